What follows belongs to an exercise in optimizing a design on an open flow for small area, a short achievable clock period and few clock cycles; a production flow would make more cautious choices. In this exercise RTL edits were held to simulation tests only and were not proved equivalent to the original. The runs stand in the order in which they began. Some may have run side by side, so a run need not build on the results above it, and the first need not be the original design. Not every run is shown, and edits may drop behaviour that the tests do not exercise. Power figures rest on the tool's default switching activity, not on a simulated workload.

===== flow/design.v =====
`timescale 1ns / 1ps
`default_nettype none
module brp_ram #(
  parameter int WIDTH = 8,
  parameter int DEPTH = 32,
  parameter int AW    = $clog2(DEPTH)
) (
  input  wire logic             clk,
  input  wire logic             we,
  input  wire logic [AW-1:0]    waddr,
  input  wire logic [WIDTH-1:0] wdata,
  input  wire logic             re,
  input  wire logic [AW-1:0]    raddr,
  output logic      [WIDTH-1:0] rdata
);
  logic [WIDTH-1:0] mem [DEPTH];
  always_ff @(posedge clk) begin
    if (we) begin
      mem[waddr] <= wdata;
    end
  end
  always_ff @(posedge clk) begin
    if (re) begin
      rdata <= mem[raddr];
    end
  end
endmodule
`default_nettype wire
`timescale 1ns / 1ps
`default_nettype none
module buffer_recycle_pool_with_aging (
  input  wire logic                         clk,
  input  wire logic                         rst,
  input  wire logic                         in_valid,
  output logic                              in_stall,
  input  wire logic [1:0]                   operation,
  input  wire logic [15:0]                  vertex_count,
  input  wire logic [7:0]                   vertex_size,
  input  wire logic [31:0]                  handle,
  output logic                              out_valid,
  input  wire logic                         out_stall,
  output logic [3:0]                        status,
  output logic [31:0]                       out_handle,
  output logic [23:0]                       buffer_size,
  output logic [23:0]                       copy_bytes,
  output logic                              last,
  input  wire logic                         psel,
  input  wire logic                         penable,
  input  wire logic                         pwrite,
  input  wire logic [2:0]                   paddr,
  input  wire logic [31:0]                  pwdata,
  output logic [31:0]                       prdata,
  output logic                              pready
);
  localparam int FD    = 32;
  localparam int UD    = 64;
  localparam int TAG_W = 12;
  localparam logic [23:0] RESERVE_RESET   = 24'd258944;
  localparam logic [7:0]  AGE_LIMIT_RESET = 8'd3;
  localparam logic [1:0] OP_ALLOC   = 2'd0;
  localparam logic [1:0] OP_RELEASE = 2'd1;
  localparam logic [1:0] OP_TICK    = 2'd2;
  localparam logic [1:0] OP_FLUSH   = 2'd3;
  localparam logic [3:0] ST_REUSED  = 4'd0;
  localparam logic [3:0] ST_NEW     = 4'd1;
  localparam logic [3:0] ST_FAILED  = 4'd2;
  localparam logic [3:0] ST_FULL    = 4'd3;
  localparam logic [3:0] ST_POOLED  = 4'd4;
  localparam logic [3:0] ST_PASS    = 4'd5;
  localparam logic [3:0] ST_AGED    = 4'd6;
  localparam logic [3:0] ST_FLUSHED = 4'd7;
  localparam logic [3:0] ST_NOTHING = 4'd8;
  localparam logic [1:0] PH_A = 2'd0;
  localparam logic [1:0] PH_B = 2'd1;
  localparam logic [1:0] PH_R = 2'd2;
  localparam logic [1:0] PH_S = 2'd3;
  logic [23:0] reserve_size;
  logic [7:0]  age_limit;
  assign pready = 1'b1;
  assign prdata = paddr[2] ? {24'd0, age_limit} : {8'd0, reserve_size};
  always_ff @(posedge clk) begin
    if (rst) begin
      reserve_size <= RESERVE_RESET;
      age_limit    <= AGE_LIMIT_RESET;
    end else if (psel && penable && pwrite) begin
      if (paddr[2]) age_limit <= pwdata[7:0];
      else          reserve_size <= pwdata[23:0];
    end
  end
  logic        s0_v, s1_v, d_v;
  logic [1:0]  s0_op, s1_op, d_op;
  logic [31:0] s0_h, s1_h, d_h;
  logic [23:0] s0_ps, s0_pc;    
  logic [23:0] s1_b, d_b;
  logic [23:0] d_req;         
  logic [23:0] req;           
  logic        d_fast;
  logic [1:0]  ph;
  logic        rt;            
  logic        d_take, s1_take, s0_take, in_acc;
  assign in_stall = s0_v;
  assign in_acc   = in_valid && !s0_v;
  assign s1_take  = !s1_v;
  assign s0_take  = s0_v && s1_take;
  always_ff @(posedge clk) begin
    if (rst) begin
      s0_v <= 1'b0;
      s1_v <= 1'b0;
    end else begin
      if (in_acc)       s0_v <= 1'b1;
      else if (s0_take) s0_v <= 1'b0;
      if (s1_take)      s1_v <= s0_v;
      else if (d_take)  s1_v <= 1'b0;
    end
  end
  logic [7:0][23:0] pp;
  logic [23:0] cs1s, cs1c, cs2s, cs2c, cs3s, cs3c, cs4s, cs4c, cs5s, cs5c, cs6s, cs6c;
  logic [23:0] in_bytes;       
  always_comb begin
    for (int k = 0; k < 8; k++)
      pp[k] = vertex_size[k] ? (24'(vertex_count) << k) : 24'd0;
    cs1s = pp[0] ^ pp[1] ^ pp[2];
    cs1c = ((pp[0] & pp[1]) | (pp[0] & pp[2]) | (pp[1] & pp[2])) << 1;
    cs2s = pp[3] ^ pp[4] ^ pp[5];
    cs2c = ((pp[3] & pp[4]) | (pp[3] & pp[5]) | (pp[4] & pp[5])) << 1;
    cs3s = cs1s ^ cs1c ^ cs2s;
    cs3c = ((cs1s & cs1c) | (cs1s & cs2s) | (cs1c & cs2s)) << 1;
    cs4s = cs2c ^ pp[6] ^ pp[7];
    cs4c = ((cs2c & pp[6]) | (cs2c & pp[7]) | (pp[6] & pp[7])) << 1;
    cs5s = cs3s ^ cs3c ^ cs4s;
    cs5c = ((cs3s & cs3c) | (cs3s & cs4s) | (cs3c & cs4s)) << 1;
    cs6s = cs5s ^ cs5c ^ cs4c;
    cs6c = ((cs5s & cs5c) | (cs5s & cs4c) | (cs5c & cs4c)) << 1;
  end
  assign in_bytes = s0_ps + s0_pc;
  always_ff @(posedge clk) begin
    if (in_acc) begin
      s0_op  <= operation;
      s0_h   <= handle;
      s0_ps  <= cs6s;
      s0_pc  <= cs6c;
    end
    if (s0_take) begin
      s1_op <= s0_op;
      s1_h  <= s0_h;
      s1_b  <= in_bytes;
    end
  end
  logic [23:0] s1_hb;       
  logic [24:0] s1_p;        
  logic        s1_lownz;    
  logic [24:0] rsv_sfx;     
  logic        s1_ple;
  logic [23:0] s1_req;
  logic        s1_fast;
  logic [23:0] s1_gem;
  always_comb begin
    logic seen;
    seen = 1'b0;
    for (int j = 23; j >= 0; j--) begin
      s1_hb[j] = s1_b[j] && !seen;
      seen = seen || s1_b[j];
    end
    s1_lownz = |(s1_b & ~s1_hb);
    if (s1_b == 24'd0)   s1_p = 25'd1;
    else if (s1_lownz)   s1_p = {s1_hb, 1'b0};
    else                 s1_p = {1'b0, s1_hb};
    rsv_sfx[24] = 1'b0;
    for (int j = 23; j >= 0; j--) rsv_sfx[j] = rsv_sfx[j+1] || reserve_size[j];
    s1_ple  = |(s1_p & rsv_sfx);
    s1_req  = s1_ple ? s1_p[23:0] : s1_b;
    s1_fast = s1_ple || (!s1_lownz && s1_b != 24'd0);
    s1_gem[0] = s1_req[0];
    for (int j = 1; j < 24; j++) s1_gem[j] = s1_gem[j-1] || s1_req[j];
  end
  logic [FD-1:0][31:0] fh;
  logic [FD-1:0][23:0] fs;
  logic [FD-1:0][7:0]  fa;
  logic [FD-1:0]       fp2;     
  logic [5:0]          fcnt;    
  logic [FD-1:0]       fv;      
  logic [UD-1:0][31:0] uh;
  logic [UD-1:0][23:0] us;
  logic [UD-1:0]       up2;     
  logic [6:0]          ucnt;    
  logic [UD-1:0]       uv;
  logic [UD-1:0] p_oh;          
  logic          found;         
  logic          more;          
  logic [31:0]   l_h;           
  logic [23:0]   l_s;
  logic [7:0]    l_a;
  logic          l_p2;
  logic [FD-1:0] f_last_oh, f_app_oh;
  logic [UD-1:0] u_last_oh, u_app_oh;
  always_comb begin
    for (int i = 0; i < FD; i++) begin
      fv[i]        = (6'(i) < fcnt);
      f_last_oh[i] = (fcnt == 6'(i + 1));
      f_app_oh[i]  = (fcnt == 6'(i));
    end
    for (int i = 0; i < UD; i++) begin
      uv[i]        = (7'(i) < ucnt);
      u_last_oh[i] = (ucnt == 7'(i + 1));
      u_app_oh[i]  = (ucnt == 7'(i));
    end
  end
  assign req = d_fast ? (d_req & ~(d_req << 1)) : d_req;
  logic [7:0] age_t;           
  logic [FD-1:0] fit_fast, aged;
  logic [UD-1:0] um, u_skip;
  always_comb begin
    for (int i = 0; i < FD; i++) begin
      fit_fast[i] = fv[i] && (|(fs[i] & d_req)) && !(|(fs[i] & (d_req << 3)))
                    && (!(|(fs[i] & (d_req << 2))) || fp2[i]);
      aged[i]     = fv[i] && (fa[i] >= age_t) && (age_limit != 8'hff);
    end
    u_skip[UD-1] = rt && p_oh[UD-1];
    for (int i = UD-2; i >= 0; i--) u_skip[i] = u_skip[i+1] || (rt && p_oh[i]);
    for (int i = 0; i < UD; i++)
      um[i] = uv[i] && !u_skip[i] && (uh[i][TAG_W-1:0] == d_h[TAG_W-1:0]);
  end
  logic [UD-1:0] cand, c_oh;
  logic          c_any, c_more;
  always_comb begin
    logic seen, two;
    case (d_op)
      OP_ALLOC:   cand = {{(UD-FD){1'b0}}, fit_fast};
      OP_RELEASE: cand = um;
      default:    cand = {{(UD-FD){1'b0}}, aged};
    endcase
    seen = 1'b0;
    for (int i = 0; i < UD; i++) begin
      c_oh[i] = cand[i] && !seen;
      seen = seen || cand[i];
    end
    c_any  = seen;
    seen = 1'b0;
    two  = 1'b0;
    for (int i = 0; i < FD; i++) begin
      two  = two || (aged[i] && seen);
      seen = seen || aged[i];
    end
    c_more = two;
  end
  logic [FD-1:0] fsel;
  logic [UD-1:0] usel;
  logic [31:0]   fr_h, ur_h;
  logic [23:0]   fr_s, ur_s;
  logic [7:0]    fr_a;
  logic          fr_p2, ur_p2;
  always_comb begin
    fsel = p_oh[FD-1:0];
    usel = p_oh;
    fr_h = '0; fr_s = '0; fr_a = '0; fr_p2 = 1'b0;
    for (int i = 0; i < FD; i++) begin
      fr_p2 = fr_p2 | (fp2[i] & fsel[i]);
      fr_h = fr_h | (fh[i] & {32{fsel[i]}});
      fr_s = fr_s | (fs[i] & {24{fsel[i]}});
      fr_a = fr_a | (fa[i] & {8{fsel[i]}});
    end
    ur_h = '0; ur_s = '0; ur_p2 = 1'b0;
    for (int i = 0; i < UD; i++) begin
      ur_p2 = ur_p2 | (up2[i] & usel[i]);
      ur_h = ur_h | (uh[i] & {32{usel[i]}});
      ur_s = ur_s | (us[i] & {24{usel[i]}});
    end
  end
  logic fit_slow, u_ok;
  assign fit_slow = (d_req <= d_b) && ({2'b00, d_b} <= {d_req, 2'b00});
  assign u_ok     = (ur_h[31:TAG_W] == d_h[31:TAG_W]);
  logic go;
  assign go = (d_op == OP_FLUSH) ? (!out_valid || !out_stall) : !out_valid;
  logic ph_a, ph_b, ph_r, ph_s, is_alloc, is_rel, is_tick, is_flush;
  assign ph_a     = (ph == PH_A);
  assign ph_b     = (ph == PH_B);
  assign ph_r     = (ph == PH_R);
  assign ph_s     = (ph == PH_S);
  assign is_alloc = (d_op == OP_ALLOC);
  assign is_rel   = (d_op == OP_RELEASE);
  assign is_tick  = (d_op == OP_TICK);
  assign is_flush = (d_op == OP_FLUSH);
  logic act;
  assign act = d_v && (!ph_b || go);
  logic u_full, f_full, new_ok;
  logic wf_move, wf_app, wu_move, wu_app, f_inc;
  assign u_full  = ucnt[6];
  assign f_full  = fcnt[5];
  assign new_ok  = (d_h != 32'd0);
  assign wf_move = ph_b && found && ((is_alloc && !u_full) || is_tick);
  assign wf_app  = ph_b && is_rel;
  assign wu_move = (ph_b && is_rel && found) || (ph_a && is_rel && rt);
  assign wu_app  = ph_b && is_alloc && !u_full && (found || new_ok);
  assign f_inc   = ph_a && is_tick;
  logic hit;
  assign hit = found && u_ok;
  logic          emit, done, wlast;
  logic [3:0]    w_st;
  logic [31:0]   w_h;
  logic [23:0]   w_s, w_c;
  always_comb begin
    w_st = ST_NOTHING; w_h = '0; w_s = '0; w_c = '0;
    emit = 1'b1; done = 1'b1; wlast = 1'b1;
    case (d_op)
      OP_ALLOC: begin
        if (u_full) begin
          w_st = ST_FULL; w_h = d_h; w_s = req;
        end else if (found) begin
          w_st = ST_REUSED; w_h = fr_h; w_s = fr_s; w_c = d_fast ? d_b : d_req;
        end else if (!new_ok) begin
          w_st = ST_FAILED; w_s = req;
        end else begin
          w_st = ST_NEW; w_h = d_h; w_s = req; w_c = d_fast ? d_b : d_req;
        end
      end
      OP_RELEASE: begin
        w_h = d_h;
        w_st = (hit && !f_full) ? ST_POOLED : ST_PASS;
        w_s = hit ? ur_s : 24'd0;
        emit = !found || u_ok;
        done = emit;
      end
      default: begin
        if (found) begin
          w_st = is_tick ? ST_AGED : ST_FLUSHED; w_h = fr_h; w_s = fr_s;
          wlast = !more;
          done = !more;
        end
      end
    endcase
  end
  logic [1:0]    ph_next;
  logic [UD-1:0] p_next;
  logic          found_next, more_next, rt_next;
  always_comb begin
    ph_next = ph;
    p_next = c_oh;
    found_next = c_any;
    more_next = c_more;
    rt_next = rt;
    case (ph)
      PH_A: begin
        ph_next = PH_B;
        if (is_alloc && !d_fast) begin
          p_next = {{(UD-1){1'b0}}, 1'b1};
          found_next = fv[0];
          if (!u_full && fv[0]) ph_next = PH_S;
        end
        if (is_flush) begin
          p_next = {{(UD-1){1'b0}}, 1'b1};
          found_next = fv[0];
          more_next = fv[1];
        end
      end
      PH_R: begin
        ph_next = PH_B;
        if (is_alloc) begin
          p_next = p_oh;
          found_next = 1'b1;
          if (!fit_slow) begin
            if (|(p_oh[FD-1:0] & f_last_oh)) begin
              found_next = 1'b0;
            end else begin
              p_next = {p_oh[UD-2:0], 1'b0};
              ph_next = PH_S;
            end
          end
        end
      end
      PH_S: begin
        p_next = p_oh;
        found_next = found;
        ph_next = PH_R;
      end
      default: begin
        p_next = p_oh;
        found_next = found;
        more_next = more;
        ph_next = PH_A;
        if (is_rel && found && !u_ok) begin
          rt_next = 1'b1;
        end
        if (is_tick && found && more) begin
          ph_next = PH_R;
          p_next = {{(UD-FD){1'b0}}, f_last_oh >> 1};   
        end
        if (is_flush && found && more) begin
          ph_next = PH_B;
          p_next = {p_oh[UD-2:0], 1'b0};
          more_next = |(fv & {p_oh[FD-3:0], 2'b00});
        end
      end
    endcase
  end
  assign d_take = !d_v || (ph_b && go && done);
  logic [FD-1:0] f_last_nx0, f_last_nx1;
  logic [UD-1:0] u_last_nx0, u_last_nx1, p_load0, p_load1;
  always_comb begin
    f_last_nx0 = f_last_oh;
    u_last_nx0 = u_last_oh;
    if (act && ph_b) begin
      if (is_flush && !more)  f_last_nx0 = '0;
      else if (wf_move)       f_last_nx0 = f_last_oh >> 1;
      if (wu_app)             u_last_nx0 = u_app_oh;
    end
    f_last_nx1 = f_full ? f_last_oh : f_app_oh;
    u_last_nx1 = u_last_oh >> 1;
    if (s1_op == OP_RELEASE) begin
      p_load0 = u_last_nx0;
      p_load1 = u_last_nx1;
    end else begin
      p_load0 = {{(UD-FD){1'b0}}, f_last_nx0};
      p_load1 = {{(UD-FD){1'b0}}, f_last_nx1};
    end
  end
  logic [31:0] fw_h, uw_h;
  logic [23:0] fw_s, uw_s;
  logic        uw_p2;
  logic [7:0]  fw_a;
  logic        fw_p2;
  always_comb begin
    if (is_rel) begin
      fw_h = d_h; fw_s = ur_s; fw_a = 8'd0; fw_p2 = ur_p2;
      uw_h = l_h; uw_s = l_s; uw_p2 = l_p2;
    end else begin
      fw_h = l_h; fw_s = l_s; fw_a = l_a; fw_p2 = l_p2;
      uw_h = found ? fr_h : d_h;
      uw_s = found ? fr_s : req;
      uw_p2 = found ? fr_p2 : d_fast;
    end
  end
  for (genvar i = 0; i < FD; i++) begin : g_f
    logic we;
    assign we = act && ((wf_move && p_oh[i]) || (wf_app && f_app_oh[i]));
    always_ff @(posedge clk) begin
      if (we) begin
        fh[i]  <= fw_h;
        fs[i]  <= fw_s;
        fa[i]  <= fw_a;
        fp2[i] <= fw_p2;
      end else if (act && f_inc && fa[i] != 8'hff) begin
        fa[i] <= fa[i] + 8'd1;
      end
    end
  end
  for (genvar i = 0; i < UD; i++) begin : g_u
    logic we;
    assign we = act && ((wu_move && p_oh[i]) || (wu_app && u_app_oh[i]));
    always_ff @(posedge clk) begin
      if (we) begin
        uh[i] <= uw_h;
        us[i] <= uw_s;
        up2[i] <= uw_p2;
      end
    end
  end
  always_ff @(posedge clk) begin
    if (rst) begin
      fcnt <= '0;
      ucnt <= '0;
      d_v <= 1'b0;
      ph <= PH_A;
      out_valid <= 1'b0;
    end else begin
      if (act) begin
        if (ph_b) begin
          if (is_flush) begin
            if (!more) fcnt <= '0;
          end else if (wf_move) begin
            fcnt <= fcnt - 6'd1;
          end else if (is_rel && hit && !f_full) begin
            fcnt <= fcnt + 6'd1;
          end
          if (is_rel) begin
            if (hit) ucnt <= ucnt - 7'd1;
          end else if (wu_app) begin
            ucnt <= ucnt + 7'd1;
          end
        end
        ph <= ph_next;
      end
      if (d_take) d_v <= s1_v;
      if (act && ph_b && emit)          out_valid <= 1'b1;
      else if (out_valid && !out_stall) out_valid <= 1'b0;
    end
  end
  always_ff @(posedge clk) begin
    if (d_take) begin
      d_op    <= s1_op;
      d_h     <= s1_h;
      d_b     <= s1_b;
    end else if (act && ph_s) begin
      d_b     <= fr_s;
    end
    if (d_take) begin
      d_req   <= s1_fast ? s1_gem : s1_req;
      d_fast  <= s1_fast;
      rt      <= 1'b0;
    end else if (act) begin
      rt      <= rt_next;
    end
    if (act && ph_b && is_rel && found) begin
      if (u_ok) p_oh <= p_load1;      
    end else if (d_take) begin
      p_oh <= p_load0;
    end else if (act) begin
      p_oh <= p_next;
    end
    if (act) begin
      found <= found_next;
      more  <= more_next;
    end
    age_t <= (d_v && (act ? ph_next : ph) == PH_R) ? age_limit + 8'd1 : age_limit;
    if (act && (ph_a || (ph_r && !is_alloc) || (ph_b && is_rel))) begin
      if (is_rel) begin
        l_h <= ur_h; l_s <= ur_s; l_a <= 8'd0; l_p2 <= ur_p2;
      end else begin
        l_h <= fr_h; l_s <= fr_s; l_p2 <= fr_p2;
        l_a <= (f_inc && fr_a != 8'hff) ? fr_a + 8'd1 : fr_a;
      end
    end
    if (act && ph_b) begin
      status      <= w_st;
      out_handle  <= w_h;
      buffer_size <= w_s;
      copy_bytes  <= w_c;
      last        <= wlast;
    end
  end
endmodule
`default_nettype wire

===== flow/run.sh =====
#!/bin/bash
# synth_recipe.tcl (not shown) runs the flow's synth.tcl, then flattens the netlist and writes it again
# the make line also repeats each setting of config.mk as NAME=value (left out here)
make -C /OpenROAD-flow-scripts/flow DESIGN_CONFIG=/design/flow/config.mk WORK_HOME=/design/flow/orfs CLKGATE_MAP_FILE= SYNTH_SCRIPT=/design/flow/synth_recipe.tcl finish

===== flow/config.mk =====
export PLATFORM = sky130hd
export DESIGN_NAME = buffer_recycle_pool_with_aging
export DESIGN_NICKNAME = buffer_recycle_pool_with_aging
export VERILOG_FILES = /design/flow/design.v
export SDC_FILE = /design/flow/constraint.sdc
export NUM_CORES = 8
export LEC_CHECK = 0
export CAP_MARGIN = 20
export CORE_MARGIN = 2
export CORE_UTILIZATION = 40
export CTS_CLUSTER_DIAMETER = 70
export CTS_CLUSTER_SIZE = 25
export PLACE_DENSITY = 0.45
export SETUP_SLACK_MARGIN = 5
export SLEW_MARGIN = 20
export TNS_END_PERCENT = 100

===== flow/constraint.sdc =====
create_clock -name core_clock -period 10.0 [get_ports {clk}]
set_input_delay 2.0000 -clock core_clock [delete_from_list [all_inputs] [get_ports {clk}]]
set_output_delay 2.0000 -clock core_clock [all_outputs]
set_load 0.01 [all_outputs]

==> qor.txt, run 1 <==
Sink Count - 6221
DR iter-0 viols - 46200
worst hold path class - reg2reg
H-tree depth - 5
DR pass1 iterations - 11
SO Faults - max-slew violations
origin of the worst setup path - p_oh[29]
r2r setup slk - 4700 ps
CTS tree - done
most frequent CP cell - buf_4
DP HPWL - 1010000 um
required time worst endpoint - 10850 ps
I/O pin count - 220
synth unique cells - 101
min Tclk post-route - 5300 ps
hold buffers post-CTS - 0
GP Congestion - 1.09
Clk Latency, worst-skew pair - 1190 ps
RR Startpoint - p_oh[29]
CORE AREA - 0.676 mm2
largest net degree at the start of global routing - 78
Syn Inst Count - 18800
Synth area leaders - edfxtp_1 68%, a22oi_1 5.0%, a221oi_1 3.7%
fin crit share - 53.0%
critical path depth in cells - 10
Power Density - 197 mW/mm2
critical path launch point type - flop
Die X - 827 um
Post-synth EDFFs - 6161
Final Cell Area - 0.313 mm2
Max stage delay on crit path - 880 ps
Area Overhead vs Synth - 15.7%
CP delay by family, top - buffers and inverters
Setup crit end - us[463]
area leader, netlist - edfxtp_1
max cap viols - 0
Synth top area share - 68.3%
reg-to-reg critical path endpoint - us[463]
number of buffers created by CTS - 477
Die Y - 827 um
Routed WL per cell - 57.2 um
r2r worst-path depth - 10
fmax - 0.189 GHz
clock skew - 102 ps
Root Driver - clkbuf_16
final hold vios - 0
vias per cell - 7.53
Yosys reg bits - 6221
worst-path cell chain - buf_4, buf_4, buf_4, buf_4, a22oi_1, nand4_1, or4_1, a21oi_1, o21ai_4, buf_4
static leakage - 100 nW
synthesized area - 0.271 mm2
Slew Viols, Final - 11
vias in the first global route - 192000
DRC violations left - 0
Die ar. - 0.684 mm2
relative slew slack - -4.45%
DP Area - 0.289 mm2
main flop type after synthesis - edfxtp_1
Power Total - 61.6 mW
DR vias - 217000
Final ANT Viol Nets - 0
Post-synth ARST share - 0%
final wirelength - 1650000 um
IO Port Bufs - 200
Starting Density - 40.1%
CP max stage cell - or4_1
slew at the pin with the worst max-slew slack - 1570 ps
Syn Area/Cell - 14.4 um2
clk slew on worst S/H paths - 80 ps
share of cells above drive strength 1 - 13.7%
GR Util All Layers - 46.5%
worst vdd ir - 0.179 mV
CP arrival - 6150 ps
Crit. End Element - flop
status - failed layout checks
dpl ws - 2990 ps
total number of placement rows - 302
kind of critical path - reg2reg
CP bufs+invs - 5
grt ovf - 0
Fill cells - 59800
initial antenna violation count - 193
Seq/Total Area, Yosys - 68.7%
Longest Clk Path Bufs - 4
first-pass GRT wire length - 2080000 um
Final WS setup - 4700 ps
unrepaired setup endpoints after global routing - yes
Syn. warnings - 1
Fin Setup TNS - 0 ps
Final setup viols - 0
crit-path max FO - 64
# nets final - 19900
[through the flow]
step | utilization [%] | cells | hold slack (ps)
6_report | 46.4 | 28900 | 417
5_1_grt | 46.4 | 28700 | 425
4_1_cts | 46.0 | 28600 | 422
3_5_place_dp | 42.8 | 27500 | 405
3_3_place_gp | 42.8 | 27500 | 402
2_1_floorplan | - | 18800 | 400
[cell usage in the layout (no fill, tap or decap), drive strengths merged, types with 45 or more instances in the layout]
cell type      count
a211oi            45
a21o              84
a21oi            491
a221oi          1137
a22o            1119
a22oi           1811
a31oi             45
and2             137
and3             108
buf             1169
clkbuf           503
clkdlybuf4s50    174
clkinv           169
dfxtp             60
diode            153
edfxtp          6161
fa                87
ha               380
inv              414
mux2i             70
nand2            801
nand2b            77
nand3            410
nand4            719
nor2             836
nor2b             53
nor3             209
nor4             194
o21a              49
o21ai            354
o22ai             54
or4              135
xnor2            532
xor2             482
[repair_timing]
item / 4_1_cts / 5_1_grt
setup buffers: 178 / 88
pin swaps: 78 / 44
endpoints found under the setup margin: 5019 / 1522
cloned: 50 / 10
gates resized for setup: 467 / 204
[how the worst min path moves through the flow]
stage / from / to / depth (start not counted)
final: s0_op[1] / s1_op[1] / 0
after global routing: s1_h[8] / d_h[8] / 0
after floorplan: s1_h[0] / d_h[0] / 0
after CTS: s0_op[1] / s1_op[1] / 0
after global placement: s0_h[6] / s1_h[6] / 0
after detailed placement: s1_h[16] / d_h[16] / 0
[power by group]
| part | switching, mW | total [mW] | internal, mW |
|---|---|---|---|
| logic | 7.80 | 10.4 | 2.58 |
| registers | 0.233 | 29.6 | 29.4 |
| clock network | 11.4 | 21.6 | 10.3 |
[per-layer routing]
| metal | routed length, um | vias to the layer above | global-route usage (%) |
|---|---|---|---|
| li1 | - | 78200 | - |
| met1 | 609000 | 115000 | 61.0 |
| met2 | 679000 | 19900 | 66.0 |
| met3 | 219000 | 4635 | 14.7 |
| met4 | 142000 | 58 | 31.1 |
| met5 | 518 | - | 0.112 |
[synth_stat cells (60+ instances only)]
master,number
clkbuf_1,898
xor2_1,482
and3_1,108
buf_1,401
nand2b_1,77
nand3_1,410
a22o_1,1107
or4_1,135
nor2_1,831
nand4_1,719
nor3_1,207
a21oi_1,491
xnor2_1,532
a221oi_1,1137
nand2_1,797
and2_1,136
dfxtp_1,60
buf_2,63
fa_1,87
edfxtp_1,6161
inv_1,243
a21o_1,81
ha_1,380
o21ai_0,347
a22oi_1,1811
nor4_1,190
mux2i_1,69
[logic make-up after synthesis]
| kind of cell | share of synthesized area [%] |
|---|---|
| other | 0.00277 |
| muxes | 0.438 |
| DFF | 68.7 |
| xor gates and xnor gates | 3.28 |
| buffers and inverters | 2.28 |
| adders and majority gates | 2.43 |
| AOI/OAI and AO/OA | 15.7 |
| and+or+nand+nor | 7.16 |
[worst register-to-register path, cell delays in order (launching register included)]
cell,delay (ps)
edfxtp_1,400
buf_4,390
buf_4,600
buf_4,570
buf_4,560
a22oi_1,350
nand4_1,200
or4_1,880
a21oi_1,280
o21ai_4,180
buf_4,520
[flip-flops by register name (all words and copies together), names as in the netlist, 32 cells and up]
signal and count:
up2 64, l_h 32, fa 256, us 1536, d_h 32, s0_h 32, fp2 32, out_handle 32
s1_h 32, fs 768, p_oh 64, fh 1024, uh 2048
[final cells by class]
type | count | area (um2) | share of cell area [%]
antenna | 153 | 383 | 0.122
timing repair buffer | 1396 | 14700 | 4.68
inverter | 246 | 972 | 0.310
tap | 8968 | 11200 | 3.58
sequential | 6221 | 186000 | 59.4
timing repair inverter | 2 | 17.5 | 0.00559
clock inverter | 408 | 5110 | 1.63
multi-input combinational | 11000 | 82800 | 26.4
clock buffer | 492 | 12100 | 3.85
Testbench counts, summed over its fixed seeds: cycles 6,584.
==> run 2, diff against run 1 <==
--- a/flow/design.v
+++ b/flow/design.v
@@ -96,7 +96,8 @@
   logic [23:0] req;           
   logic        d_fast;
   logic [1:0]  ph;
-  logic        rt;            
+  logic        rt1;           
+  logic        rt2;           
   logic        d_take, s1_take, s0_take, in_acc;
   assign in_stall = s0_v;
   assign in_acc   = in_valid && !s0_v;
@@ -215,10 +216,10 @@
                     && (!(|(fs[i] & (d_req << 2))) || fp2[i]);
       aged[i]     = fv[i] && (fa[i] >= age_t) && (age_limit != 8'hff);
     end
-    u_skip[UD-1] = rt && p_oh[UD-1];
-    for (int i = UD-2; i >= 0; i--) u_skip[i] = u_skip[i+1] || (rt && p_oh[i]);
+    u_skip[UD-1] = p_oh[UD-1];
+    for (int i = UD-2; i >= 0; i--) u_skip[i] = u_skip[i+1] || p_oh[i];
     for (int i = 0; i < UD; i++)
-      um[i] = uv[i] && !u_skip[i] && (uh[i][TAG_W-1:0] == d_h[TAG_W-1:0]);
+      um[i] = uv[i] && !(rt2 && p_oh[i]) && (uh[i][TAG_W-1:0] == d_h[TAG_W-1:0]);
   end
   logic [UD-1:0] cand, c_oh;
   logic          c_any, c_more;
@@ -280,8 +281,9 @@
   assign is_rel   = (d_op == OP_RELEASE);
   assign is_tick  = (d_op == OP_TICK);
   assign is_flush = (d_op == OP_FLUSH);
-  logic act;
-  assign act = d_v && (!ph_b || go);
+  logic act, act_w;
+  assign act   = d_v && (!ph_b || go);
+  assign act_w = d_v && (!ph_b || !out_valid);
   logic u_full, f_full, new_ok;
   logic wf_move, wf_app, wu_move, wu_app, f_inc;
   assign u_full  = ucnt[6];
@@ -289,7 +291,7 @@
   assign new_ok  = (d_h != 32'd0);
   assign wf_move = ph_b && found && ((is_alloc && !u_full) || is_tick);
   assign wf_app  = ph_b && is_rel;
-  assign wu_move = (ph_b && is_rel && found) || (ph_a && is_rel && rt);
+  assign wu_move = (ph_b && is_rel && found) || (ph_a && is_rel && rt1);
   assign wu_app  = ph_b && is_alloc && !u_full && (found || new_ok);
   assign f_inc   = ph_a && is_tick;
   logic hit;
@@ -331,16 +333,22 @@
   end
   logic [1:0]    ph_next;
   logic [UD-1:0] p_next;
-  logic          found_next, more_next, rt_next;
+  logic          found_next, more_next, rt1_next, rt2_next;
   always_comb begin
     ph_next = ph;
     p_next = c_oh;
     found_next = c_any;
     more_next = c_more;
-    rt_next = rt;
+    rt1_next = 1'b0;
+    rt2_next = 1'b0;
     case (ph)
       PH_A: begin
         ph_next = PH_B;
+        if (rt1) begin
+          ph_next = PH_A;
+          p_next = u_skip;
+          rt2_next = 1'b1;
+        end
         if (is_alloc && !d_fast) begin
           p_next = {{(UD-1){1'b0}}, 1'b1};
           found_next = fv[0];
@@ -378,7 +386,7 @@
         more_next = more;
         ph_next = PH_A;
         if (is_rel && found && !u_ok) begin
-          rt_next = 1'b1;
+          rt1_next = 1'b1;
         end
         if (is_tick && found && more) begin
           ph_next = PH_R;
@@ -431,21 +439,21 @@
   end
   for (genvar i = 0; i < FD; i++) begin : g_f
     logic we;
-    assign we = act && ((wf_move && p_oh[i]) || (wf_app && f_app_oh[i]));
+    assign we = act_w && ((wf_move && p_oh[i]) || (wf_app && f_app_oh[i]));
     always_ff @(posedge clk) begin
       if (we) begin
         fh[i]  <= fw_h;
         fs[i]  <= fw_s;
         fa[i]  <= fw_a;
         fp2[i] <= fw_p2;
-      end else if (act && f_inc && fa[i] != 8'hff) begin
+      end else if (act_w && f_inc && fa[i] != 8'hff) begin
         fa[i] <= fa[i] + 8'd1;
       end
     end
   end
   for (genvar i = 0; i < UD; i++) begin : g_u
     logic we;
-    assign we = act && ((wu_move && p_oh[i]) || (wu_app && u_app_oh[i]));
+    assign we = act_w && ((wu_move && p_oh[i]) || (wu_app && u_app_oh[i]));
     always_ff @(posedge clk) begin
       if (we) begin
         uh[i] <= uw_h;
@@ -495,9 +503,11 @@
     if (d_take) begin
       d_req   <= s1_fast ? s1_gem : s1_req;
       d_fast  <= s1_fast;
-      rt      <= 1'b0;
+      rt1     <= 1'b0;
+      rt2     <= 1'b0;
     end else if (act) begin
-      rt      <= rt_next;
+      rt1     <= rt1_next;
+      rt2     <= rt2_next;
     end
     if (act && ph_b && is_rel && found) begin
       if (u_ok) p_oh <= p_load1;      
@@ -511,7 +521,7 @@
       more  <= more_next;
     end
     age_t <= (d_v && (act ? ph_next : ph) == PH_R) ? age_limit + 8'd1 : age_limit;
-    if (act && (ph_a || (ph_r && !is_alloc) || (ph_b && is_rel))) begin
+    if (act && ((ph_a && !rt2) || (ph_r && !is_alloc) || (ph_b && is_rel))) begin
       if (is_rel) begin
         l_h <= ur_h; l_s <= ur_s; l_a <= 8'd0; l_p2 <= ur_p2;
       end else begin
==> flow/flow/run.sh (new file) <==
#!/bin/bash
set -e
export BUFFER_PORTS_ARGS="-buffer_cell sky130_fd_sc_hd__buf_4"
export CTS_ARGS="-sink_clustering_enable -repair_clock_nets -sink_clustering_size 25 -sink_clustering_max_diameter 70 -dont_use_dummy_load"
export SETUP_SLACK_MARGIN=5.4
bash standard.sh > standard.log 2>&1
==> flow/standard.sh (new file) <==
#!/bin/bash
# synth_recipe.tcl (not shown) runs the flow's synth.tcl, then flattens the netlist and writes it again
# the make line also repeats each setting of config.mk as NAME=value (left out here)
make -C /OpenROAD-flow-scripts/flow DESIGN_CONFIG=/design/flow/config.mk WORK_HOME=/design/flow/orfs CLKGATE_MAP_FILE= SYNTH_SCRIPT=/design/flow/synth_recipe.tcl "${@:-finish}"
--- a/flow/config.mk
+++ b/flow/config.mk
@@ -11,6 +11,5 @@
 export CTS_CLUSTER_DIAMETER = 70
 export CTS_CLUSTER_SIZE = 25
 export PLACE_DENSITY = 0.45
-export SETUP_SLACK_MARGIN = 5
 export SLEW_MARGIN = 20
 export TNS_END_PERCENT = 100
removed: flow/run.sh
==> run 2 against run 1 <==
Compared with the run above: the run now finishes clean; final cell count about the same; die area up 0.33%; first-iteration DRC count grew 0.57%; critical endpoint is now p_oh[34].
==> qor.txt, run 2 <==
Seq/Total Area, Yosys - 68.5% (-0.22 points)
crit-path max FO - 19 (-70%)
Fin Setup TNS - 0 ps (unchanged)
synth unique cells - 103 (+2.0%)
DR iter-0 viols - 46500 (+0.57%)
Starting Density - 40.2% (+0.066 points)
share of cells above drive strength 1 - 15.6% (+1.9 points)
critical path launch point type - flop
Crit. End Element - flop
Synth area leaders - edfxtp_1 68%, a22oi_1 6.0%, a221oi_1 3.0%
Syn. warnings - 1 (unchanged)
largest registers - uh x2048, us x1536, fh x1024
Die X - 828 um (+0.17%)
clock skew - 152 ps (+50.1 ps)
Power Total - 59.1 mW (-4.1%)
most frequent CP cell - buf_12
initial antenna violation count - 209 (+8.3%)
worst-path cell chain - buf_12, buf_4, a221oi_1, nand4_1, or4_4, xor2_4, nor4_4, and3_4, a21oi_4, o21a_4, buf_12, clkbuf_16, nor3_1, a21oi_1, o32ai_2
DP HPWL - 983000 um (-2.2%)
IO Port Bufs - 200 (unchanged)
most frequent cells in the layout - 6161 x edfxtp_1, 2175 x a22oi_1, 1138 x buf_4
largest net degree at the start of global routing - 94 (+21%)
grt ovf - 0 (unchanged)
worst hold path class - reg2reg
fin crit share - 50.4% (-2.6 points)
Area Overhead vs Synth - 15.8% (about the same)
Sink Count - 6222 (+0.016%)
min Tclk post-route - 5040 ps (-259 ps)
number of buffers created by CTS - 478 (+0.21%)
Routed WL per cell - 57.8 um (+1.0%)
required time worst endpoint - 10840 ps (about the same)
total number of placement rows - 302 (unchanged)
most frequent cell after synthesis - edfxtp_1
relative slew slack - 7.63% (+12 points)
Syn Area/Cell - 14.4 um2 (-0.55%)
Max stage delay on crit path - 640 ps (-240 ps)
GR Util All Layers - 46.1% (-0.40 points)
Syn Inst Count - 18900 (+0.88%)
slew at the pin with the worst max-slew slack - 1370 ps (-193 ps)
DR vias - 222000 (+2.1%)
Root Driver - clkbuf_16
final wirelength - 1670000 um (+0.94%)
fmax - 0.198 GHz (+5.1%)
Most flops, register - uh
H-tree depth - 5 (unchanged)
area leader, netlist - edfxtp_1
Yosys reg bits - 6222 (+0.016%)
DRC violations left - 0 (unchanged)
Power Density - 188 mW/mm2 (-4.5%)
Synth top area share - 68.1% (-0.23 points)
status - complete, no violations
Die Y - 828 um (+0.17%)
DR pass1 iterations - 11 (unchanged)
Longest Clk Path Bufs - 4 (unchanged)
kind of critical path - reg2reg
synthesized area - 0.272 mm2 (+0.33%)
Final setup viols - 0 (unchanged)
Slew Viols, Final - 0 (-11)
max reg flops - 2048 (unchanged)
CP arrival - 5880 ps (-270 ps)
worst vdd ir - 0.161 mV (-10%)
# nets final - 20300 (+2.0%)
Post-synth ARST share - 0% (unchanged)
clk slew on worst S/H paths - 80 ps (about the same)
max cap viols - 0 (unchanged)
Die ar. - 0.686 mm2 (+0.33%)
vias per cell - 7.69 (+2.1%)
CORE AREA - 0.677 mm2 (+0.17%)
r2r setup slk - 4960 ps (+260 ps)
Fill cells - 59700 (-0.15%)
GP Congestion - 1.08 (-0.10%)
final hold vios - 0 (unchanged)
vias in the first global route - 193000 (+0.72%)
main flop type after synthesis - edfxtp_1
synth cell count leaders - 6161 x edfxtp_1, 2187 x a22oi_1, 940 x a221oi_1
static leakage - 101 nW (+0.59%)
most common cell after layout, fill and taps aside - edfxtp_1
I/O pin count - 220 (unchanged)
Clk Latency, worst-skew pair - 1210 ps (+20 ps)
unrepaired setup endpoints after global routing - yes
Post-synth EDFFs - 6161 (unchanged)
CP max stage cell - or4_4
first-pass GRT wire length - 2080000 um (+0.30%)
CTS tree - done
Final ANT Viol Nets - 0 (unchanged)
run 2: cell types whose count changed after synthesis, moves of 53 or more:
cell / previous run / this run
a22oi_1: 1811 / 2187
a221oi_1: 1137 / 940
a22o_1: 1107 / 928
buf_2: 63 / 161
nand3_1: 410 / 499
a21oi_1: 491 / 554
clkbuf_1: 898 / 845
run 2: metrics by stage:
stage | area [um2] | cells | hold WS (ps) | utilization, % | worst slack [ps]
2_1_floorplan | 273000 | 18900 | 400 | - | 4150
3_3_place_gp | 290000 | 27600 | 402 | 42.8 | 2690
3_5_place_dp | 290000 | 27600 | 405 | 42.8 | 2740
4_1_cts | 309000 | 28400 | 400 | 45.6 | 5050
5_1_grt | 314000 | 28700 | 401 | 46.5 | 5130
6_report | 315000 | 28800 | 394 | 46.5 | 4960
run 2: repair_timing:
item	in CTS	in global routing
resized for setup	669	537
gates cloned	65	46
setup endpoints to repair	8619	2182
hold buffers	0	0
pin swaps	85	145
setup buffers	254	169
run 2: power breakdown:
| group | total [mW] | switching, mW | internal (mW) |
|---|---|---|---|
| registers | 29.6 | 0.215 | 29.4 |
| clock network | 17.7 | 9.34 | 8.35 |
| logic | 11.8 | 8.74 | 3.03 |
run 2: logic make-up after synthesis:
| group | Yosys count | synth area share, % |
|---|---|---|
| buffers and inverters | 1657 | 2.39 |
| AND/OR/NAND/NOR | 3720 | 6.94 |
| XOR/XNOR | 1011 | 3.26 |
| other | 2 | 0.00276 |
| AO/OA/AOI/OAI | 5733 | 16.0 |
| multiplexers | 118 | 0.462 |
| adder cells (fa/ha/maj) | 470 | 2.40 |
| flip-flops | 6222 | 68.5 |
run 2: critical path: cells and delay by family (launching register included):
| kind | cells | cell delay (ps) |
|---|---|---|
| and+or+nand+nor | 5 | 1990 |
| AOI/OAI and AO/OA | 5 | 1140 |
| DFF | 1 | 530 |
| xor gates and xnor gates | 1 | 210 |
| buffers and inverters | 4 | 800 |
run 2: cell type report:
| cell class | instances | area, um2 | area share [%] |
|---|---|---|---|
| sequential | 6222 | 186000 | 59.2 |
| multi-input combinational | 11100 | 85400 | 27.1 |
| timing repair buffer | 1689 | 18500 | 5.88 |
| clock buffer | 478 | 12000 | 3.80 |
| tap | 8968 | 11200 | 3.57 |
| inverter | 240 | 997 | 0.317 |
| antenna | 148 | 370 | 0.118 |
| timing repair inverter | 2 | 27.5 | 0.00875 |
run 2: layer usage:
| metal | GRT usage (%) | routed length [um] | up-vias |
|---|---|---|---|
| met3 | 17.9 | 245000 | 5375 |
| met4 | 28.7 | 139000 | 102 |
| li1 | - | - | 78700 |
| met5 | 0.250 | 1250 | - |
| met1 | 60.4 | 611000 | 116000 |
| met2 | 64.0 | 669000 | 21200 |
run 2: path summary, 6_finish.rpt:
kind,start,endpoint,cells after the start
setup / recovery,p_oh[46],p_oh[34],15
hold / removal,s0_h[23],s1_h[23],0
setup reg to reg,p_oh[46],p_oh[34],15
hold reg to reg,s0_h[23],s1_h[23],0
Testbench counts for the RTL of run 2, summed over its fixed seeds: cycles 6,591.
==> run 3, diff against run 2 <==
--- a/flow/design.v
+++ b/flow/design.v
@@ -403,19 +403,27 @@
   assign d_take = !d_v || (ph_b && go && done);
   logic [FD-1:0] f_last_nx0, f_last_nx1;
   logic [UD-1:0] u_last_nx0, u_last_nx1, p_load0, p_load1;
+  logic [5:0]    fcnt_nx;
   always_comb begin
     f_last_nx0 = f_last_oh;
     u_last_nx0 = u_last_oh;
+    fcnt_nx = fcnt;
     if (act && ph_b) begin
       if (is_flush && !more)  f_last_nx0 = '0;
       else if (wf_move)       f_last_nx0 = f_last_oh >> 1;
       if (wu_app)             u_last_nx0 = u_app_oh;
+      if (is_flush && !more)  fcnt_nx = '0;
+      else if (wf_move)       fcnt_nx = fcnt - 6'd1;
+      else if (is_rel && found && !f_full) fcnt_nx = fcnt + 6'd1;
     end
     f_last_nx1 = f_full ? f_last_oh : f_app_oh;
     u_last_nx1 = u_last_oh >> 1;
     if (s1_op == OP_RELEASE) begin
       p_load0 = u_last_nx0;
       p_load1 = u_last_nx1;
+    end else if (s1_op == OP_FLUSH) begin
+      p_load0 = {{(UD-1){1'b0}}, 1'b1};
+      p_load1 = {{(UD-1){1'b0}}, 1'b1};
     end else begin
       p_load0 = {{(UD-FD){1'b0}}, f_last_nx0};
       p_load1 = {{(UD-FD){1'b0}}, f_last_nx1};
@@ -485,8 +493,9 @@
             ucnt <= ucnt + 7'd1;
           end
         end
-        ph <= ph_next;
       end
+      if (d_take)   ph <= (s1_op == OP_FLUSH) ? PH_B : PH_A;
+      else if (act) ph <= ph_next;
       if (d_take) d_v <= s1_v;
       if (act && ph_b && emit)          out_valid <= 1'b1;
       else if (out_valid && !out_stall) out_valid <= 1'b0;
@@ -516,7 +525,10 @@
     end else if (act) begin
       p_oh <= p_next;
     end
-    if (act) begin
+    if (d_take) begin
+      found <= (fcnt_nx != 6'd0);
+      more  <= (fcnt_nx > 6'd1);
+    end else if (act) begin
       found <= found_next;
       more  <= more_next;
     end
--- a/flow/config.mk
+++ b/flow/config.mk
@@ -5,11 +5,11 @@
 export SDC_FILE = /design/flow/constraint.sdc
 export NUM_CORES = 8
 export LEC_CHECK = 0
-export CAP_MARGIN = 20
+export CAP_MARGIN = 30
 export CORE_MARGIN = 2
 export CORE_UTILIZATION = 40
 export CTS_CLUSTER_DIAMETER = 70
 export CTS_CLUSTER_SIZE = 25
 export PLACE_DENSITY = 0.45
-export SLEW_MARGIN = 20
+export SLEW_MARGIN = 40
 export TNS_END_PERCENT = 100
==> run 3 against run 2 <==
Compared with the run above: largest power group unchanged; fmax is 0.55% lower; die area rose by 0.19%; combinational power decreased by 13%; critical path type unchanged; routed wire length up 2.5%.
==> qor.txt, run 3 <==
CP arrival - 5900 ps (+20 ps)
critical path launch point type - flop
CORE AREA - 0.680 mm2 (+0.44%)
M3 GR Usage - 17.5% (-0.36 points)
CP delay by family, top - simple AND/OR/NAND/NOR gates
final wirelength - 1710000 um (+2.5%)
Root Driver - clkbuf_16
most frequent cell after synthesis - edfxtp_1
synth cell count leaders - 6161 x edfxtp_1, 2211 x a22oi_1, 960 x clkbuf_1
Syn Inst Count - 19100 (+1.0%)
logic gate share of total power - 17.8% (-2.1 points)
Area Overhead vs Synth - 16.9%
Most flops, register - uh
first-pass GRT wire length - 2140000 um (+2.7%)
static leakage - 103 nW (+2.3%)
Starting Density - 40.1% (-0.10 points)
Slew Viols, Final - 0 (unchanged)
Post-synth ARST share - 0% (unchanged)
Post-synth EDFFs - 6161 (unchanged)
H-tree depth - 5 (unchanged)
met1 usage - 62.7% (+2.3 points)
most frequent CP cell - buf_12
fmax - 0.197 GHz (-0.55%)
relative slew slack - 31.7% (+24 points)
worst hold slack - 419 ps (+25.1 ps)
largest net degree at the start of global routing - 73 (-22%)
initial antenna violation count - 212 (+1.4%)
Crit. End Element - flop
Sink Count - 6222 (unchanged)
share of cells above drive strength 1 - 16.6% (+1.0 points)
met2 usage - 66.6% (+2.6 points)
crit-path max FO - 38 (+19)
max cap viols - 0 (unchanged)
Top Usage Layer GRT - met2
slew at the pin with the worst max-slew slack - 1020 ps (-349 ps)
unrepaired setup endpoints after global routing - yes
Die ar. - 0.687 mm2 (+0.19%)
Reg power frac - 51.6% (+1.4 points)
Clock Power Share - 30.7% (+0.8 points)
fin crit share - 50.7% (+0.28 points)
Final ANT Viol Nets - 0 (unchanged)
Longest Clk Path Bufs - 4 (unchanged)
Yosys reg bits - 6222 (unchanged)
Synth area leaders - edfxtp_1 68%, a22oi_1 6.1%, a221oi_1 3.0%
Synth top area share - 67.9% (-0.13 points)
DR iter-0 viols - 46700 (+0.44%)
worst-path cell chain - buf_12, a22o_1, a221oi_1, nand4_1, or4_4, xor2_2, nor4_4, nand3_4, buf_12, nor2_4, buf_12, nor2_4, o21ai_4, buf_12, buf_12, buf_8, buf_16, o221ai_4, o21ai_1, a21oi_1
worst vdd ir - 0.172 mV (+6.5%)
Power Density - 182 mW/mm2 (-3.3%)
worst hold path class - reg2reg
Final WS setup - 4930 ps (-27.8 ps)
GR Util All Layers - 47.6% (+1.5 points)
largest registers - uh x2048, us x1536, fh x1024
final hold vios - 0 (unchanged)
main flop type after synthesis - edfxtp_1
required time worst endpoint - 10830 ps (about the same)
Fin Setup TNS - 0 ps (unchanged)
Syn Area/Cell - 14.2 um2 (-0.81%)
DR vias - 222000 (+0.19%)
synth unique cells - 97 (-5.8%)
Clk Latency, worst-skew pair - 1170 ps (-40 ps)
most common cell after layout, fill and taps aside - edfxtp_1
clock skew - 129 ps (-23.1 ps)
DRC violations left - 0 (unchanged)
DR pass1 iterations - 10 (-1)
status - complete, no violations
synthesized area - 0.272 mm2 (+0.19%)
final core occ - 46.8% (+0.32 points)
Seq/Total Area, Yosys - 68.4% (-0.13 points)
Final setup viols - 0 (unchanged)
# nets final - 20600 (+1.5%)
area leader, netlist - edfxtp_1
Max stage delay on crit path - 640 ps (about the same)
Die X - 829 um (about the same)
hold buffers post-CTS - 0 (unchanged)
CTS tree - done
DP HPWL - 1060000 um (+7.8%)
grt ovf - 0 (unchanged)
P_sw - 17.2 mW (-6.2%)
min Tclk post-route - 5070 ps (+27.8 ps)
number of buffers created by CTS - 481 (+0.63%)
Power Total - 57.8 mW (-2.2%)
clk slew on worst S/H paths - 60 ps (-20 ps)
most frequent cells in the layout - 6161 x edfxtp_1, 2193 x a22oi_1, 1106 x buf_4
Routed WL per cell - 58.6 um (+1.4%)
vias in the first global route - 195000 (+1.1%)
vias per cell - 7.63 (-0.83%)
Syn. warnings - 1 (unchanged)
CP bufs+invs - 7 (+3)
I/O pin count - 220 (unchanged)
max reg flops - 2048 (unchanged)
GP Congestion - 1.09 (+0.15%)
Fill cells - 59800 (+0.21%)
Switching Share - 29.7% (-1.2 points)
Pint - 40.6 mW (-0.48%)
Die Y - 829 um (about the same)
CP max stage cell - or4_4
IO Port Bufs - 200 (unchanged)
total number of placement rows - 303 (+0.33%)
dpl ws - 2910 ps (+164 ps)
kind of critical path - reg2reg
-- run 3: cell count changes after synthesis, sizes merged, moves of 20 or more --
cell,previous run,this run
o221ai,32,62
nor2,796,776
buf,571,458
o32ai,25,3
a22oi,2187,2211
a31oi,80,43
a22o,928,907
o21ai,326,461
clkbuf,846,960
nand2,760,869
nand4,671,651
-- run 3: worst paths after layout --
path	startpoint	to	slack [ps]	cells after the start
max	p_oh[7]	p_oh[5]	4930	20
min reg2reg	s1_h[7]	d_h[7]	420	0
min	s1_h[7]	d_h[7]	420	0
max reg2reg	p_oh[7]	p_oh[5]	4930	20
-- run 3: cells by family after synthesis --
kind of cell	Yosys count	synth area share [%]
compound gates	5761	15.9
xor+xnor	1009	3.25
fa+ha+maj	471	2.40
buf+inv	1673	2.35
flops	6222	68.4
mux	119	0.465
other cells	2	0.00276
simple gates	3867	7.20
-- run 3: layout make-up --
class                   count  area [um2]  area share, %
inverters                 255        1010          0.318
clock buffers             481       12000           3.78
diodes                    118         295         0.0928
flip-flops and latches   6222      186000           58.5
well taps                8997       11300           3.54
multi-input cells       11300       87100           27.4
repair buffers           1801       20300           6.38
-- run 3: worst reg2reg max path: stages (launching register included) --
cell	delay (ps)
edfxtp_1	480
buf_12	220
a22o_1	730
a221oi_1	240
nand4_1	220
or4_4	640
xor2_2	200
nor4_4	350
nand3_4	110
buf_12	180
nor2_4	130
buf_12	130
nor2_4	50
o21ai_4	180
buf_12	170
buf_12	120
buf_8	110
buf_16	180
o221ai_4	120
o21ai_1	120
a21oi_1	90
-- run 3: power by group through the flow --
stage          Clock [mW]  Combinational [mW]  Sequential (mW)
2_1_floorplan           0                3.95             30.3
3_3_place_gp            0                8.43             30.5
3_5_place_dp            0                8.54             30.5
4_1_cts              17.7                9.36             29.8
5_1_grt              18.5                10.2             29.8
6_report             17.7                10.3             29.8
-- run 3: through the flow --
step | cell area (um2) | std cells
global placement | 291000 | 27900
finish | 318000 | 29100
detailed placement | 294000 | 28000
CTS | 315000 | 28900
floorplan | 273000 | 19100
global route | 318000 | 29000
-- run 3: repair_timing --
item                                    in CTS  in global routing
pin swaps                                  169                156
cloned                                      62                 19
endpoints found under the hold margin        0                  0
endpoints found under the setup margin    8773               1678
setup buffers                              320                103
gates resized for setup                    980                319
-- run 3: metal layers --
| layer | wire, um | share of wire, % |
|---|---|---|
| met5 | 1180 | 0.069 |
| met4 | 136000 | 7.9 |
| met3 | 244000 | 14 |
| met2 | 693000 | 41 |
| met1 | 632000 | 37 |
Testbench counts for the RTL of run 3, summed over its fixed seeds: cycles 6,568.
==> run 4, diff against run 3 <==
==> flow/flow/run.sh (replaced) <==
#!/bin/bash
set -e
export BUFFER_PORTS_ARGS="-buffer_cell sky130_fd_sc_hd__buf_4"
export CTS_ARGS="-sink_clustering_enable -repair_clock_nets -sink_clustering_size 16 -sink_clustering_max_diameter 60 -dont_use_dummy_load -sink_clustering_buffer sky130_fd_sc_hd__clkbuf_8"
export SETUP_SLACK_MARGIN=5.4
bash standard.sh > standard.log 2>&1
==> flow/config.mk (replaced) <==
export PLATFORM = sky130hd
export DESIGN_NAME = buffer_recycle_pool_with_aging
export DESIGN_NICKNAME = buffer_recycle_pool_with_aging
export VERILOG_FILES = /design/flow/design.v
export SDC_FILE = /design/flow/constraint.sdc
export NUM_CORES = 8
export LEC_CHECK = 0
export CAP_MARGIN = 20
export CORE_MARGIN = 2
export CORE_UTILIZATION = 40
export CTS_CLUSTER_DIAMETER = 60
export CTS_CLUSTER_SIZE = 16
export PLACE_DENSITY = 0.45
export SLEW_MARGIN = 20
export TNS_END_PERCENT = 100
==> run 4 against run 3 <==
Compared with the run above: the layout now fails its checks (max-capacitance violations, max-slew violations); critical path depth down 5; power down 4.3%; core utilization down 0.55 points; largest cell class unchanged.
==> qor.txt, run 4 <==
grt ovf - 0 (unchanged)
largest registers - uh x2048, us x1536, fh x1024
clock skew - 116 ps (-12.8 ps)
relative slew slack - -4.41% (-36 points)
CP max stage cell - nand4_1
Post-synth ARST share - 0% (unchanged)
most common cell after layout, fill and taps aside - edfxtp_1
GR Util All Layers - 47.6% (about the same)
Hold Path Sink - s1_b[2]
Synth top area share - 67.9% (unchanged)
Area Overhead vs Synth - 15.5%
Synth area leaders - edfxtp_1 68%, a22oi_1 6.1%, a221oi_1 3.0%
worst-path cell chain - buf_6, xnor2_1, nand4_1, a2111oi_4, o2111ai_4, o41ai_4, a31oi_2, buf_6, nand2_2, nor4b_4, nand2_2, or4b_4, or3_4, nand4b_1, a31oi_2
Starting Density - 40.1% (unchanged)
max cap viols - 1 (+1)
required time worst endpoint - 10940 ps (+110 ps)
worst hold path class - reg2reg
Max stage delay on crit path - 690 ps (+50 ps)
Sink Count - 6222 (unchanged)
most frequent cell after synthesis - edfxtp_1
hold buffers post-CTS - 0 (unchanged)
synth unique cells - 97 (unchanged)
worst hold path cell count - 0 (unchanged)
Fin Setup TNS - 0 ps (unchanged)
# nets final - 20700 (+0.59%)
Final Cell Area - 0.315 mm2 (-1.2%)
Routed WL per cell - 58.6 um (about the same)
RR Startpoint - d_h[11]
SO Faults - max-capacitance violations, max-slew violations
fin crit share - 51.4% (+0.74 points)
CTS tree - done
final wirelength - 1710000 um (+0.43%)
r2r setup slk - 4860 ps (-70 ps)
synthesized area - 0.272 mm2 (unchanged)
critical path launch point type - flop
Crit. End Element - flop
reg-to-reg critical path endpoint - p_oh[30]
Slew Viols, Final - 2 (+2)
Syn Inst Count - 19100 (unchanged)
initial antenna violation count - 206 (-2.8%)
static leakage - 102 nW (-1.4%)
synth cell count leaders - 6161 x edfxtp_1, 2211 x a22oi_1, 960 x clkbuf_1
total number of placement rows - 303 (unchanged)
GP Congestion - 1.09 (unchanged)
DP Area - 0.291 mm2 (-0.78%)
vias per cell - 7.66 (+0.34%)
most frequent cells in the layout - 6161 x edfxtp_1, 2194 x a22oi_1, 1177 x buf_4
Final ANT Viol Nets - 0 (unchanged)
I/O pin count - 220 (unchanged)
Longest Clk Path Bufs - 4 (unchanged)
M3 GR Usage - 17.6% (+0.027 points)
DR vias - 224000 (+0.76%)
vias in the first global route - 196000 (+0.56%)
area leader, netlist - edfxtp_1
met2 usage - 66.5% (-0.076 points)
Seq/Total Area, Yosys - 68.4% (unchanged)
r2r worst-path depth - 15 (-25%)
Worst Hold Launch - s0_ps[2]
CP bufs+invs - 2 (-5)
worst vdd ir - 0.208 mV (+21%)
kind of critical path - reg2reg
Yosys reg bits - 6222 (unchanged)
Final setup viols - 0 (unchanged)
DR iter-0 viols - 46800 (+0.25%)
H-tree depth - 6 (+1)
clk slew on worst S/H paths - 100 ps (+40 ps)
critical path depth in cells - 15 (-25%)
max reg flops - 2048 (unchanged)
Syn Area/Cell - 14.2 um2 (unchanged)
Most flops, register - uh
CP delay by family, top - simple AND/OR/NAND/NOR gates
Power Density - 176 mW/mm2 (-3.2%)
main flop type after synthesis - edfxtp_1
final core occ - 46.3% (-0.55 points)
met1 usage - 62.8% (about the same)
final hold vios - 0 (unchanged)
Top Usage Layer GRT - met2
Post-synth EDFFs - 6161 (unchanged)
CP arrival - 6080 ps (+180 ps)
largest net degree at the start of global routing - 75 (+2.7%)
Die Y - 829 um (unchanged)
fmax - 0.194 GHz (-1.4%)
DP HPWL - 1050000 um (-1.1%)
dpl ws - 2180 ps (-731 ps)
Final WS setup - 4860 ps (-74.0 ps)
share of cells above drive strength 1 - 16.9% (+0.30 points)
first-pass GRT wire length - 2140000 um (+0.16%)
status - failed layout checks
IO Port Bufs - 200 (unchanged)
number of buffers created by CTS - 600 (+25%)
CORE AREA - 0.680 mm2 (unchanged)
Die ar. - 0.687 mm2 (unchanged)
DRC violations left - 0 (unchanged)
crit-path max FO - 12 (-68%)
slew at the pin with the worst max-slew slack - 1550 ps (+527 ps)
min Tclk post-route - 5140 ps (+74.0 ps)
DR pass1 iterations - 10 (unchanged)
Clk Latency, worst-skew pair - 1180 ps (about the same)
Die X - 829 um (unchanged)
Syn. warnings - 1 (unchanged)
Root Driver - clkbuf_16
unrepaired setup endpoints after global routing - yes
[run 4: cell counts after synthesis]
No cell type changed its count.
[run 4: power by group]
group          total, mW  switching [mW]  internal [mW]  leakage (nW)
combinational       10.3            7.67           2.65          40.6
sequential          29.8           0.194           29.6          56.3
clock               15.2            9.20           5.98          4.67
total               55.3            17.1           38.2           102
[run 4: area by class of cell]
type,count,area (um2)
flip-flops and latches,6222,186000
multi-input cells,11300,86800
fillers,60300,365000
well taps,8997,11300
clock buffers,600,9030
repair buffers,1800,19800
diodes,118,295
inverters,255,1040
[run 4: logic make-up (layout without fill, tap and decap cells)]
group / Yosys count / in the layout / share of synthesized area [%]
flip-flops: 6222 / 6222 / 68.4
AO/OA/AOI/OAI: 5761 / 5771 / 15.9
AND/OR/NAND/NOR: 3867 / 3874 / 7.20
buffers and inverters: 1673 / 2655 / 2.35
XOR/XNOR: 1009 / 1009 / 3.25
adder cells (fa/ha/maj): 471 / 471 / 2.40
multiplexers: 119 / 119 / 0.465
other: 2 / 127 / 0.00276
[run 4: routing by layer]
layer	wire length, um	part of all wire (%)	up-vias
li1	-	-	79500
met1	634000	37	118000
met2	694000	40	21600
met3	247000	14	5172
met4	138000	8.0	96
met5	1130	0.066	-
[run 4: timing repair]
item | in CTS | in global routing
pin swaps | 181 | 160
gates resized for setup | 1024 | 449
cloned | 66 | 22
setup buffers | 359 | 152
endpoints found under the setup margin | 9416 | 2618
[run 4: worst max path at each step]
stage / from / to / slack (ps)
floorplan: d_op[1] / uh[1000] / 4460
global placement: ucnt[6] / p_oh[62] / 2180
detailed placement: ucnt[6] / p_oh[62] / 2180
CTS: p_oh[47] / p_oh[20] / 5100
global route: d_h[11] / p_oh[30] / 4910
finish: d_h[11] / p_oh[30] / 4860
[run 4: metrics by stage]
stage	hold slack, ps	total power [mW]	cells
6_report	422	55.3	29200
5_1_grt	420	55.9	29100
4_1_cts	421	54.2	28900
3_5_place_dp	405	38.9	27900
3_3_place_gp	400	38.9	27900
2_1_floorplan	400	34.2	19100
==> run 5, diff against run 4 <==
==> flow/flow/run.sh (replaced) <==
#!/bin/bash
set -e
export BUFFER_PORTS_ARGS="-buffer_cell sky130_fd_sc_hd__buf_4"
export CTS_ARGS="-sink_clustering_enable -repair_clock_nets -sink_clustering_size 25 -sink_clustering_max_diameter 70 -dont_use_dummy_load"
export SETUP_SLACK_MARGIN=5.4
bash standard.sh cts > standard_cts.log 2>&1
export SETUP_SLACK_MARGIN=5.7
bash standard.sh > standard.log 2>&1
--- a/flow/config.mk
+++ b/flow/config.mk
@@ -8,8 +8,8 @@
 export CAP_MARGIN = 20
 export CORE_MARGIN = 2
 export CORE_UTILIZATION = 40
-export CTS_CLUSTER_DIAMETER = 60
-export CTS_CLUSTER_SIZE = 16
+export CTS_CLUSTER_DIAMETER = 70
+export CTS_CLUSTER_SIZE = 25
 export PLACE_DENSITY = 0.45
 export SLEW_MARGIN = 20
 export TNS_END_PERCENT = 100
==> run 5 against run 4 <==
Compared with the run above: the run now finishes clean; routed wire length about the same; worst hold slack lost 12 ps; power increased by 4.3%; critical path depth increased by 4.
==> qor.txt, run 5 <==
# nets final - 20600 (-0.68%)
grt ovf - 0 (unchanged)
Seq/Total Area, Yosys - 68.4% (unchanged)
Final setup viols - 0 (unchanged)
worst vdd ir - 0.155 mV (-25%)
most frequent cell after synthesis - edfxtp_1
Slew Viols, Final - 0 (-2)
worst hold path class - reg2reg
relative slew slack - 3.10% (+7.5 points)
Starting Density - 40.1% (unchanged)
final std cells w/o fill - 29100 (-0.43%)
Root Driver - clkbuf_16
total number of placement rows - 303 (unchanged)
Pint - 40.5 mW (+5.9%)
Longest Clk Path Bufs - 4 (unchanged)
Final Cell Area - 0.318 mm2 (+1.1%)
Die X - 829 um (unchanged)
vias in the first global route - 195000 (-0.47%)
Clk Latency, worst-skew pair - 1180 ps (about the same)
CP arrival - 6050 ps (-30 ps)
worst-path cell chain - buf_12, a22o_1, a221oi_1, nand4_1, or4_4, xor2_4, nor4_4, nand3_4, buf_12, nor2_4, nor2_4, o21ai_4, buf_12, buf_4, buf_6, buf_16, buf_6, buf_16, clkbuf_16
Syn Inst Count - 19100 (unchanged)
status - complete, no violations
most common cell after layout, fill and taps aside - edfxtp_1
synthesized area - 0.272 mm2 (unchanged)
r2r worst-path depth - 19 (+4)
Area Overhead vs Synth - 16.7%
placed insts - 27900 (unchanged)
CP bufs+invs - 9 (+7)
final wirelength - 1710000 um (about the same)
vias per cell - 7.67 (+0.21%)
Power Total - 57.7 mW (+4.3%)
main flop type after synthesis - edfxtp_1
dpl ws - 2180 ps (unchanged)
Switching Share - 29.8% (-1.1 points)
fmax - 0.192 GHz (-1.5%)
area leader, netlist - edfxtp_1
Final WS setup - 4780 ps (-78.1 ps)
Synth top area share - 67.9% (unchanged)
Fin Setup TNS - 0 ps (unchanged)
Reg power frac - 51.7% (-2.2 points)
Post-synth EDFFs - 6161 (unchanged)
Crit. End Element - flop
final hold vios - 0 (unchanged)
largest net degree at the start of global routing - 75 (unchanged)
P_sw - 17.2 mW (+0.69%)
Worst Hold Launch - s1_h[29]
I/O pin count - 220 (unchanged)
static leakage - 103 nW (+1.1%)
synth unique cells - 97 (unchanged)
DR pass1 iterations - 8 (-2)
Die Y - 829 um (unchanged)
reg-to-reg critical path endpoint - d_h[10]
crit-path max FO - 40 (+28)
max cap viols - 0 (-1)
Final ANT Viol Nets - 0 (unchanged)
GR Util All Layers - 47.4% (-0.24 points)
IO Port Bufs - 200 (unchanged)
Syn Area/Cell - 14.2 um2 (unchanged)
critical path launch point type - flop
worst hold slack - 410 ps (-11.9 ps)
min Tclk post-route - 5220 ps (+78.1 ps)
Routed WL per cell - 58.8 um (+0.39%)
kind of critical path - reg2reg
largest registers - uh x2048, us x1536, fh x1024
Clock Power Share - 30.4% (+2.9 points)
clock skew - 171 ps (+55.4 ps)
most frequent CP cell - buf_12
CORE AREA - 0.680 mm2 (unchanged)
r2r setup slk - 4780 ps (-80 ps)
Sink Count - 6222 (unchanged)
Synth area leaders - edfxtp_1 68%, a22oi_1 6.1%, a221oi_1 3.0%
initial antenna violation count - 204 (-0.97%)
share of cells above drive strength 1 - 16.6% (-0.38 points)
Most flops, register - uh
clk slew on worst S/H paths - 80 ps (-20 ps)
DP HPWL - 1050000 um (unchanged)
DR vias - 223000 (-0.23%)
most frequent cells in the layout - 6161 x edfxtp_1, 2176 x a22oi_1, 1104 x buf_4
DRC violations left - 0 (unchanged)
unrepaired setup endpoints after global routing - yes
Die ar. - 0.687 mm2 (unchanged)
RR Startpoint - p_oh[55]
final core occ - 46.8% (+0.49 points)
Post-synth ARST share - 0% (unchanged)
Yosys reg bits - 6222 (unchanged)
number of buffers created by CTS - 471 (-22%)
logic gate share of total power - 17.9% (-0.8 points)
required time worst endpoint - 10830 ps (-110 ps)
synth cell count leaders - 6161 x edfxtp_1, 2211 x a22oi_1, 960 x clkbuf_1
Hold Path Sink - d_h[29]
CP delay by family, top - simple AND/OR/NAND/NOR gates
origin of the worst setup path - p_oh[55]
Syn. warnings - 1 (unchanged)
CTS tree - done
Max stage delay on crit path - 600 ps (-90 ps)
CP max stage cell - or4_4
GP Congestion - 1.09 (unchanged)
slew at the pin with the worst max-slew slack - 1450 ps (-98.3 ps)
DR iter-0 viols - 47200 (+0.68%)
DP Area - 0.291 mm2 (unchanged)
hold buffers post-CTS - 0 (unchanged)
Power Density - 181 mW/mm2 (+3.2%)
H-tree depth - 5 (-1)
first-pass GRT wire length - 2130000 um (-0.49%)
worst hold path cell count - 0 (unchanged)
max reg flops - 2048 (unchanged)
fin crit share - 52.2% (+0.78 points)
==> run 5: final cells by class <==
type,count,area [um2]
fill,59800,362000
sequential,6222,186000
multi-input combinational,11300,87400
timing repair buffer,1775,19800
clock buffer,471,11800
tap,8997,11300
inverter,255,1040
antenna,131,328
==> run 5: how the worst max path moves through the flow <==
stage | to | slack [ps] | depth (start not counted)
after floorplan | uh[1000] | 4460 | 11
after global placement | p_oh[62] | 2180 | 13
after detailed placement | p_oh[62] | 2180 | 13
after CTS | p_oh[3] | 4920 | 15
after global routing | p_oh[63] | 4840 | 19
final | d_h[10] | 4780 | 19
==> run 5: timing repair <==
item	4_1_cts	5_1_grt
endpoints found under the setup margin	9306	8146
gates resized for setup	957	719
setup buffers	336	149
pin swaps	160	186
hold endpoints to repair	0	0
gates cloned	61	42
==> run 5: power groups by stage <==
stage                     combinational (mW)  sequential (mW)  clock, mW
after global placement                  8.43             30.5          0
after detailed placement                8.44             30.5          0
after global routing                    10.2             29.8       18.3
after CTS                               9.26             29.8       17.5
after floorplan                         3.95             30.3          0
final                                   10.3             29.8       17.5
==> run 5: kinds of logic after synthesis <==
logic type               synth area share, %
flip-flops                              68.4
adder cells (fa/ha/maj)                 2.40
other                                0.00276
AND/OR/NAND/NOR                         7.20
XOR/XNOR                                3.25
multiplexers                           0.465
AO/OA/AOI/OAI                           15.9
buffers and inverters                   2.35
==> run 5: metal layers <==
metal | track usage (%) | up-vias | share of wire [%]
met5 | 0.558 | - | 0.072
met1 | 62.4 | 117000 | 37
met2 | 66.3 | 21500 | 40
li1 | - | 79500 | -
met4 | 29.0 | 92 | 8.2
met3 | 17.5 | 5108 | 15
==> run 6, diff against run 5 <==
==> flow/flow/run.sh (replaced) <==
#!/bin/bash
set -e
export BUFFER_PORTS_ARGS="-buffer_cell sky130_fd_sc_hd__buf_4"
export CTS_ARGS="-sink_clustering_enable -repair_clock_nets -sink_clustering_size 25 -sink_clustering_max_diameter 70 -dont_use_dummy_load"
export SETUP_SLACK_MARGIN=5.4
bash standard.sh > standard.log 2>&1
--- a/flow/config.mk
+++ b/flow/config.mk
@@ -11,5 +11,5 @@
 export CTS_CLUSTER_DIAMETER = 70
 export CTS_CLUSTER_SIZE = 25
 export PLACE_DENSITY = 0.45
-export SLEW_MARGIN = 20
+export SLEW_MARGIN = 30
 export TNS_END_PERCENT = 100
==> run 6 against run 5 <==
Compared with the run above: sequential share of layout area grew 0.27 points; clock skew decreased by 16 ps; via count is 0.49% lower; synthesized cell count stayed put; core utilization down 0.22 points; power shrank 0.28%; highest routed layer unchanged.
==> qor.txt, run 6 <==
status - complete, no violations
# nets final - 20500 (-0.30%)
Fill cells - 59900 (+0.22%)
Sink Count - 6222 (unchanged)
fin crit share - 53.3% (+1.1 points)
kind of critical path - reg2reg
DR pass1 iterations - 8 (unchanged)
final wirelength - 1700000 um (-0.81%)
Area Overhead vs Synth - 16.2%
worst hold path class - reg2reg
DP HPWL - 1050000 um (+0.13%)
Die ar. - 0.687 mm2 (unchanged)
min Tclk post-route - 5330 ps (+106 ps)
area leader, netlist - edfxtp_1
H-tree depth - 5 (unchanged)
most common cell after layout, fill and taps aside - edfxtp_1
DR iter-0 viols - 47400 (+0.49%)
main flop type after synthesis - edfxtp_1
worst hold slack - 406 ps (-3.82 ps)
worst vdd ir - 0.157 mV (+0.89%)
Most flops, register - uh
most frequent cells in the layout - 6161 x edfxtp_1, 2191 x a22oi_1, 1115 x buf_4
CTS tree - done
slew at the pin with the worst max-slew slack - 1260 ps (-197 ps)
Clk Latency, worst-skew pair - 1190 ps (about the same)
max cap viols - 0 (unchanged)
Yosys reg bits - 6222 (unchanged)
Power Total - 57.5 mW (-0.28%)
Fin Setup TNS - 0 ps (unchanged)
largest net degree at the start of global routing - 75 (unchanged)
most frequent cell after synthesis - edfxtp_1
grt ovf - 0 (unchanged)
Die X - 829 um (unchanged)
I/O pin count - 220 (unchanged)
Seq/Total Area, Yosys - 68.4% (unchanged)
CP arrival - 6210 ps (+160 ps)
synth cell count leaders - 6161 x edfxtp_1, 2211 x a22oi_1, 960 x clkbuf_1
Syn. warnings - 1 (unchanged)
Routed WL per cell - 58.5 um (-0.51%)
number of buffers created by CTS - 472 (+0.21%)
Syn Area/Cell - 14.2 um2 (unchanged)
Final ANT Viol Nets - 0 (unchanged)
r2r setup slk - 4670 ps (-110 ps)
crit-path max FO - 6 (-85%)
initial antenna violation count - 191 (-6.4%)
Synth top area share - 67.9% (unchanged)
first-pass GRT wire length - 2140000 um (+0.19%)
GR Util All Layers - 47.5% (+0.10 points)
required time worst endpoint - 10880 ps (+50 ps)
Post-synth EDFFs - 6161 (unchanged)
Synth area leaders - edfxtp_1 68%, a22oi_1 6.1%, a221oi_1 3.0%
DRC violations left - 0 (unchanged)
total number of placement rows - 303 (unchanged)
Starting Density - 40.1% (unchanged)
Die Y - 829 um (unchanged)
fmax - 0.188 GHz (-2.0%)
Root Driver - clkbuf_16
Longest Clk Path Bufs - 4 (unchanged)
Syn Inst Count - 19100 (unchanged)
relative slew slack - 16.0% (+13 points)
Slew Viols, Final - 0 (unchanged)
max reg flops - 2048 (unchanged)
GP Congestion - 1.09 (unchanged)
Final setup viols - 0 (unchanged)
vias per cell - 7.66 (-0.20%)
IO Port Bufs - 200 (unchanged)
final hold vios - 0 (unchanged)
hold buffers post-CTS - 0 (unchanged)
synth unique cells - 97 (unchanged)
synthesized area - 0.272 mm2 (unchanged)
share of cells above drive strength 1 - 16.2% (-0.37 points)
critical path launch point type - flop
DR vias - 222000 (-0.49%)
clk slew on worst S/H paths - 90 ps (about the same)
largest registers - uh x2048, us x1536, fh x1024
CORE AREA - 0.680 mm2 (unchanged)
Crit. End Element - flop
unrepaired setup endpoints after global routing - yes
static leakage - 102 nW (-0.55%)
Post-synth ARST share - 0% (unchanged)
vias in the first global route - 195000 (-0.099%)
clock skew - 156 ps (-15.6 ps)
Power Density - 182 mW/mm2 (+0.18%)
-- run 6: final timing paths --
kind / end / cells past startpoint / from
max: p_oh[56] / 17 / d_h[9]
min: s1_h[3] / 0 / s0_h[3]
max reg2reg: p_oh[56] / 17 / d_h[9]
min reg2reg: s1_h[3] / 0 / s0_h[3]
-- run 6: per-stage QoR --
stage	setup slack (ps)	area, um2	util (%)	cells
final	4670	316000	46.5	29000
after global routing	4910	316000	46.5	28900
after CTS	4970	313000	46.0	28800
after detailed placement	2610	292000	43.0	27900
after global placement	2180	291000	42.8	27900
after floorplan	4460	273000	-	19100
-- run 6: timing repair --
item	4_1_cts	5_1_grt
endpoints found under the setup margin	9092	2590
setup buffers	342	86
pin swaps	180	182
cloned	62	8
gates resized for setup	957	434
-- run 6: final cells by class --
class                      count  area (um2)  area share, %
inverter                     255        1030          0.325
timing repair buffer        1722       18600           5.88
sequential                  6222      186000           58.9
clock buffer                 472       11800           3.73
multi-input combinational  11300       87200           27.6
antenna                      107         268         0.0846
tap                         8997       11300           3.56
-- run 6: critical path, stage by stage (launching register included) --
cell      delay [ps]
edfxtp_1         410
buf_12           180
buf_4            180
xnor2_1          440
nand4_1          500
nor4_4           420
nand4_1          890
a21oi_4          610
a211oi_1         160
nand2_2          200
nor4b_4           70
buf_6            160
buf_6            130
buf_6            110
nand3_4          180
buf_6            150
o21ai_1           70
a21o_1           200
-- run 6: where the power goes --
part	switching [mW]	leakage, nW	internal (mW)	total, mW
clock network	9.33	5.82	8.24	17.6
logic	7.58	40.0	2.56	10.1
registers	0.195	56.3	29.6	29.8
-- run 6: routing by layer --
| metal | part of all wire, % | GRT usage, % | vias to the layer above |
|---|---|---|---|
| li1 | - | - | 79300 |
| met3 | 14 | 17.4 | 4983 |
| met1 | 37 | 62.8 | 117000 |
| met2 | 41 | 66.3 | 21200 |
| met5 | 0.030 | 0 | - |
| met4 | 8.0 | 28.9 | 76 |
-- run 6: kinds of logic after synthesis --
family	after synthesis	synth area share, %
AO/OA/AOI/OAI	5761	15.9
XOR/XNOR	1009	3.25
adder cells (fa/ha/maj)	471	2.40
buffers and inverters	1673	2.35
flip-flops	6222	68.4
multiplexers	119	0.465
other	2	0.00276
AND/OR/NAND/NOR	3867	7.20
==> run 7, diff against run 6 <==
--- a/flow/config.mk
+++ b/flow/config.mk
@@ -7,9 +7,9 @@
 export LEC_CHECK = 0
 export CAP_MARGIN = 20
 export CORE_MARGIN = 2
-export CORE_UTILIZATION = 40
+export CORE_UTILIZATION = 45
 export CTS_CLUSTER_DIAMETER = 70
 export CTS_CLUSTER_SIZE = 25
-export PLACE_DENSITY = 0.45
+export PLACE_DENSITY = 0.5
 export SLEW_MARGIN = 30
 export TNS_END_PERCENT = 100
==> run 7 against run 6 <==
Compared with the run above: the layout now fails its checks (max-slew violations); setup slack improved by 150 ps; count of clock-buffer cells in the layout fell by 17; critical path depth decreased by 6; design area shrank 0.35%; register-to-register slack better by 150 ps; via count is 1.6% higher; power fell by 0.96%; worst hold slack got worse by 31 ps; core utilization rose by 5.8 points; sequential share of layout area up 0.21 points.
==> qor.txt, run 7 <==
relative slew slack - -16.4% (-32 points)
Final Cell Area - 0.315 mm2 (-0.35%)
fin crit share - 51.7% (-1.5 points)
IO Port Bufs - 200 (unchanged)
Fill cells - 50700 (-15%)
fmax - 0.193 GHz (+3.0%)
DR vias - 226000 (+1.6%)
Clk Latency, worst-skew pair - 1180 ps (about the same)
Die X - 782 um (-5.7%)
Slew Viols, Final - 30 (+30)
most frequent cells in the layout - 6161 x edfxtp_1, 2197 x a22oi_1, 1223 x buf_4
main flop type after synthesis - edfxtp_1
Die ar. - 0.611 mm2 (-11%)
I/O pin count - 220 (unchanged)
vias in the first global route - 195000 (+0.11%)
worst hold slack - 375 ps (-31.2 ps)
Power Density - 181 mW/mm2 (-0.61%)
clk slew on worst S/H paths - 80 ps (about the same)
DP Area - 0.291 mm2 (-0.43%)
CORE AREA - 0.603 mm2 (-11%)
Syn Inst Count - 19100 (unchanged)
Synth area leaders - edfxtp_1 68%, a22oi_1 6.1%, a221oi_1 3.0%
CP arrival - 5560 ps (-650 ps)
Yosys reg bits - 6222 (unchanged)
Longest Clk Path Bufs - 4 (unchanged)
clock skew - 151 ps (-4.95 ps)
worst vdd ir - 0.187 mV (+20%)
Seq/Total Area, Yosys - 68.4% (unchanged)
DRC violations left - 0 (unchanged)
final hold vios - 0 (unchanged)
Die Y - 782 um (-5.7%)
SO Faults - max-slew violations
Crit. End Element - flop
H-tree depth - 5 (unchanged)
static leakage - 102 nW (+0.23%)
slew at the pin with the worst max-slew slack - 1750 ps (+490 ps)
Worst Hold Launch - s0_h[14]
kind of critical path - reg2reg
Post-synth EDFFs - 6161 (unchanged)
# nets final - 20600 (+0.36%)
Final ANT Viol Nets - 0 (unchanged)
worst hold path class - reg2reg
crit-path max FO - 58 (+52)
synth cell count leaders - 6161 x edfxtp_1, 2211 x a22oi_1, 960 x clkbuf_1
first-pass GRT wire length - 2050000 um (-4.0%)
Final setup viols - 0 (unchanged)
synthesized area - 0.272 mm2 (unchanged)
unrepaired setup endpoints after global routing - yes
number of buffers created by CTS - 455 (-3.6%)
CTS tree - done
total number of placement rows - 285 (-5.9%)
final wirelength - 1630000 um (-4.2%)
Synth top area share - 67.9% (unchanged)
max reg flops - 2048 (unchanged)
hold buffers post-CTS - 0 (unchanged)
area leader, netlist - edfxtp_1
Routed WL per cell - 57.8 um (-1.3%)
min Tclk post-route - 5170 ps (-155 ps)
largest net degree at the start of global routing - 81 (+8.0%)
Syn Area/Cell - 14.2 um2 (unchanged)
Syn. warnings - 1 (unchanged)
vias per cell - 8.01 (+4.6%)
DP HPWL - 985000 um (-6.3%)
DR pass1 iterations - 14 (+6)
final core occ - 52.3% (+5.8 points)
Root Driver - clkbuf_16
RR Startpoint - d_h[29]
Starting Density - 45.2% (+5.1 points)
grt ovf - 0 (unchanged)
required time worst endpoint - 10390 ps (-490 ps)
Post-synth ARST share - 0% (unchanged)
Most flops, register - uh
GP Congestion - 1.13 (+4.2%)
GR Util All Layers - 51.1% (+3.7 points)
largest registers - uh x2048, us x1536, fh x1024
initial antenna violation count - 178 (-6.8%)
synth unique cells - 97 (unchanged)
most common cell after layout, fill and taps aside - edfxtp_1
max cap viols - 0 (unchanged)
critical path launch point type - flop
status - failed layout checks
DR iter-0 viols - 49300 (+4.0%)
share of cells above drive strength 1 - 16.3% (+0.095 points)
Area Overhead vs Synth - 15.8%
Fin Setup TNS - 0 ps (unchanged)
Sink Count - 6222 (unchanged)
most frequent cell after synthesis - edfxtp_1
origin of the worst setup path - d_h[29]
[run 7: final timing paths]
path                                  to  slack, ps  cells past startpoint
worst min-delay path            s1_h[14]        370                      0
worst max register to register  uh[1091]       4830                     11
worst max-delay path            uh[1091]       4830                     11
worst min register to register  s1_h[14]        370                      0
[run 7: routing by layer]
layer	global-route usage, %	wire, um
met1	65.6	569000
met2	69.1	641000
met3	23.2	271000
met4	34.3	146000
met5	0.916	1920
[run 7: power by group]
part	switching (mW)	internal, mW
sequential	0.187	29.6
combinational	7.47	2.60
clock	9.14	7.96
total	16.8	40.1
[run 7: worst max-delay path, cell delays in order (launching register included)]
cell and delay (ps):
edfxtp_1 620, nor4_2 480, nand2_1 300, nor4_2 350
buf_4 290, nor2b_2 340, or3_4 280, nor2_4 80
buf_4 310, a22oi_1 320, nor2_4 60, buf_12 230
[run 7: stage by stage]
step	cells	setup WS [ps]	power, mW
6_report	28200	4830	56.9
5_1_grt	28100	5020	57.4
4_1_cts	27900	5170	55.7
3_5_place_dp	27000	2460	38.7
3_3_place_gp	26900	1930	38.6
2_1_floorplan	19100	4460	34.2
[run 7: layout make-up]
cell class	count	area (um2)	area share, %
multi-input combinational	11200	86400	27.4
inverter	255	1010	0.319
antenna	159	398	0.126
timing repair buffer	1822	19800	6.27
tap	8036	10100	3.19
clock buffer	455	11400	3.61
sequential	6222	186000	59.1
[run 7: kinds of logic (layout without fill, tap and decap cells)]
kind of cell / after synthesis / count (layout) / share of synthesized area (%)
flip-flops: 6222 / 6222 / 68.4
other: 2 / 168 / 0.00276
XOR/XNOR: 1009 / 1009 / 3.25
AND/OR/NAND/NOR: 3867 / 3876 / 7.20
AO/OA/AOI/OAI: 5761 / 5764 / 15.9
adder cells (fa/ha/maj): 471 / 471 / 2.40
multiplexers: 119 / 119 / 0.465
buffers and inverters: 1673 / 2532 / 2.35
[run 7: repair_timing]
action | in CTS | in global routing
endpoints found under the setup margin | 7817 | 1797
cloned | 57 | 31
pin swaps | 162 | 125
resized for setup | 851 | 427
setup buffers | 375 | 118
==> run 8, diff against run 7 <==
==> flow/flow/run.sh (replaced) <==
#!/bin/bash
set -e
export BUFFER_PORTS_ARGS="-buffer_cell sky130_fd_sc_hd__buf_4"
export CTS_ARGS="-sink_clustering_enable -repair_clock_nets -sink_clustering_size 25 -sink_clustering_max_diameter 70 -dont_use_dummy_load"
export SETUP_SLACK_MARGIN=5.2
bash standard.sh > standard.log 2>&1
--- a/flow/config.mk
+++ b/flow/config.mk
@@ -7,9 +7,9 @@
 export LEC_CHECK = 0
 export CAP_MARGIN = 20
 export CORE_MARGIN = 2
-export CORE_UTILIZATION = 45
+export CORE_UTILIZATION = 40
 export CTS_CLUSTER_DIAMETER = 70
 export CTS_CLUSTER_SIZE = 25
-export PLACE_DENSITY = 0.5
-export SLEW_MARGIN = 30
+export PLACE_DENSITY = 0.45
+export SLEW_MARGIN = 25
 export TNS_END_PERCENT = 100
==> run 8 against run 7 <==
Compared with the run above: now clean on timing, DRC and antenna; die area rose by 12%; final cell count rose by 2.4%; clock power increased by 4%; clock skew shrank 1.6 ps; global-route usage is 4.9 points lower; worst hold slack gained 32 ps; design area down 0.75%; register-to-register slack better by 60 ps.
==> qor.txt, run 8 <==
initial antenna violation count - 211 (+19%)
Syn. warnings - 1 (unchanged)
status - complete, no violations
# nets final - 20300 (-1.2%)
Sink Count - 6222 (unchanged)
GP Congestion - 1.10 (-2.5%)
slew at the pin with the worst max-slew slack - 1400 ps (-344 ps)
H-tree depth - 5 (unchanged)
final std cells w/o fill - 28900 (+2.4%)
most frequent cells in the layout - 6161 x edfxtp_1, 2203 x a22oi_1, 1070 x buf_4
clk slew on worst S/H paths - 80 ps (about the same)
Power Total - 57.3 mW (+0.56%)
final core occ - 46.0% (-6.3 points)
Post-synth ARST share - 0% (unchanged)
Root Driver - clkbuf_16
max reg flops - 2048 (unchanged)
kind of critical path - reg2reg
Reg power frac - 52.0% (-0.3 points)
Fin Setup TNS - 0 ps (unchanged)
Slew Viols, Final - 0 (-100%)
Synth area leaders - edfxtp_1 68%, a22oi_1 6.1%, a221oi_1 3.0%
largest registers - uh x2048, us x1536, fh x1024
CP arrival - 5980 ps (+420 ps)
Post-synth EDFFs - 6161 (unchanged)
CTS tree - done
Switching Share - 29.5% (+0.030 points)
Die ar. - 0.687 mm2 (+12%)
DR iter-0 viols - 47800 (-3.0%)
clock skew - 149 ps (-1.64 ps)
unrepaired setup endpoints after global routing - yes
crit-path max FO - 24 (-59%)
synthesized area - 0.272 mm2 (unchanged)
Seq/Total Area, Yosys - 68.4% (unchanged)
fin crit share - 51.1% (-0.57 points)
Die Y - 829 um (+6.0%)
synth unique cells - 97 (unchanged)
total number of placement rows - 303 (+6.3%)
I/O pin count - 220 (unchanged)
Starting Density - 40.1% (-5.1 points)
Most flops, register - uh
DR vias - 222000 (-1.9%)
Crit. End Element - flop
share of cells above drive strength 1 - 14.5% (-1.7 points)
relative slew slack - 6.49% (+23 points)
hold buffers post-CTS - 0 (unchanged)
max cap viols - 0 (unchanged)
Max stage delay on crit path - 790 ps (+170 ps)
largest net degree at the start of global routing - 81 (unchanged)
Final setup viols - 0 (unchanged)
Fill cells - 60200 (+19%)
main flop type after synthesis - edfxtp_1
DR pass1 iterations - 13 (-1)
Syn Inst Count - 19100 (unchanged)
required time worst endpoint - 10860 ps (+470 ps)
dpl ws - 2810 ps (+351 ps)
RR Startpoint - d_h[3]
Syn Area/Cell - 14.2 um2 (unchanged)
area leader, netlist - edfxtp_1
Final WS setup - 4890 ps (+57.0 ps)
worst hold slack - 406 ps (+31.9 ps)
Clock Power Share - 31.0% (+1.0 points)
most common cell after layout, fill and taps aside - edfxtp_1
number of buffers created by CTS - 479 (+5.3%)
Final ANT Viol Nets - 0 (unchanged)
origin of the worst setup path - d_h[3]
synth cell count leaders - 6161 x edfxtp_1, 2211 x a22oi_1, 960 x clkbuf_1
CORE AREA - 0.680 mm2 (+13%)
r2r setup slk - 4890 ps (+60 ps)
IO Port Bufs - 200 (unchanged)
worst vdd ir - 0.173 mV (-7.5%)
fmax - 0.196 GHz (+1.1%)
Pint - 40.4 mW (+0.52%)
DRC violations left - 0 (unchanged)
vias per cell - 7.68 (-4.2%)
reg-to-reg critical path endpoint - p_oh[45]
r2r worst-path depth - 16 (+5)
vias in the first global route - 194000 (-0.81%)
grt ovf - 0 (unchanged)
worst hold path class - reg2reg
CP max stage cell - nand4_1
logic gate share of total power - 17.1% (-0.6 points)
final wirelength - 1660000 um (+1.6%)
Die X - 829 um (+6.0%)
final hold vios - 0 (unchanged)
Yosys reg bits - 6222 (unchanged)
Area Overhead vs Synth - 14.9%
Power Density - 183 mW/mm2 (+1.3%)
Routed WL per cell - 57.3 um (-0.74%)
critical path launch point type - flop
Final Cell Area - 0.313 mm2 (-0.75%)
GR Util All Layers - 46.2% (-4.9 points)
worst-path cell chain - buf_12, xnor2_1, nand4_1, nor4_2, nand4_1, o21ai_1, a31oi_4, nand2_2, nor4b_4, nand2_2, nor4b_1, buf_4, buf_4, nand3_4, o21ai_1, a221o_1
Synth top area share - 67.9% (unchanged)
min Tclk post-route - 5110 ps (-57.0 ps)
placed insts - 27900 (+3.3%)
static leakage - 101 nW (-1.6%)
first-pass GRT wire length - 2090000 um (+1.8%)
DP Area - 0.291 mm2 (about the same)
most frequent cell after synthesis - edfxtp_1
Setup crit end - p_oh[45]
Clk Latency, worst-skew pair - 1200 ps (+20 ps)
Longest Clk Path Bufs - 4 (unchanged)
P_sw - 16.9 mW (+0.67%)
DP HPWL - 1000000 um (+1.8%)
## run 8: cell count changes in the layout (fill, tap and decap cells not counted), sizes merged, moves of 3 or more
cell and delta:
diode -40, clkinv -4, nor2 -4, bufbuf -8, buf -252, inv +3
clkbuf +20
## run 8: layer usage
metal,track usage (%),vias up,share of wire [%]
li1,-,78900,-
met1,60.5,116000,37
met2,64.3,21400,40
met3,18.0,5214,15
met4,28.4,94,8.0
met5,0.530,-,0.066
## run 8: how the worst min path moves through the flow
stage              from  cells after the start  slack [ps]       end
2_1_floorplan   s1_h[0]                      0         400    d_h[0]
3_3_place_gp   s0_h[19]                      0         400  s1_h[19]
3_5_place_dp   s1_h[12]                      0         400   d_h[12]
4_1_cts        s1_h[10]                      0         410   d_h[10]
5_1_grt        s1_h[10]                      0         410   d_h[10]
6_report       s1_h[10]                      0         410   d_h[10]
## run 8: what timing repair did
item / CTS / global route
setup buffers: 253 / 83
gates resized for setup: 692 / 269
cloned: 55 / 19
setup endpoints to repair: 6625 / 1375
pin swaps: 136 / 91
## run 8: cells by family after synthesis
| logic type | share of synthesized area [%] |
|---|---|
| other | 0.00276 |
| AO/OA/AOI/OAI | 15.9 |
| flip-flops | 68.4 |
| multiplexers | 0.465 |
| adder cells (fa/ha/maj) | 2.40 |
| buffers and inverters | 2.35 |
| XOR/XNOR | 3.25 |
| AND/OR/NAND/NOR | 7.20 |
## run 8: worst max-delay path, delay by kind of cell (launching register included)
| family | cells | cell delay [ps] |
|---|---|---|
| and+or+nand+nor | 8 | 2330 |
| buffers and inverters | 3 | 690 |
| AOI/OAI and AO/OA | 4 | 1140 |
| xor gates and xnor gates | 1 | 170 |
| DFF | 1 | 400 |
## run 8: power by group through the flow
stage          clock, mW  sequential, mW  combinational, mW
2_1_floorplan          0            30.3               3.93
3_3_place_gp           0            30.4               8.28
3_5_place_dp           0            30.4               8.28
4_1_cts             17.7            29.8               8.90
5_1_grt             18.5            29.8               9.64
6_report            17.7            29.8               9.77
## run 8: layout make-up
class,count,area (um2),share of cell area (%)
flip-flops and latches,6222,186000,59.5
multi-input cells,11200,85200,27.2
repair buffers,1558,16900,5.40
clock buffers,479,12000,3.83
well taps,8997,11300,3.60
inverters,255,1020,0.325
diodes,119,298,0.0952
==> run 9, diff against run 8 <==
--- a/flow/design.v
+++ b/flow/design.v
@@ -403,27 +403,19 @@
   assign d_take = !d_v || (ph_b && go && done);
   logic [FD-1:0] f_last_nx0, f_last_nx1;
   logic [UD-1:0] u_last_nx0, u_last_nx1, p_load0, p_load1;
-  logic [5:0]    fcnt_nx;
   always_comb begin
     f_last_nx0 = f_last_oh;
     u_last_nx0 = u_last_oh;
-    fcnt_nx = fcnt;
     if (act && ph_b) begin
       if (is_flush && !more)  f_last_nx0 = '0;
       else if (wf_move)       f_last_nx0 = f_last_oh >> 1;
       if (wu_app)             u_last_nx0 = u_app_oh;
-      if (is_flush && !more)  fcnt_nx = '0;
-      else if (wf_move)       fcnt_nx = fcnt - 6'd1;
-      else if (is_rel && found && !f_full) fcnt_nx = fcnt + 6'd1;
     end
     f_last_nx1 = f_full ? f_last_oh : f_app_oh;
     u_last_nx1 = u_last_oh >> 1;
     if (s1_op == OP_RELEASE) begin
       p_load0 = u_last_nx0;
       p_load1 = u_last_nx1;
-    end else if (s1_op == OP_FLUSH) begin
-      p_load0 = {{(UD-1){1'b0}}, 1'b1};
-      p_load1 = {{(UD-1){1'b0}}, 1'b1};
     end else begin
       p_load0 = {{(UD-FD){1'b0}}, f_last_nx0};
       p_load1 = {{(UD-FD){1'b0}}, f_last_nx1};
@@ -493,9 +485,8 @@
             ucnt <= ucnt + 7'd1;
           end
         end
+        ph <= ph_next;
       end
-      if (d_take)   ph <= (s1_op == OP_FLUSH) ? PH_B : PH_A;
-      else if (act) ph <= ph_next;
       if (d_take) d_v <= s1_v;
       if (act && ph_b && emit)          out_valid <= 1'b1;
       else if (out_valid && !out_stall) out_valid <= 1'b0;
@@ -525,10 +516,7 @@
     end else if (act) begin
       p_oh <= p_next;
     end
-    if (d_take) begin
-      found <= (fcnt_nx != 6'd0);
-      more  <= (fcnt_nx > 6'd1);
-    end else if (act) begin
+    if (act) begin
       found <= found_next;
       more  <= more_next;
     end
==> run 9 against run 8 <==
Compared with the run above: first-iteration DRC count is 0.35% higher; global-route usage is 0.23 points lower; sequential cell count stayed put; final cell count is 0.43% lower; largest cell class unchanged; combinational power is 22% higher; setup slack worse by 120 ps; synthesized cell count is 1.0% lower; core utilization is 0.085 points higher; still clean; register-to-register slack worse by 120 ps.
==> qor.txt, run 9 <==
CTS tree - done
Die Y - 828 um (about the same)
DP HPWL - 1000000 um (about the same)
first-pass GRT wire length - 2080000 um (-0.61%)
final wirelength - 1660000 um (+0.57%)
CORE AREA - 0.677 mm2 (-0.44%)
Worst Hold Launch - s0_ps[3]
area leader, netlist - edfxtp_1
max cap viols - 0 (unchanged)
vias in the first global route - 193000 (-0.65%)
status - complete, no violations
required time worst endpoint - 10830 ps (-30 ps)
Final setup viols - 0 (unchanged)
I/O pin count - 220 (unchanged)
Die ar. - 0.686 mm2 (-0.19%)
DR pass1 iterations - 12 (-1)
worst hold path class - reg2reg
Syn Inst Count - 18900 (-1.0%)
Post-synth EDFFs - 6161 (unchanged)
most common cell after layout, fill and taps aside - edfxtp_1
hold buffers post-CTS - 0 (unchanged)
largest net degree at the start of global routing - 103 (+27%)
Die X - 828 um (about the same)
Post-synth ARST share - 0% (unchanged)
met3 routed WL - 240000 um (-1.3%)
Synth area leaders - edfxtp_1 68%, a22oi_1 6.0%, a221oi_1 3.0%
fin crit share - 52.4% (+1.2 points)
crit-path max FO - 21 (-13%)
Synth top area share - 68.1% (+0.13 points)
GR Util All Layers - 46.0% (-0.23 points)
critical path launch point type - flop
# nets final - 20200 (-0.58%)
Starting Density - 40.2% (+0.10 points)
DR vias - 221000 (-0.17%)
Met2 Wirelength - 671000 um (+0.31%)
Syn Area/Cell - 14.4 um2 (+0.82%)
slew at the pin with the worst max-slew slack - 1350 ps (-56.6 ps)
kind of critical path - reg2reg
Yosys reg bits - 6222 (unchanged)
wl on met1 - 613000 um (+0.63%)
DR iter-0 viols - 48000 (+0.35%)
H-tree depth - 5 (unchanged)
Sink Count - 6222 (unchanged)
min Tclk post-route - 5240 ps (+125 ps)
Most flops, register - uh
Slew Viols, Final - 0 (unchanged)
clock skew - 145 ps (-4.40 ps)
Routed WL per cell - 57.9 um (+1.0%)
DRC violations left - 0 (unchanged)
synth cell count leaders - 6161 x edfxtp_1, 2187 x a22oi_1, 940 x a221oi_1
worst hold slack - 400 ps (-6.57 ps)
Area Overhead vs Synth - 14.8% (about the same)
total number of placement rows - 302 (-0.33%)
Power Density - 189 mW/mm2 (+3.5%)
max reg flops - 2048 (unchanged)
Final ANT Viol Nets - 0 (unchanged)
Crit. End Element - flop
synth unique cells - 103 (+6.2%)
fmax - 0.191 GHz (-2.4%)
Hold Path Sink - s1_b[3]
Longest Clk Path Bufs - 4 (unchanged)
RR Startpoint - d_h[0]
Fill cells - 59700 (-0.79%)
largest registers - uh x2048, us x1536, fh x1024
most frequent cells in the layout - 6161 x edfxtp_1, 2170 x a22oi_1, 1127 x buf_4
max layer used - met5
vias per cell - 7.70 (+0.26%)
number of buffers created by CTS - 475 (-0.84%)
Clk Latency, worst-skew pair - 1170 ps (-30 ps)
r2r worst-path depth - 16 (unchanged)
static leakage - 99.7 nW (-0.99%)
reg-to-reg critical path endpoint - p_oh[56]
grt ovf - 0 (unchanged)
initial antenna violation count - 205 (-2.8%)
unrepaired setup endpoints after global routing - yes
Fin Setup TNS - 0 ps (unchanged)
Syn. warnings - 1 (unchanged)
clk slew on worst S/H paths - 70 ps (about the same)
synthesized area - 0.272 mm2 (-0.19%)
final hold vios - 0 (unchanged)
main flop type after synthesis - edfxtp_1
most frequent cell after synthesis - edfxtp_1
Seq/Total Area, Yosys - 68.5% (+0.13 points)
relative slew slack - 10.3% (+3.8 points)
GP Congestion - 1.07 (-2.5%)
IO Port Bufs - 200 (unchanged)
CP arrival - 6060 ps (+80 ps)
share of cells above drive strength 1 - 14.8% (+0.31 points)
r2r setup slk - 4760 ps (-120 ps)
final core occ - 46.1% (+0.085 points)
worst vdd ir - 0.155 mV (-11%)
placed insts - 27700 (-0.62%)
multi-input logic area - 0.0844 mm2 (-0.98%)
Register Area - 0.186 mm2 (about the same)
final std cells w/o fill - 28800 (-0.43%)
worst hold path cell count - 0 (unchanged)
Root Driver - clkbuf_16
run 9: cell count changes after synthesis, sizes merged, moves of 30 or more:
cell / before / now
o21ai: 461 / 326
o221ai: 62 / 32
a31oi: 43 / 80
nand2: 869 / 760
buf: 458 / 571
clkbuf: 960 / 846
run 9: critical path, stage by stage (launching register included):
cell	delay, ps
edfxtp_1	380
buf_4	290
buf_6	400
xor2_1	140
nor4_1	700
nand4_1	820
a211oi_1	810
or2_2	240
nor2b_1	50
nand4_1	110
buf_4	130
nor4_4	40
buf_6	170
buf_12	150
buf_4	140
a31oi_2	210
o22ai_1	100
run 9: final cells by class:
class                      count  share of cell area (%)
sequential                  6222                    59.7
multi-input combinational  11100                    27.0
clock buffer                 475                    3.81
timing repair buffer        1627                    5.47
antenna                      144                   0.115
inverter                     240                   0.311
tap                         8968                    3.60
run 9: timing repair:
item	in CTS	in global routing
endpoints found under the hold margin	0	0
resized for setup	513	445
gates cloned	38	37
setup buffers	197	160
endpoints found under the setup margin	7078	1454
pin swaps	74	105
run 9: how the worst max path moves through the flow:
stage,startpoint,to,slack (ps),depth (start not counted)
2_1_floorplan,d_h[7],uh[512],4150,14
3_3_place_gp,p_oh[26],p_oh[23],2790,14
3_5_place_dp,p_oh[26],p_oh[23],2860,14
4_1_cts,p_oh[26],p_oh[23],4990,16
5_1_grt,d_req[8],p_oh[23],5050,13
6_report,d_h[0],p_oh[56],4760,16
run 9: cell families after synthesis:
logic type | count (synthesis) | share of synthesized area [%]
AO/OA/AOI/OAI | 5733 | 16.0
AND/OR/NAND/NOR | 3720 | 6.94
adder cells (fa/ha/maj) | 470 | 2.40
flip-flops | 6222 | 68.5
other | 2 | 0.00276
XOR/XNOR | 1011 | 3.26
buffers and inverters | 1657 | 2.39
multiplexers | 118 | 0.462
run 9: layer usage:
layer / vias up / GRT usage (%)
li1: 78500 / -
met1: 116000 / 60.6
met2: 21300 / 64.0
met3: 5337 / 16.8
met4: 78 / 29.0
met5: - / 0.750
run 9: per-stage QoR:
step	setup slack, ps	instance area, um2	power [mW]
final	4760	312000	59.1
after global routing	5050	312000	59.6
after CTS	4990	307000	57.6
after detailed placement	2860	290000	40.0
after global placement	2790	290000	40.0
after floorplan	4150	272000	34.7
run 9: power by group:
| group | switching (mW) | internal [mW] | total (mW) |
|---|---|---|---|
| sequential | 0.212 | 29.4 | 29.6 |
| clock | 9.31 | 8.29 | 17.6 |
| combinational | 8.83 | 3.02 | 11.9 |
Testbench counts for the RTL of run 9, summed over its fixed seeds: cycles 6,591.
==> run 10, diff against run 9 <==
==> flow/flow/run.sh (replaced) <==
#!/bin/bash
set -e
export BUFFER_PORTS_ARGS="-buffer_cell sky130_fd_sc_hd__buf_4"
export CTS_ARGS="-sink_clustering_enable -repair_clock_nets -sink_clustering_size 25 -sink_clustering_max_diameter 70 -dont_use_dummy_load"
export SETUP_SLACK_MARGIN=5.4
bash standard.sh > standard.log 2>&1
--- a/flow/config.mk
+++ b/flow/config.mk
@@ -7,9 +7,9 @@
 export LEC_CHECK = 0
 export CAP_MARGIN = 20
 export CORE_MARGIN = 2
-export CORE_UTILIZATION = 40
+export CORE_UTILIZATION = 38
 export CTS_CLUSTER_DIAMETER = 70
 export CTS_CLUSTER_SIZE = 25
-export PLACE_DENSITY = 0.45
+export PLACE_DENSITY = 0.42
 export SLEW_MARGIN = 25
 export TNS_END_PERCENT = 100
==> run 10 against run 9 <==
Compared with the run above: still clean; critical path depth is 1 higher; clock skew is 19 ps lower; non-clock buffer count is 180 higher; worst hold slack worse by 5.2 ps; sequential share of layout area is 1.4 points lower; global-route usage is 0.16 points lower; final cell count is 2.8% higher; design area is 2.3% higher; combinational power hardly changed; largest cell class unchanged.
==> qor.txt, run 10 <==
status - complete, no violations
GP Congestion - 1.05 (-2.0%)
Syn Area/Cell - 14.4 um2 (unchanged)
Slew Viols, Final - 0 (unchanged)
clock skew - 126 ps (-19.0 ps)
RR Startpoint - d_h[9]
final wirelength - 1730000 um (+3.9%)
required time worst endpoint - 10830 ps (about the same)
kind of critical path - reg2reg
Final ANT Viol Nets - 0 (unchanged)
Final Cell Area - 0.319 mm2 (+2.3%)
largest net degree at the start of global routing - 74 (-28%)
Fill cells - 63700 (+6.6%)
Most flops, register - uh
clk slew on worst S/H paths - 80 ps (about the same)
final std cells w/o fill - 29600 (+2.8%)
worst vdd ir - 0.200 mV (+29%)
Area Overhead vs Synth - 17.5%
# nets final - 20400 (+1.1%)
Worst Hold Launch - s0_ps[1]
slew at the pin with the worst max-slew slack - 1360 ps (+12.2 ps)
I/O pin count - 220 (unchanged)
max reg flops - 2048 (unchanged)
area leader, netlist - edfxtp_1
synth unique cells - 103 (unchanged)
total number of placement rows - 310 (+2.6%)
min Tclk post-route - 5110 ps (-129 ps)
largest registers - uh x2048, us x1536, fh x1024
Post-synth EDFFs - 6161 (unchanged)
critical path launch point type - flop
Syn. warnings - 1 (unchanged)
DR iter-0 viols - 46200 (-3.7%)
synthesized area - 0.272 mm2 (unchanged)
vias in the first global route - 194000 (+0.84%)
Starting Density - 38.1% (-2.0 points)
Power Density - 189 mW/mm2 (about the same)
relative slew slack - 9.46% (-0.81 points)
origin of the worst setup path - d_h[9]
number of buffers created by CTS - 520 (+9.5%)
Die X - 850 um (+2.6%)
CP arrival - 5940 ps (-120 ps)
max cap viols - 0 (unchanged)
H-tree depth - 6 (+1)
Syn Inst Count - 18900 (unchanged)
unrepaired setup endpoints after global routing - yes
Max stage delay on crit path - 1010 ps (+190 ps)
placed insts - 28200 (+2.0%)
Final WS setup - 4890 ps (+129 ps)
share of cells above drive strength 1 - 16.7% (+1.9 points)
most frequent cells in the layout - 6161 x edfxtp_1, 2175 x a22oi_1, 1199 x buf_4
Routed WL per cell - 58.5 um (+1.0%)
crit-path max FO - 10 (-52%)
CTS tree - done
static leakage - 102 nW (+2.7%)
CP max stage cell - nand4_1
GR Util All Layers - 45.8% (-0.16 points)
Seq/Total Area, Yosys - 68.5% (unchanged)
dpl ws - 2690 ps (-175 ps)
first-pass GRT wire length - 2160000 um (+4.2%)
main flop type after synthesis - edfxtp_1
DP Area - 0.291 mm2 (+0.32%)
Synth area leaders - edfxtp_1 68%, a22oi_1 6.0%, a221oi_1 3.0%
Root Driver - clkbuf_16
final hold vios - 0 (unchanged)
DR pass1 iterations - 10 (-2)
Clk Latency, worst-skew pair - 1190 ps (+20 ps)
initial antenna violation count - 245 (+20%)
Die Y - 850 um (+2.6%)
DRC violations left - 0 (unchanged)
CORE AREA - 0.713 mm2 (+5.3%)
Crit. End Element - flop
fmax - 0.196 GHz (+2.5%)
Sink Count - 6222 (unchanged)
fin crit share - 51.1% (-1.3 points)
Die ar. - 0.722 mm2 (+5.2%)
Post-synth ARST share - 0% (unchanged)
worst-path cell chain - buf_12, xor2_4, nor4_4, nand4_1, a21oi_2, nand4_1, o41ai_2, buf_4, a21o_1, nor4_4, buf_4, nand2_8, buf_6, nor3_4, buf_6, nand3b_1, a31oi_4
Yosys reg bits - 6222 (unchanged)
IO Port Bufs - 200 (unchanged)
Fin Setup TNS - 0 ps (unchanged)
most common cell after layout, fill and taps aside - edfxtp_1
Longest Clk Path Bufs - 4 (unchanged)
worst hold path class - reg2reg
grt ovf - 0 (unchanged)
DP HPWL - 1030000 um (+3.0%)
Synth top area share - 68.1% (unchanged)
vias per cell - 7.52 (-2.3%)
Final setup viols - 0 (unchanged)
DR vias - 222000 (+0.51%)
synth cell count leaders - 6161 x edfxtp_1, 2187 x a22oi_1, 940 x a221oi_1
most frequent cell after synthesis - edfxtp_1
run 10: power by group:
group	internal (mW)	leakage (nW)	switching [mW]
Combinational	3.19	40.0	8.97
Clock	9.17	6.41	9.53
Sequential	29.4	56.0	0.207
Total	41.8	102	18.7
run 10: kinds of logic (layout without fill, tap and decap cells):
| logic type | after synthesis | count (layout) | share of synthesized area (%) |
|---|---|---|---|
| DFF | 6222 | 6222 | 68.5 |
| AOI/OAI and AO/OA | 5733 | 5739 | 16.0 |
| and+or+nand+nor | 3720 | 3733 | 6.94 |
| buffers and inverters | 1657 | 2570 | 2.39 |
| xor gates and xnor gates | 1011 | 1011 | 3.26 |
| adders and majority gates | 470 | 470 | 2.40 |
| muxes | 118 | 118 | 0.462 |
| other | 2 | 192 | 0.00276 |
run 10: what timing repair did:
item                       4_1_cts  5_1_grt
hold buffers                     0        0
resized for setup             1051      367
setup endpoints to repair     9123     2011
pin swaps                      185      155
gates cloned                   100       19
setup buffers                  363      126
run 10: layer usage:
layer,GRT usage [%],routed length (um)
met5,0.177,848
met4,28.7,138000
met1,61.2,654000
met2,64.2,706000
met3,15.0,231000
run 10: final timing paths:
kind         endpoint  slack (ps)  depth (start not counted)
max          p_oh[28]        4890                         17
min           s1_b[1]         390                          0
max reg2reg  p_oh[28]        4890                         17
min reg2reg   s1_b[1]         390                          0
run 10: area by class of cell:
| class | instances | area, um2 | share of cell area [%] |
|---|---|---|---|
| multi-input cells | 11100 | 86200 | 27.0 |
| well taps | 9516 | 11900 | 3.73 |
| inverters | 240 | 963 | 0.302 |
| repair buffers | 1807 | 20500 | 6.41 |
| clock buffers | 520 | 13000 | 4.07 |
| flip-flops and latches | 6222 | 186000 | 58.3 |
| diodes | 183 | 458 | 0.143 |
| repair inverters | 3 | 76.3 | 0.0239 |
run 10: worst max-delay path, delay by kind of cell, from the launching register on:
family,cells,cell delay (ps)
AND/OR/NAND/NOR,7,2160
AO/OA/AOI/OAI,4,1000
buffers and inverters,5,910
flip-flops,1,420
XOR/XNOR,1,230
run 10: through the flow:
stage                     utilization, %  power, mW  hold WS, ps
after detailed placement            40.9       40.1          405
after global routing                44.8       61.1          399
after floorplan                        -       34.7          400
final                               44.8       60.5          395
after CTS                           44.3       59.5          402
after global placement              40.8       40.1          401
==> run 11, diff against run 10 <==
--- a/flow/config.mk
+++ b/flow/config.mk
@@ -7,9 +7,9 @@
 export LEC_CHECK = 0
 export CAP_MARGIN = 20
 export CORE_MARGIN = 2
-export CORE_UTILIZATION = 38
+export CORE_UTILIZATION = 40
 export CTS_CLUSTER_DIAMETER = 70
 export CTS_CLUSTER_SIZE = 25
-export PLACE_DENSITY = 0.42
-export SLEW_MARGIN = 25
+export PLACE_DENSITY = 0.55
+export SLEW_MARGIN = 20
 export TNS_END_PERCENT = 100
==> run 11 against run 10 <==
Compared with the run above: now fails the layout checks on max-slew violations; clock power shrank 9.6%; area after synthesis stayed put; via count increased by 0.21%; final cell count is 2.6% lower; sequential power is essentially flat; sequential cell count unchanged; largest cell class unchanged.
==> qor.txt, run 11 <==
Clk Latency, worst-skew pair - 1250 ps (+60 ps)
Syn Inst Count - 18900 (unchanged)
Die X - 828 um (-2.5%)
max reg flops - 2048 (unchanged)
final hold vios - 0 (unchanged)
IO Port Bufs - 200 (unchanged)
Routed WL per cell - 56.2 um (-3.9%)
Area Overhead vs Synth - 15.5%
vias per cell - 7.74 (+2.9%)
vias in the first global route - 194000 (-0.27%)
worst hold path class - reg2reg
static leakage - 100 nW (-2.0%)
Max stage delay on crit path - 1150 ps (+140 ps)
Root Driver - clkbuf_16
most frequent cell after synthesis - edfxtp_1
Worst Hold Launch - s0_h[12]
DP HPWL - 955000 um (-7.6%)
Post-synth ARST share - 0% (unchanged)
main flop type after synthesis - edfxtp_1
largest net degree at the start of global routing - 84 (+14%)
Syn Area/Cell - 14.4 um2 (unchanged)
fin crit share - 50.8% (-0.35 points)
Crit. End Element - flop
CP delay by family, top - simple AND/OR/NAND/NOR gates
status - failed layout checks
H-tree depth - 5 (-1)
Final WS setup - 4920 ps (+34.7 ps)
GR Util All Layers - 44.8% (-0.97 points)
DR pass1 iterations - 11 (+1)
critical path launch point type - flop
fmax - 0.197 GHz (+0.68%)
I/O pin count - 220 (unchanged)
DP Area - 0.289 mm2 (-0.65%)
final wirelength - 1620000 um (-6.4%)
CP bufs+invs - 5 (unchanged)
synth unique cells - 103 (unchanged)
min Tclk post-route - 5080 ps (-34.7 ps)
synth cell count leaders - 6161 x edfxtp_1, 2187 x a22oi_1, 940 x a221oi_1
kind of critical path - reg2reg
CORE AREA - 0.677 mm2 (-5.0%)
synthesized area - 0.272 mm2 (unchanged)
Final ANT Viol Nets - 0 (unchanged)
Most flops, register - uh
Fill cells - 59300 (-6.9%)
hold buffers post-CTS - 0 (unchanged)
DR iter-0 viols - 50000 (+8.2%)
max cap viols - 0 (unchanged)
CP arrival - 5940 ps (about the same)
Slew Viols, Final - 3 (+3)
total number of placement rows - 302 (-2.6%)
clock skew - 140 ps (+14.5 ps)
Die ar. - 0.686 mm2 (-5.0%)
# nets final - 20200 (-1.1%)
required time worst endpoint - 10860 ps (+30 ps)
unrepaired setup endpoints after global routing - yes
worst-path cell chain - buf_4, buf_4, bufbuf_16, xor2_1, nor3_1, nand4_1, nor3_1, or2_2, nor2b_1, nand4_1, buf_6, nor4_4, buf_12, a31oi_2, o22ai_1
Synth top area share - 68.1% (unchanged)
worst hold slack - 396 ps (+1.18 ps)
Die Y - 828 um (-2.5%)
dpl ws - 3060 ps (+372 ps)
largest registers - uh x2048, us x1536, fh x1024
area leader, netlist - edfxtp_1
Longest Clk Path Bufs - 4 (unchanged)
CTS tree - done
Starting Density - 40.2% (+2.0 points)
Final Cell Area - 0.314 mm2 (-1.7%)
origin of the worst setup path - d_h[11]
Fin Setup TNS - 0 ps (unchanged)
share of cells above drive strength 1 - 15.5% (-1.2 points)
Syn. warnings - 1 (unchanged)
DR vias - 223000 (+0.21%)
relative slew slack - -11.9% (-21 points)
most common cell after layout, fill and taps aside - edfxtp_1
worst vdd ir - 0.158 mV (-21%)
Post-synth EDFFs - 6161 (unchanged)
Yosys reg bits - 6222 (unchanged)
first-pass GRT wire length - 2030000 um (-6.0%)
initial antenna violation count - 226 (-7.8%)
CP max stage cell - nor3_1
Final setup viols - 0 (unchanged)
Power Density - 186 mW/mm2 (-2.0%)
grt ovf - 0 (unchanged)
crit-path max FO - 24 (+14)
slew at the pin with the worst max-slew slack - 1680 ps (+321 ps)
DRC violations left - 0 (unchanged)
Sink Count - 6222 (unchanged)
Seq/Total Area, Yosys - 68.5% (unchanged)
clk slew on worst S/H paths - 70 ps (about the same)
number of buffers created by CTS - 444 (-15%)
r2r setup slk - 4920 ps (+30 ps)
GP Congestion - 1.10 (+4.7%)
SO Faults - max-slew violations
most frequent cells in the layout - 6161 x edfxtp_1, 2176 x a22oi_1, 1139 x buf_4
RR Startpoint - d_h[11]
Synth area leaders - edfxtp_1 68%, a22oi_1 6.0%, a221oi_1 3.0%
## run 11: worst reg2reg max path: stages, from the launching register on
cell and delay, ps:
edfxtp_1 430, buf_4 220, buf_4 200, bufbuf_16 380, xor2_1 230, nor3_1 220
nand4_1 750, nor3_1 1150, or2_2 260, nor2b_1 50, nand4_1 100, buf_6 160
nor4_4 50, buf_12 190, a31oi_2 260, o22ai_1 90
## run 11: layout make-up
type / instances / area, um2 / area share [%]
Timing Repair Buffer: 1669 / 18500 / 5.89
Timing Repair inverter: 2 / 25.0 / 0.00797
Clock buffer: 444 / 11100 / 3.54
Sequential cell: 6222 / 186000 / 59.3
Tap cell: 8968 / 11200 / 3.57
Antenna cell: 171 / 428 / 0.136
Multi-Input combinational cell: 11100 / 85500 / 27.2
Inverter: 240 / 966 / 0.308
## run 11: worst paths after layout
path	to	cells past startpoint
max reg2reg	p_oh[52]	15
max	p_oh[52]	15
min reg2reg	s1_h[12]	0
min	s1_h[12]	0
## run 11: stage by stage
step                      util [%]  std cells  power, mW
after CTS                     45.6      28400       56.9
after floorplan                  -      18900       34.7
final                         46.4      28800       58.3
after global placement        42.7      27600       39.7
after detailed placement      42.8      27600       39.7
after global routing          46.3      28700       58.6
## run 11: logic make-up after synthesis
| kind of cell | synth area share [%] |
|---|---|
| other cells | 0.00276 |
| flops | 68.5 |
| xor+xnor | 3.26 |
| fa+ha+maj | 2.40 |
| mux | 0.462 |
| buf+inv | 2.39 |
| simple gates | 6.94 |
| compound gates | 16.0 |
## run 11: metal layers
metal  vias up  routed length, um  global-route usage (%)
met3      6145             268000                    19.3
met4       118             149000                    32.0
met5         -               1230                   0.285
li1      78600                  -                       -
met2     24000             641000                    61.1
met1    114000             559000                    56.7
## run 11: power by group
group	internal, mW	switching (mW)
combinational	3.10	8.58
clock	7.77	9.13
sequential	29.4	0.240
total	40.3	18.0
## run 11: what timing repair did
| item | in CTS | in global routing |
|---|---|---|
| setup endpoints to repair | 7865 | 2542 |
| pin swaps | 110 | 134 |
| gates cloned | 71 | 36 |
| gates resized for setup | 788 | 457 |
| setup buffers | 269 | 165 |

-- separate check: timing with driven ports --
Ports are ideal in the flow. The routed layouts listed here were re-timed in OpenROAD.
Step 1 assumes that a clkbuf_16 drives the clock port and a buf_2 every other input.
Step 2 adds t to the input delays and takes it off the output delays; t is the mean of the earliest and latest rising clock arrival at the registers after step 1. Input paths then give back, and output paths get back, about the clock's delay inside the block.
a / b / c = no drivers / after step 1 / after step 2; a / b = the first two.
| run | t (ns) | setup WS [ns] | pins driven straight from the clock port |
|---|---|---|---|
| run 1 | 1.295 | 4.701 / 4.701 / 3.630 | 1 |
| run 2 | 1.274 | 4.960 / 4.960 / 4.235 | 1 |
| run 3 | 1.257 | 4.932 / 4.932 / 4.356 | 1 |
| run 4 | 1.265 | 4.858 / 4.858 / 4.417 | 1 |
| run 5 | 1.248 | 4.780 / 4.780 / 4.177 | 1 |
| run 6 | 1.260 | 4.674 / 4.674 / 4.294 | 1 |
| run 7 | 1.235 | 4.829 / 4.829 / 4.622 | 1 |
| run 8 | 1.269 | 4.886 / 4.886 / 4.475 | 1 |
| run 9 | 1.252 | 4.762 / 4.762 / 4.169 | 1 |
| run 10 | 1.270 | 4.890 / 4.890 / 4.153 | 1 |
| run 11 | 1.297 | 4.925 / 4.925 / 4.343 | 1 |
The setup slack of run 1, which loses most, moves by 0.000 ns with the drivers and by -1.071 ns with both steps.
